This is an optimization exercise on Yosys and OpenROAD, whose aim is small area, not a production implementation. The RTL was checked by simulation tests, not by an equivalence proof against the original design. Order is by start time. A run may have started before the one above it ended, and the first run may already hold edits. The series may have gaps, and a smaller design here may also do less where the tests do not look. Power figures rest on the tool's default switching activity, not on a simulated workload.

File: flow/design.v
module intra_pred_block_buf (
	input  logic         clk,
	input  logic         rst_n,
	input  logic         ena,
	input  logic [35:0]  pred_wr,        
	output logic [127:0] intra_pred
);
	logic [127:0] pix_q;
	logic [1:0]   cmd;
	logic [31:0]  col_pix;                
	logic [1:0]   col_idx;
	assign cmd     = pred_wr[35:34];
	assign col_pix = pred_wr[31:0];
	assign col_idx = 2'd3 - pred_wr[33:32];  
	always_ff @(posedge clk or negedge rst_n) begin
		if (!rst_n) begin
			pix_q <= '0;
		end else if (ena) begin
			case (cmd)
				2'd2: begin
					pix_q <= {16{col_pix[7:0]}};
				end
				2'd1: begin
					for (int r = 0; r < 4; r++) begin
						pix_q[{r[1:0], col_idx} * 8 +: 8] <= col_pix[r * 8 +: 8];  
					end
				end
				default: begin
					pix_q <= pix_q;                         
				end
			endcase
		end
	end
	assign intra_pred = pix_q;
endmodule
module intra_pred_up_nb (
	input  logic         clk,
	input  logic         rst_n,
	input  logic         ena,
	input  logic [2:0]   preload_counter,
	input  logic [95:0]  line_ram,       
	input  logic [34:0]  up_wr,          
	input  logic [1:0]   plane,
	output logic [127:0] up_mb
);
	logic [127:0] luma_q;
	logic [63:0]  cb_q;
	logic [63:0]  cr_q;
	logic       luma_pre;
	logic       chroma_pre;
	logic [1:0] luma_slot;
	logic       chroma_slot;
	assign luma_pre = (preload_counter != '0) &&
		(preload_counter <= 3'(4));
	assign luma_slot = 2'(3'(4) - preload_counter);  
	assign chroma_pre = (preload_counter == 3'(1)) ||
		(preload_counter == 3'(2));
	assign chroma_slot = (preload_counter == 3'(1));  
	always_ff @(posedge clk or negedge rst_n) begin
		if (!rst_n) begin
			luma_q <= '0;
		end else if (ena && luma_pre) begin
			luma_q[{luma_slot, 2'b00} * 8 +: 32] <= line_ram[95:64];
		end else if (ena && up_wr[34]) begin
			luma_q[{up_wr[33:32], 2'b00} * 8 +: 32] <= up_wr[31:0];  
		end
	end
	always_ff @(posedge clk or negedge rst_n) begin
		if (!rst_n) begin
			cb_q <= '0;
			cr_q <= '0;
		end else if (ena && chroma_pre) begin
			cb_q[{chroma_slot, 2'b00} * 8 +: 32] <= line_ram[63:32];
			cr_q[{chroma_slot, 2'b00} * 8 +: 32] <= line_ram[31:0];
		end
	end
	always_comb begin
		up_mb = '0;                                     
		case (plane)
			2'd0: begin
				up_mb = luma_q;
			end
			2'd1: begin
				up_mb[63:0] = cb_q;
			end
			2'd2: begin
				up_mb[63:0] = cr_q;
			end
			default: begin
				up_mb = '0;
			end
		endcase
	end
endmodule
module intra_pred_left_nb (
	input  logic         clk,
	input  logic         rst_n,
	input  logic         ena,
	input  logic [36:0]  left_wr,        
	input  logic [1:0]   plane,
	output logic [127:0] left_mb
);
	logic [127:0] luma_q;
	logic [63:0]  cb_q;
	logic [63:0]  cr_q;
	logic [1:0]  target;
	logic [1:0]  addr;
	logic [31:0] data;
	logic        wr_en;
	logic [3:0]  luma_base;
	logic [2:0]  chroma_base;
	assign target      = left_wr[36:35];
	assign addr        = left_wr[33:32];
	assign data        = left_wr[31:0];
	assign wr_en       = ena && left_wr[34];
	assign luma_base   = {addr, 2'b00};
	assign chroma_base = {addr[0], 2'b00};
	always_ff @(posedge clk or negedge rst_n) begin
		if (!rst_n) begin
			luma_q <= '0;
			cb_q <= '0;
			cr_q <= '0;
		end else if (wr_en) begin
			case (target)
				2'd0: begin
					luma_q[luma_base * 8 +: 32] <= data;
				end
				2'd1: begin
					cb_q[chroma_base * 8 +: 32] <= data;
				end
				2'd2: begin
					cr_q[chroma_base * 8 +: 32] <= data;
				end
				default: begin
					luma_q <= luma_q;                       
				end
			endcase
		end
	end
	always_comb begin
		left_mb = '0;
		case (plane)
			2'd0: begin
				left_mb = luma_q;
			end
			2'd1: begin
				left_mb[63:0] = cb_q;
			end
			2'd2: begin
				left_mb[63:0] = cr_q;
			end
			default: begin
				left_mb = '0;
			end
		endcase
	end
endmodule
module intra_pred_regs (
	input  logic         clk,
	input  logic         rst_n,
	input  logic         ena,
	input  logic [4:0]   blk4x4_counter,
	input  logic [35:0]  pred_wr,          
	input  logic [34:0]  up_wr,            
	input  logic [36:0]  left_wr,          
	input  logic [2:0]   preload_counter,
	input  logic [95:0]  line_ram,         
	output logic [127:0] intra_pred,
	output logic [127:0] up_mb,
	output logic [127:0] left_mb
);
	logic [1:0] plane;
	always_comb begin
		if (blk4x4_counter < 5'(16)) begin
			plane = 2'd0;
		end else if (blk4x4_counter < 5'(20)) begin
			plane = 2'd1;
		end else begin
			plane = 2'd2;
		end
	end
	intra_pred_block_buf u_block_buf (
		.clk        (clk),
		.rst_n      (rst_n),
		.ena        (ena),
		.pred_wr    (pred_wr),
		.intra_pred (intra_pred)
	);
	intra_pred_up_nb u_up_nb (
		.clk             (clk),
		.rst_n           (rst_n),
		.ena             (ena),
		.preload_counter (preload_counter),
		.line_ram        (line_ram),
		.up_wr           (up_wr),
		.plane           (plane),
		.up_mb           (up_mb)
	);
	intra_pred_left_nb u_left_nb (
		.clk     (clk),
		.rst_n   (rst_n),
		.ena     (ena),
		.left_wr (left_wr),
		.plane   (plane),
		.left_mb (left_mb)
	);
endmodule
File: flow/run.sh
#!/bin/bash
# synth_recipe.tcl (not shown) runs the flow's synth.tcl, then flattens the netlist and writes it again
# the make line also repeats each setting of config.mk as NAME=value (left out here)
make -C /OpenROAD-flow-scripts/flow DESIGN_CONFIG=/design/flow/config.mk WORK_HOME=/design/flow/orfs CLKGATE_MAP_FILE= SYNTH_SCRIPT=/design/flow/synth_recipe.tcl finish
File: flow/config.mk
export PLATFORM = sky130hd
export DESIGN_NAME = intra_pred_regs
export DESIGN_NICKNAME = intra_pred_regs
export VERILOG_FILES = /design/flow/design.v
export SDC_FILE = /design/flow/constraint.sdc
export NUM_CORES = 4
export LEC_CHECK = 0
export CAP_MARGIN = 20
export CORE_MARGIN = 2
export CORE_UTILIZATION = 40
export SLEW_MARGIN = 20
File: flow/constraint.sdc
create_clock -name core_clock -period 4.0 [get_ports {clk}]
set_input_delay 0.8000 -clock core_clock [delete_from_list [all_inputs] [get_ports {clk}]]
set_output_delay 0.8000 -clock core_clock [all_outputs]
set_load 0.01 [all_outputs]
==> results of run 1 <==
synthesized netlist by cell type, types with 3 or more instances:
library cell  count  share of area (%)
dfrtp_1         640                 52
mux2_2          253                9.2
a21oi_1         242                3.9
nor2_1          201                2.4
nand2_1         175                2.1
o21ai_0         171                2.8
a22o_1          158                4.5
mux2i_1         152                4.9
nor2b_1         141                2.9
clkbuf_1        130                1.6
a22oi_1         103                2.5
buf_2            83                1.3
a2bb2oi_1        63                1.8
o2bb2ai_1        58                1.6
inv_1            26               0.32
a221o_1          23               0.74
ha_1             23               0.93
nand4_1          23               0.47
or2_2            19               0.38
o211a_1          14               0.45
o211ai_1         13               0.32
buf_1            12               0.15
a221oi_1         11               0.31
a31oi_1           8               0.16
o21ai_1           8               0.13
a32oi_1           7               0.20
and3_1            7               0.14
buf_4             7               0.17
nand3_1           7               0.11
nand2b_1          6               0.12
and2_1            5               0.10
mux2_1            5               0.18
nor3_1            5              0.081
nand3b_1          4              0.097
buf_6             3               0.11
nor4bb_1          3              0.097
metal layers:
metal / GRT usage (%) / vias to the layer above / share of wire [%]
met5: 0 / - / 0.083
met4: 10.4 / 16 / 3.7
met3: 6.34 / 249 / 7.7
met2: 43.1 / 1107 / 45
met1: 39.3 / 13200 / 43
li1: - / 11400 / -
worst max-delay path, stage by stage:
cell and delay (ns):
clkdlybuf4s50_1 0.45, nor2_4 0.19, buf_12 0.27, buf_12 0.25, mux2i_1 0.10, a21oi_1 0.28, clkdlybuf4s50_1 0.60
power groups by stage:
stage	logic (mW)	registers (mW)	clock network [mW]
6_report	5.35	8.78	6.73
5_1_grt	5.73	8.91	7.14
4_1_cts	5.38	8.74	6.88
3_5_place_dp	5.35	8.83	0
3_3_place_gp	5.24	8.77	0
2_1_floorplan	2.56	8.68	0
layout make-up:
cell class / count / area, um^2
flip-flops and latches: 640 / 16000
well taps: 1030 / 1290
multi-input cells: 1933 / 13900
fillers: 6591 / 35400
inverters: 26 / 97.6
diodes: 18 / 45.0
clock buffers: 106 / 2120
clock inverters: 24 / 277
repair buffers: 703 / 7060
placed cells by master (no fill, tap or decap), drive strengths merged, types with 13 or more instances in the layout:
master,n
dfrtp,640
buf,110
a22o,158
nand2,175
a21oi,243
clkdlybuf4s50,593
mux2,258
ha,23
clkinv,18
nand4,23
inv,28
nor2,201
o211ai,13
clkbuf,106
o2bb2ai,58
nor2b,141
mux2i,152
a221o,23
o21ai,179
a2bb2oi,63
o211a,14
a22oi,103
diode,18
or2,19
stage by stage:
stage                     util [%]  worst slack (ns)  std cells  hold slack (ns)
final                         53.6             0.260       4480            0.315
after global placement        50.3             0.251       4332            0.463
after global routing          53.5             0.190       4478            0.351
after floorplan                  -              1.27       2835            0.442
after detailed placement      50.3             0.248       4332            0.467
after CTS                     53.5             0.233       4462            0.331
worst max path at each step:
stage | start | to | slack [ns] | cells after the start
2_1_floorplan | pred_wr[32] | u_block_buf.pix_q[31] | 1.27 | 9
3_3_place_gp | blk4x4_counter[3] | left_mb[40] | 0.25 | 7
3_5_place_dp | blk4x4_counter[3] | up_mb[23] | 0.25 | 7
4_1_cts | blk4x4_counter[3] | up_mb[23] | 0.23 | 7
5_1_grt | blk4x4_counter[3] | up_mb[7] | 0.19 | 7
6_report | blk4x4_counter[3] | up_mb[23] | 0.26 | 7
cell families after synthesis:
| family | share of synthesized area (%) |
|---|---|
| AOI/OAI and AO/OA | 19.7 |
| DFF | 51.8 |
| and+or+nand+nor | 9.46 |
| muxes | 14.3 |
| buffers and inverters | 3.68 |
| adders and majority gates | 0.963 |
| xor gates and xnor gates | 0.0890 |
==> results.toml, run 1 <==
[route]
route.vias.total = 26000
drc = 0
wire_per_inst_um = 25.7
antenna_left = 0
drtIter0Drc = 2259
first_pass_iters = 5
viasPerCell = 5.80
routed_wirelength_um = 115000

[synthesis]
synthesis.area_um2 = 30900
synth.distinct_cells = 58
syn_avg_cell_area_um2 = 10.9
ys_seq_area_share_pct = 51.8
ys_warn_count = 4
ys_seq_elements = 640
synthArstFlopShare_pct = 100
synth_edf_count = 0
syn_nets = 3073
synthCells = 2835
ys.flop_type = "dfrtp_1"

[min_path]
worst_hold_path_type = "primary input to async pin"

[cts]
postCtsHoldBufs = 0
cts_setup_buffers = 0
root_buffer = "clkbuf_16"
cts-resized-gates = 0
cts_sinks = 640
clk_latency_ns = 0.60
path_clk_slew_ns = 0.05
clk_path_buf_depth = 3
cts_buffers = 72
cts_tree = "done"
htreeDepth = 3

[timing]
finClkSkew_ns = 0
fmaxAchievable_mhz = 267
hold_viol = 0
worst_pin_slew_ns = 1.07
rsz0062_at_grt = "no"
period_share_pct = 93.5
fin_crit_ns = 3.74
setup_viol = 0
slew_viol_final = 0
relSlewSlack_pct = 28.7
finalSetupTns_ns = 0

[final_layout]
fin_nets = 3614
drive_gt1_share_pct = 15.2
syn2layout_area_growth_pct = 31.9
stdcell_area_um2 = 40800

[pwr]
sequentialPowerShare_pct = 42.1
power.total_mw = 20.9
power_leakage_nw = 16.9
internal_power_mw = 14.7
peakVddDrop_uv = 282
pwr-share-clk_pct = 32.3
p_sw_mw = 6.19
switching_share_pct = 29.7
power.density_nw_per_um2 = 511
p_comb_share_pct = 25.7

[global_route]
grt_pass1_vias = 25900
grt_overflow = 0
grt_max_degree = 99
antenna_found_initial = 28
grt_pass1_wl_um = 169000
grtUsageTotal_pct = 28.2

[critical_path]
crit_type = "primary input to primary output"
cp.required_ns = 3.20
cp-start-kind = "primary input"
r2r_slack_ns = 2.86
arrival_ns = 2.94
rr_startpoint = "u_block_buf.pix_q[100]"
r2r-end = "u_block_buf.pix_q[100]"
cp-end-kind = "primary output"
critical_path.max_fanout = 28
reg2regPathDepth = 4

[floorplan]
row_count = 101
initial_utilization_pct = 40.6
dieHeight_um = 282
core_area_um2 = 76200
pin_count = 599
dieArea_um2 = 79600
die-width_um = 282

[placed_design]
dp_hpwl_um = 81800
io_buffers = 596
place.gp.congestion = 0.935
placed_cell_area_um2 = 38400

[run_status]
status = "finished clean"

[run]
cap_violations = 0
==> run 2, diff against run 1 <==
==> flow/design.v (replaced) <==
module ip_hold #(parameter int W = 32) (
	input  logic         we,
	input  logic         web,
	input  logic [W-1:0] n,
	input  logic [W-1:0] q,
	output logic [W-1:0] d
);
	assign d = ({W{we}} & n) | ({W{web}} & q);
endmodule
module ip_sel3 #(parameter int W = 32) (
	input  logic         s0,
	input  logic         s1,
	input  logic         s2,
	input  logic [W-1:0] a0,
	input  logic [W-1:0] a1,
	input  logic [W-1:0] a2,
	output logic [W-1:0] y
);
	assign y = ({W{s0}} & a0) | ({W{s1}} & a1) | ({W{s2}} & a2);
endmodule
module ip_mask #(parameter int W = 32) (
	input  logic         sb,
	input  logic [W-1:0] qn,
	output logic [W-1:0] y
);
	assign y = ~({W{sb}} | qn);
endmodule
module intra_pred_regs (
	input  logic         clk,
	input  logic         rst_n,
	input  logic         ena,
	input  logic [4:0]   blk4x4_counter,
	input  logic [35:0]  pred_wr,          
	input  logic [34:0]  up_wr,            
	input  logic [36:0]  left_wr,          
	input  logic [2:0]   preload_counter,
	input  logic [95:0]  line_ram,         
	output logic [127:0] intra_pred,
	output logic [127:0] up_mb,
	output logic [127:0] left_mb
);
	logic sel_l, sel_b, sel_r;
	assign sel_l = ~blk4x4_counter[4];
	assign sel_b = blk4x4_counter[4] & ~blk4x4_counter[3] & ~blk4x4_counter[2];
	assign sel_r = blk4x4_counter[4] & (blk4x4_counter[3] | blk4x4_counter[2]);
	logic [127:0] pn_q;                    
	logic [127:0] pn_d;
	logic [3:0]   pv_q;
	logic         p_dc, p_col;
	logic [1:0]   p_c;
	logic [3:0]   p_we;
	logic [31:0]  p_nn;                    
	logic [31:0]  p_cq [4];                
	logic [31:0]  p_cd [4];
	assign p_dc  = ena & (pred_wr[35:34] == 2'd2);
	assign p_col = ena & (pred_wr[35:34] == 2'd1);
	assign p_c   = ~pred_wr[33:32];        
	always_comb begin
		for (int r = 0; r < 4; r++)
			p_nn[r*8 +: 8] = p_dc ? ~pred_wr[7:0] : ~pred_wr[r*8 +: 8];
		for (int c = 0; c < 4; c++)
			p_we[c] = p_dc | (p_col & (p_c == 2'(c)));
	end
	always_ff @(posedge clk or negedge rst_n) begin
		if (!rst_n) pv_q <= '0;
		else        pv_q <= pv_q | p_we;
	end
	for (genvar c = 0; c < 4; c++) begin : g_pcol
		for (genvar r = 0; r < 4; r++) begin : g_prow
			assign p_cq[c][r*8 +: 8]          = pn_q[(4*r+c)*8 +: 8];
			assign pn_d[(4*r+c)*8 +: 8]       = p_cd[c][r*8 +: 8];
		end
		ip_hold #(32) u_hold (.we(p_we[c]), .web(~p_we[c]), .n(p_nn), .q(p_cq[c]), .d(p_cd[c]));
		ip_mask #(32) u_mask (.sb(~pv_q[c]), .qn(p_cq[c]), .y({
			intra_pred[(12+c)*8 +: 8], intra_pred[(8+c)*8 +: 8],
			intra_pred[(4+c)*8 +: 8], intra_pred[c*8 +: 8]}));
	end
	always_ff @(posedge clk) pn_q <= pn_d;
	logic [127:0] ul_q, ul_d;              
	logic [63:0]  ub_q, ub_d, ur_q, ur_d;
	logic [3:0]   ulv_q;
	logic [1:0]   ucv_q;                   
	logic         u_pre;
	logic [1:0]   u_slot;
	logic [3:0]   ul_we;
	logic [1:0]   uc_we;
	logic [31:0]  ul_n, ul_nn;
	logic [31:0]  ul_nk [4];               
	assign u_pre  = (preload_counter != 3'd0) && (preload_counter <= 3'd4);
	assign u_slot = 2'(3'd4 - preload_counter);
	assign ul_n   = u_pre ? line_ram[95:64] : up_wr[31:0];
	assign ul_nn  = u_pre ? ~line_ram[95:64] : ~up_wr[31:0];
	assign ul_nk[0] = ul_n;
	assign ul_nk[1] = ul_n;
	assign ul_nk[2] = ul_nn;
	assign ul_nk[3] = ul_nn;
	assign uc_we[0] = ena & (preload_counter == 3'd2);
	assign uc_we[1] = ena & (preload_counter == 3'd1);
	always_comb begin
		for (int q = 0; q < 4; q++)
			ul_we[q] = ena & (u_pre ? (u_slot == 2'(q)) : (up_wr[34] & (up_wr[33:32] == 2'(q))));
	end
	always_ff @(posedge clk or negedge rst_n) begin
		if (!rst_n) begin
			ulv_q <= '0;
			ucv_q <= '0;
		end else begin
			ulv_q <= ulv_q | ul_we;
			ucv_q <= ucv_q | uc_we;
		end
	end
	for (genvar k = 0; k < 4; k++) begin : g_ul
		ip_hold #(32) u_hold (.we(ul_we[k]), .web(~ul_we[k]), .n(ul_nk[k]),
			.q(ul_q[k*32 +: 32]), .d(ul_d[k*32 +: 32]));
	end
	for (genvar k = 0; k < 2; k++) begin : g_uc
		ip_hold #(32) u_hold_b (.we(uc_we[k]), .web(~uc_we[k]), .n(line_ram[63:32]),
			.q(ub_q[k*32 +: 32]), .d(ub_d[k*32 +: 32]));
		ip_hold #(32) u_hold_r (.we(uc_we[k]), .web(~uc_we[k]), .n(line_ram[31:0]),
			.q(ur_q[k*32 +: 32]), .d(ur_d[k*32 +: 32]));
	end
	always_ff @(posedge clk) begin
		ul_q <= ul_d;
		ub_q <= ub_d;
		ur_q <= ur_d;
	end
	logic [127:0] ll_q, ll_d;              
	logic [63:0]  lb_q, lb_d, lr_q, lr_d;
	logic [3:0]   llv_q;
	logic [1:0]   lbv_q, lrv_q;
	logic [3:0]   ll_we;
	logic [1:0]   lb_we, lr_we;
	logic         l_wr;
	logic [31:0]  ll_nk [4];
	assign ll_nk[0] = left_wr[31:0];
	assign ll_nk[1] = left_wr[31:0];
	assign ll_nk[2] = ~left_wr[31:0];
	assign ll_nk[3] = ~left_wr[31:0];
	assign l_wr = ena & left_wr[34];
	always_comb begin
		for (int q = 0; q < 4; q++)
			ll_we[q] = l_wr & (left_wr[36:35] == 2'd0) & (left_wr[33:32] == 2'(q));
		for (int q = 0; q < 2; q++) begin
			lb_we[q] = l_wr & (left_wr[36:35] == 2'd1) & (left_wr[32] == 1'(q));
			lr_we[q] = l_wr & (left_wr[36:35] == 2'd2) & (left_wr[32] == 1'(q));
		end
	end
	always_ff @(posedge clk or negedge rst_n) begin
		if (!rst_n) begin
			llv_q <= '0;
			lbv_q <= '0;
			lrv_q <= '0;
		end else begin
			llv_q <= llv_q | ll_we;
			lbv_q <= lbv_q | lb_we;
			lrv_q <= lrv_q | lr_we;
		end
	end
	for (genvar k = 0; k < 4; k++) begin : g_ll
		ip_hold #(32) u_hold (.we(ll_we[k]), .web(~ll_we[k]), .n(ll_nk[k]),
			.q(ll_q[k*32 +: 32]), .d(ll_d[k*32 +: 32]));
	end
	for (genvar k = 0; k < 2; k++) begin : g_lc
		ip_hold #(32) u_hold_b (.we(lb_we[k]), .web(~lb_we[k]), .n(left_wr[31:0]),
			.q(lb_q[k*32 +: 32]), .d(lb_d[k*32 +: 32]));
		ip_hold #(32) u_hold_r (.we(lr_we[k]), .web(~lr_we[k]), .n(left_wr[31:0]),
			.q(lr_q[k*32 +: 32]), .d(lr_d[k*32 +: 32]));
	end
	always_ff @(posedge clk) begin
		ll_q <= ll_d;
		lb_q <= lb_d;
		lr_q <= lr_d;
	end
	for (genvar k = 0; k < 2; k++) begin : g_lo
		ip_sel3 #(32) u_up (.s0(sel_l & ulv_q[k]), .s1(sel_b & ucv_q[k]), .s2(sel_r & ucv_q[k]),
			.a0(ul_q[k*32 +: 32]), .a1(ub_q[k*32 +: 32]), .a2(ur_q[k*32 +: 32]), .y(up_mb[k*32 +: 32]));
		ip_sel3 #(32) u_left (.s0(sel_l & llv_q[k]), .s1(sel_b & lbv_q[k]), .s2(sel_r & lrv_q[k]),
			.a0(ll_q[k*32 +: 32]), .a1(lb_q[k*32 +: 32]), .a2(lr_q[k*32 +: 32]), .y(left_mb[k*32 +: 32]));
	end
	for (genvar k = 2; k < 4; k++) begin : g_hi
		ip_mask #(32) u_up (.sb(~(sel_l & ulv_q[k])), .qn(ul_q[k*32 +: 32]), .y(up_mb[k*32 +: 32]));
		ip_mask #(32) u_left (.sb(~(sel_l & llv_q[k])), .qn(ll_q[k*32 +: 32]), .y(left_mb[k*32 +: 32]));
	end
endmodule
--- a/flow/config.mk
+++ b/flow/config.mk
@@ -11 +11,2 @@
 export SLEW_MARGIN = 20
+export SYNTH_HIERARCHICAL = 1
==> results.toml, run 2 <==
[timing]
fin_crit_ns = 3.88
rsz0062_at_grt = "no"
hold_viol = 0
hold_ws_ns = 0.189
finClkSkew_ns = 0
worst_pin_slew_ns = 0.997
fmaxAchievable_mhz = 257
relSlewSlack_pct = 33.5
period_share_pct = 97.1
setup_viol = 0
slew_viol_final = 0

[synthesis]
synthCells = 2246
synth_top_area_share_pct = 50.8
syn_avg_cell_area_um2 = 11.2
synthesis.area_um2 = 25200
synthArstFlopShare_pct = 2.74
synth.most_common_cell = "dfxtp_1"
synth_top_area_cell = "dfxtp_1"
synth_edf_count = 0
syn_nets = 2461
ys.flop_type = "dfxtp_1"
ys_seq_area_share_pct = 52.6
synth.distinct_cells = 39
synthTopCellsByCount = "dfxtp_1, a22o_1, nor2_1"
ys_warn_count = 14
synthTopCellsByArea = "dfxtp_1, a22o_1, buf_6, a222oi_1, nor2_1"
ys_seq_elements = 658

[floorplan]
row_count = 92
pin_count = 599
initial_utilization_pct = 40.2
dieHeight_um = 255
dieArea_um2 = 65100
core_area_um2 = 62700
die-width_um = 255

[placed_design]
place.gp.congestion = 0.872
io_buffers = 596
dp_hpwl_um = 60000

[critical_path]
critical_path.max_fanout = 22
slowest_stage = "clkdlybuf4s50_1"
rr_startpoint = "pv_q[1]"
cp_top_family = "buffers and inverters"
path_cells = "clkdlybuf4s50_1 > buf_12 > nor2b_2 > and2_1 > buf_12 > a222oi_1 > inv_1 > clkdlybuf4s50_1"
cp-start-kind = "primary input"
crit_buf_inv = 5
slowest_delay_ns = 0.59
crit_type = "primary input to primary output"
cp-end-kind = "primary output"
cp.required_ns = 3.20
arrival_ns = 3.08
critPathLaunch = "blk4x4_counter[4]"

[route]
drtIter0Drc = 2182
wire_per_inst_um = 24.4
antenna_left = 0
route.vias.total = 21300
routed_wirelength_um = 90400
first_pass_iters = 9
drc = 0
viasPerCell = 5.73

[cts]
cts-resized-gates = 2
cts_tree = "done"
path_clk_slew_ns = 0.06
postCtsHoldBufs = 0
htreeDepth = 3
root_buffer = "clkbuf_16"
cts_setup_buffers = 0
clk_latency_ns = 0.60
clk_path_buf_depth = 3
cts_sinks = 658
cts_buffers = 71

[run_status]
status = "finished clean"

[pwr]
power.density_nw_per_um2 = 597
power.total_mw = 20.1
peakVddDrop_uv = 332
power_leakage_nw = 15.3

[final_layout]
syn2layout_area_growth_pct = 33.7
mostFrequentLayoutCell = "dfxtp_1"
reg_top3 = "ll_q x128, pn_q x128, ul_q x128"
fin_nets = 3020
drive_gt1_share_pct = 10.4
final_cell_mix = "dfxtp_1, a22o_1, clkdlybuf4s50_1"

[global_route]
antenna_found_initial = 3
grt_max_degree = 66
grt_overflow = 0
grt_pass1_wl_um = 133000
grt_pass1_vias = 21300
grtUsageTotal_pct = 26.5

[min_path]
worst_hold_path_type = "primary input to async pin"

[run]
cap_violations = 0
==> run 2: cell count changes after synthesis, moves of 134 or more <==
cell and delta:
mux2_2 -222, dfxtp_1 +640, buf_6 +153, inv_1 +164, nor2b_1 -134, nand2_1 -165, a21oi_1 -217, dfrtp_1 -622
a22o_1 +442, o21ai_0 -166
==> run 2: metal layers <==
| layer | GRT usage, % | wire [um] |
|---|---|---|
| met1 | 34.2 | 37700 |
| met2 | 43.3 | 42600 |
| met3 | 6.39 | 7490 |
| met4 | 9.37 | 2700 |
| met5 | 0 | 17 |
==> run 2: final cells by class <==
type                    instances  area, um^2
repair buffers                679        6880
flip-flops and latches        658       13300
inverters                     190         713
clock inverters                23         283
well taps                     846        1060
clock buffers                 102        2140
multi-input cells            1205        9370
fillers                      5455       29000
diodes                          6        15.0
==> run 2: worst reg2reg max path, stage by stage (launching register included) <==
cell,delay (ns)
dfrtp_1,0.36
inv_1,0.69
nand2_1,0.10
==> run 2: power by group <==
group / switching [mW] / internal [mW]
Sequential: 0.759 / 7.94
Clock: 2.74 / 4.05
Combinational: 2.01 / 2.65
==> run 2: logic make-up after synthesis <==
kind of cell               share of synthesized area, %
AOI/OAI and AO/OA                                  28.3
DFF                                                52.6
buffers and inverters                              10.6
and+or+nand+nor                                    5.74
muxes                                              2.70
xor gates and xnor gates                          0.109
adders and majority gates                        0.0397
==> run 2: worst paths after layout <==
kind | endpoint | slack (ns) | cells after the start
worst max-delay path | left_mb[63] | 0.12 | 8
worst min-delay path | pv_q[3] | 0.19 | 1
worst max register to register | pv_q[1] | 2.70 | 2
worst min register to register | lrv_q[0] | 0.46 | 1
max in group asynchronous | ucv_q[1] | 3.42 | 1
min in group core_clock | lrv_q[0] | 0.46 | 1
==> run 2: metrics by stage <==
stage	setup TNS, ns	std cells	setup WS [ns]	area (um^2)	utilization, %
2_1_floorplan	0	2246	0.937	25200	-
3_3_place_gp	-8.54	3578	-0.304	31300	49.9
3_5_place_dp	-3.41	3578	-0.203	31300	49.9
4_1_cts	0	3703	0.0415	33700	53.7
5_1_grt	0	3705	0.0242	33700	53.7
6_report	0	3709	0.116	33700	53.8
==> run 3, diff against run 2 <==
==> flow/flow/run.sh (new file) <==
#!/bin/bash
# Layout: the standard flow, with two changes:
#  - port buffers are the smallest buffer, buf_1
#  - CTS builds the tree from small clock buffers and adds no dummy loads
set -euo pipefail
bash standard.sh \
  BUFFER_PORTS_ARGS="-buffer_cell sky130_fd_sc_hd__buf_1" \
  CTS_ARGS="-sink_clustering_enable -repair_clock_nets -buf_list sky130_fd_sc_hd__clkbuf_4 -dont_use_dummy_load" \
  finish > standard_flow.log 2>&1
==> flow/standard.sh (new file) <==
#!/bin/bash
# synth_recipe.tcl (not shown) runs the flow's synth.tcl, then flattens the netlist and writes it again
# the make line also repeats each setting of config.mk as NAME=value (left out here)
make -C /OpenROAD-flow-scripts/flow DESIGN_CONFIG=/design/flow/config.mk WORK_HOME=/design/flow/orfs CLKGATE_MAP_FILE= SYNTH_SCRIPT=/design/flow/synth_recipe.tcl "${@:-finish}"
removed: flow/run.sh
==> results.toml, run 3 <==
[cts]
htreeDepth = 4
cts_buffers = 175
root_buffer = "clkbuf_4"
path_clk_slew_ns = 0.06
cts-resized-gates = 0
clk_path_buf_depth = 3
clk_latency_ns = 0.95
cts_tree = "done"
cts_sinks = 658

[global_route]
use_met1_pct = 31.4
grt_max_degree = 66
grt_pass1_wl_um = 128000
antenna_found_initial = 6
grt_use_met3_pct = 6.99
busiest_layer = "met2"
grt_overflow = 0
grtUsageTotal_pct = 25.4
grtUsageMet2_pct = 41.5
grt_pass1_vias = 22100

[synthesis]
synthCells = 2246
synth.most_common_cell = "dfxtp_1"
ys_seq_elements = 658
synth.distinct_cells = 39
synthTopCellsByCount = "dfxtp_1, a22o_1, nor2_1"
synth_top_area_cell = "dfxtp_1"
syn_nets = 2461
ys_warn_count = 14
synthesis.area_um2 = 25200
ys.flop_type = "dfxtp_1"
synth_top_area_share_pct = 50.8
synth_edf_count = 0
syn_avg_cell_area_um2 = 11.2
synthArstFlopShare_pct = 2.74
ys_seq_area_share_pct = 52.6
synthTopCellsByArea = "dfxtp_1, a22o_1, buf_6, a222oi_1, nor2_1"

[run]
cap_violations = 0

[min_path]
worst_hold_path_type = "primary input to flip-flop"
hold_depth = 2

[route]
wire_per_inst_um = 23.0
routed_wirelength_um = 86700
antenna_left = 0
drtIter0Drc = 2337
route.vias.total = 22000
drc = 0
viasPerCell = 5.84
first_pass_iters = 7

[timing]
finClkSkew_ns = 0
rsz0062_at_grt = "no"
fin_crit_ns = 3.78
hold_viol = 0
worst_slack_ns = 0.224
relSlewSlack_pct = 19.9
period_share_pct = 94.4
setup_viol = 0
fmaxAchievable_mhz = 265
slew_viol_final = 0
worst_pin_slew_ns = 1.20
finalSetupTns_ns = 0

[final_layout]
drive_gt1_share_pct = 11.8
syn2layout_area_growth_pct = 14.1
mostFrequentLayoutCell = "dfxtp_1"
fin_nets = 3131
nFillCells = 6082
final_cell_mix = "dfxtp_1, a22o_1, buf_1"
reg_top3 = "ll_q x128, pn_q x128, ul_q x128"
stdcell_area_um2 = 28800

[critical_path]
path_cells = "inv_1 > nor2_2 > buf_4 > a222oi_1 > inv_1 > buf_1"
critPathLaunch = "ulv_q[1]"
setup.worst_path.end = "up_mb[48]"
arrival_ns = 2.98
rr_startpoint = "pv_q[1]"
reg2regPathDepth = 2
cp-end-kind = "primary output"
r2r-end = "pv_q[1]"
r2r_slack_ns = 2.78
slowest_stage = "nor2_2"
crit_buf_inv = 4
slowest_delay_ns = 0.71
cp_top_family = "buffers and inverters"
cp.depth = 6
cp.required_ns = 3.20
crit_type = "flip-flop to primary output"
critical_path.max_fanout = 17
worst_path_most_repeated_cell = "inv_1"
cp-start-kind = "flip-flop"

[pwr]
pwr-share-clk_pct = 26.3
internal_power_mw = 11.5
peakVddDrop_uv = 266
power_leakage_nw = 13.2
sequentialPowerShare_pct = 52.3
switching_share_pct = 30.8
power.density_nw_per_um2 = 579
p_sw_mw = 5.13
p_comb_share_pct = 21.3

[run_status]
status = "finished clean"

[floorplan]
die-width_um = 255
row_count = 92
core_area_um2 = 62700
initial_utilization_pct = 40.2
dieHeight_um = 255
dieArea_um2 = 65100
pin_count = 599

[placed_design]
placed_cell_area_um2 = 27200
dpl_worst_slack_ns = 0.463
dp_hpwl_um = 56500
io_buffers = 596
place.gp.congestion = 0.863
## run 3: cell families after synthesis
family	Yosys count	synth area share (%)
and+or+nand+nor	335	5.74
buffers and inverters	383	10.6
DFF	658	52.6
muxes	64	2.70
AOI/OAI and AO/OA	804	28.3
xor gates and xnor gates	1	0.109
adders and majority gates	1	0.0397
## run 3: cell type report
cell class | count | area (um^2) | share of cell area, %
Timing Repair Buffer | 686 | 3060 | 10.6
Antenna cell | 5 | 12.5 | 0.0435
Tap cell | 846 | 1060 | 3.68
Inverter | 190 | 713 | 2.48
Sequential cell | 658 | 13300 | 46.1
Clock buffer | 175 | 1310 | 4.56
Multi-Input combinational cell | 1205 | 9380 | 32.6
## run 3: metal layers
metal	vias to the layer above	wire, um
li1	9731	-
met1	10900	35000
met2	1214	41000
met3	188	8100
met4	6	2620
met5	-	36
## run 3: power by group through the flow
stage	combinational [mW]	clock [mW]	sequential (mW)
after floorplan	2.38	0	8.58
final	3.56	4.39	8.72
after detailed placement	3.52	0	8.79
after CTS	3.56	4.53	8.68
after global placement	3.46	0	8.74
after global routing	3.86	4.85	8.84
## run 3: worst min path at each step
stage,start,to,slack (ns)
floorplan,ulv_q[0],ulv_q[0],0.42
global placement,ulv_q[0],ulv_q[0],0.43
finish,line_ram[56],ub_q[24],0.14
detailed placement,ulv_q[0],ulv_q[0],0.44
global route,line_ram[7],ur_q[7],0.05
CTS,line_ram[56],ub_q[24],0.006
## run 3: what timing repair did
item | CTS | global route
endpoints found under the setup margin | 0 | 0
hold buffers | 20 | 0
hold endpoints to repair | 52 | 0
setup buffers | 0 | 0
## run 3: per-stage QoR
stage | utilization (%) | total power [mW] | instances | hold WS (ns)
floorplan | - | 11.0 | 2246 | 0.420
global route | 45.9 | 17.6 | 3763 | 0.0500
finish | 45.9 | 16.7 | 3765 | 0.145
detailed placement | 43.4 | 12.3 | 3564 | 0.442
CTS | 45.8 | 16.8 | 3759 | 0.00583
global placement | 43.4 | 12.2 | 3563 | 0.434
==> run 4, diff against run 3 <==
--- a/flow/flow/run.sh
+++ b/flow/flow/run.sh
@@ -7,3 +7,3 @@
   BUFFER_PORTS_ARGS="-buffer_cell sky130_fd_sc_hd__buf_1" \
-  CTS_ARGS="-sink_clustering_enable -repair_clock_nets -buf_list sky130_fd_sc_hd__clkbuf_4 -dont_use_dummy_load" \
+  CTS_ARGS="-sink_clustering_enable -repair_clock_nets -buf_list sky130_fd_sc_hd__clkbuf_8 -sink_clustering_size 16 -sink_clustering_max_diameter 60 -dont_use_dummy_load" \
   finish > standard_flow.log 2>&1
==> results.toml, run 4 <==
[run_status]
status = "finished clean"

[cts]
clk_latency_ns = 0.65
cts_tree = "done"
root_buffer = "clkbuf_8"
cts_buffers = 50
cts-resized-gates = 0
path_clk_slew_ns = 0.10
cts_setup_buffers = 0
clk_path_buf_depth = 3
htreeDepth = 2
postCtsHoldBufs = 0
cts_sinks = 658

[synthesis]
ys_seq_elements = 658
ys.flop_type = "dfxtp_1"
synth_top_area_cell = "dfxtp_1"
syn_avg_cell_area_um2 = 11.2
synth_edf_count = 0
synth_top_area_share_pct = 50.8
synthesis.area_um2 = 25200
synthArstFlopShare_pct = 2.74
synth.most_common_cell = "dfxtp_1"
ys_warn_count = 14
synthCells = 2246
ys_seq_area_share_pct = 52.6
synthTopCellsByCount = "dfxtp_1, a22o_1, nor2_1"
synth.distinct_cells = 39
synthTopCellsByArea = "dfxtp_1, a22o_1, buf_6, a222oi_1, nor2_1"
syn_nets = 2461

[min_path]
worst_hold_path_type = "primary input to async pin"

[global_route]
grt_pass1_wl_um = 125000
grt_max_degree = 66
antenna_found_initial = 6
grt_pass1_vias = 20800
grt_overflow = 0
grtUsageTotal_pct = 24.6

[final_layout]
mostFrequentLayoutCell = "dfxtp_1"
reg_top3 = "ll_q x128, pn_q x128, ul_q x128"
multi_input_area_um2 = 9380
fin_nets = 2986
instances_no_fill = 3619
final_cell_mix = "dfxtp_1, a22o_1, buf_1"
drive_gt1_share_pct = 7.91
syn2layout_area_growth_pct = 10.8
nFillCells = 6106
register_area_um2 = 13300

[placed_design]
dp_hpwl_um = 56500
place.gp.congestion = 0.863
place_inst = 3564
io_buffers = 596

[route]
routed_wirelength_um = 84900
antenna_left = 0
drc = 0
first_pass_iters = 9
wire_per_inst_um = 23.5
drtIter0Drc = 2207
route.vias.total = 21200
viasPerCell = 5.86

[timing]
setup_viol = 0
rsz0062_at_grt = "no"
finalSetupTns_ns = 0
fin_crit_ns = 3.54
slew_viol_final = 0
hold_viol = 0
worst_pin_slew_ns = 1.16
finClkSkew_ns = 0
period_share_pct = 88.6
fmaxAchievable_mhz = 282
relSlewSlack_pct = 22.3

[run]
cap_violations = 0

[critical_path]
reg2regPathDepth = 2
critical_path.max_fanout = 17
arrival_ns = 2.74
r2r_slack_ns = 2.77
rr_startpoint = "pv_q[1]"
crit_type = "primary input to primary output"
cp.required_ns = 3.20
r2r-end = "pv_q[1]"
cp-end-kind = "primary output"
cp-start-kind = "primary input"

[floorplan]
dieArea_um2 = 65100
dieHeight_um = 255
pin_count = 599
core_area_um2 = 62700
row_count = 92
die-width_um = 255
initial_utilization_pct = 40.2

[pwr]
power.density_nw_per_um2 = 551
power_leakage_nw = 12.7
peakVddDrop_uv = 287
run 4: cell types whose count changed in the layout (fill, tap and decap cells not counted), sizes merged:
cell,previous run,this run
dlygate4sd3,20,0
clkbuf,177,52
diode,5,4
run 4: area by class of cell:
cell class,count,area share [%]
antenna,4,0.0358
clock buffer,50,2.46
inverter,190,2.55
multi-input combinational,1205,33.5
sequential,658,47.4
tap,846,3.79
timing repair buffer,666,10.2
run 4: power by group:
part | internal (mW) | switching [mW]
clock network | 1.12 | 2.06
logic | 1.60 | 1.94
registers | 7.93 | 0.771
run 4: worst max-delay path, cell delays in order:
cell and delay (ns):
buf_1 0.10, buf_4 0.20, nor2_2 0.70, buf_4 0.42, a222oi_1 0.18, inv_1 0.16, buf_1 0.18
run 4: cells by family (layout without fill, tap and decap cells):
family / after synthesis / after routing / synth area share, %
flops: 658 / 658 / 52.6
fa+ha+maj: 1 / 1 / 0.0397
mux: 64 / 64 / 2.70
compound gates: 804 / 804 / 28.3
simple gates: 335 / 335 / 5.74
buf+inv: 383 / 906 / 10.6
other cells: 0 / 4 / 0
xor+xnor: 1 / 1 / 0.109
run 4: worst max path at each step:
stage / cells after the start / from / end / slack [ns]
2_1_floorplan: 6 / preload_counter[2] / ub_q[62] / 0.94
3_3_place_gp: 7 / blk4x4_counter[4] / up_mb[51] / 0.45
3_5_place_dp: 7 / blk4x4_counter[4] / up_mb[48] / 0.46
4_1_cts: 6 / ulv_q[1] / up_mb[48] / 0.46
5_1_grt: 6 / ulv_q[1] / up_mb[51] / 0.38
6_report: 7 / blk4x4_counter[4] / up_mb[48] / 0.46
run 4: stage by stage:
| step | area (um^2) | util, % | setup WS (ns) | hold slack [ns] | total power [mW] |
|---|---|---|---|---|---|
| CTS | 27900 | 44.5 | 0.460 | 0.146 | 15.5 |
| finish | 28000 | 44.6 | 0.457 | 0.188 | 15.4 |
| detailed placement | 27200 | 43.4 | 0.463 | 0.442 | 12.3 |
| global placement | 27200 | 43.4 | 0.445 | 0.434 | 12.2 |
| global route | 28000 | 44.6 | 0.382 | 0.176 | 16.2 |
| floorplan | 25200 | - | 0.937 | 0.420 | 11.0 |
run 4: layer usage:
metal / global-route usage (%) / wire (um) / vias up
met4: 9.99 / 3130 / 6
met2: 40.0 / 39500 / 1063
met5: 0 / 35 / -
met1: 31.8 / 34900 / 10600
met3: 5.00 / 7400 / 171
li1: - / - / 9386
==> run 5, diff against run 4 <==
==> flow/flow/run.sh (replaced) <==
#!/bin/bash
# Layout: the standard flow, with two changes:
#  - port buffers are the smallest buffer, buf_1
#  - CTS builds the tree from small clock buffers and adds no dummy loads
set -euo pipefail
bash standard.sh \
  BUFFER_PORTS_ARGS="-buffer_cell sky130_fd_sc_hd__buf_1" \
  CTS_ARGS="-sink_clustering_enable -repair_clock_nets -buf_list sky130_fd_sc_hd__clkbuf_8 -sink_clustering_size 12 -sink_clustering_max_diameter 60 -dont_use_dummy_load" \
  finish > standard_flow.log 2>&1
--- a/flow/config.mk
+++ b/flow/config.mk
@@ -9,3 +9,3 @@
 export CORE_MARGIN = 2
-export CORE_UTILIZATION = 40
+export CORE_UTILIZATION = 65
 export SLEW_MARGIN = 20
==> results.toml, run 5 <==
[critical_path]
cp.required_ns = 3.20
crit_type = "primary input to primary output"
cp-start-kind = "primary input"
reg2regPathDepth = 2
cp-end-kind = "primary output"
arrival_ns = 2.62
rr_startpoint = "pv_q[2]"
r2r-end = "pv_q[2]"
critical_path.max_fanout = 21
r2r_slack_ns = 2.83

[final_layout]
final_cell_mix = "dfxtp_1, a22o_1, buf_1"
syn2layout_area_growth_pct = 9.47
instances_no_fill = 3294
drive_gt1_share_pct = 7.87
fin_nets = 2986
mostFrequentLayoutCell = "dfxtp_1"
reg_top3 = "ll_q x128, pn_q x128, ul_q x128"
stdcell_area_um2 = 27600

[placed_design]
io_buffers = 596
place_inst = 3226
place.gp.congestion = 0.911
dp_hpwl_um = 53900
placed_cell_area_um2 = 26700

[timing]
rsz0062_at_grt = "no"
period_share_pct = 85.5
fin_crit_ns = 3.42
setup_viol = 0
finalSetupTns_ns = 0
fmaxAchievable_mhz = 292
slew_viol_final = 0
worst_pin_slew_ns = 0.987
finClkSkew_ns = 0
relSlewSlack_pct = 34.2
hold_viol = 0

[synthesis]
ys.flop_type = "dfxtp_1"
syn_avg_cell_area_um2 = 11.2
synthArstFlopShare_pct = 2.74
synth.distinct_cells = 39
synthCells = 2246
ys_warn_count = 14
synthTopCellsByArea = "dfxtp_1, a22o_1, buf_6, a222oi_1, nor2_1"
ys_seq_elements = 658
synth_edf_count = 0
synth_top_area_cell = "dfxtp_1"
synth.most_common_cell = "dfxtp_1"
syn_nets = 2461
synthesis.area_um2 = 25200
ys_seq_area_share_pct = 52.6
synthTopCellsByCount = "dfxtp_1, a22o_1, nor2_1"
synth_top_area_share_pct = 50.8

[route]
wire_per_inst_um = 24.6
drtIter0Drc = 2599
route.vias.total = 21600
drc = 0
antenna_left = 0
viasPerCell = 6.56
first_pass_iters = 9
routed_wirelength_um = 80900

[pwr]
power_leakage_nw = 12.8
sequentialPowerShare_pct = 55.5
peakVddDrop_uv = 404
pwr-share-clk_pct = 21.9
power.density_nw_per_um2 = 569
p_comb_share_pct = 22.6
p_sw_mw = 4.85
internal_power_mw = 10.9
switching_share_pct = 30.9

[floorplan]
row_count = 72
pin_count = 599
dieHeight_um = 201
dieArea_um2 = 40400
initial_utilization_pct = 65.6
core_area_um2 = 38500
die-width_um = 201

[cts]
clk_latency_ns = 0.68
clk_path_buf_depth = 3
path_clk_slew_ns = 0.08
cts-resized-gates = 0
cts_buffers = 60
postCtsHoldBufs = 0
cts_setup_buffers = 0
htreeDepth = 2
root_buffer = "clkbuf_8"
cts_tree = "done"
cts_sinks = 658

[global_route]
grtUsageMet2_pct = 58.9
use_met1_pct = 49.6
antenna_found_initial = 9
busiest_layer = "met2"
grt_pass1_wl_um = 122000
grt_overflow = 0
grt_use_met3_pct = 10.0
grtUsageTotal_pct = 38.2
grt_max_degree = 65
grt_pass1_vias = 21000

[min_path]
worst_hold_path_type = "primary input to async pin"

[run_status]
status = "finished clean"

[run]
cap_violations = 0
==> run 5: cell types whose count changed in the layout (fill, tap and decap cells not counted), sizes merged <==
cell	change
buf	-8
clkbuf	+8
diode	+3
clkinv	-1
inv	+1
==> run 5: power groups by stage <==
| stage | combinational (mW) | clock, mW | sequential (mW) |
|---|---|---|---|
| floorplan | 2.38 | 0 | 8.58 |
| global placement | 3.42 | 0 | 8.74 |
| detailed placement | 3.50 | 0 | 8.79 |
| CTS | 3.51 | 3.47 | 8.67 |
| global route | 3.81 | 3.69 | 8.84 |
| finish | 3.55 | 3.45 | 8.71 |
==> run 5: area by class of cell <==
type	count	area, um^2
Inverter	190	713
Sequential cell	658	13300
Multi-Input combinational cell	1205	9360
Antenna cell	7	17.5
Tap cell	518	648
Timing Repair Buffer	656	2790
Clock buffer	60	826
Fill cell	3026	10900
==> run 5: cell families (layout without fill, tap and decap cells) <==
| kind of cell | count (synthesis) | count (layout) | synth area share [%] |
|---|---|---|---|
| flops | 658 | 658 | 52.6 |
| mux | 64 | 64 | 2.70 |
| fa+ha+maj | 1 | 1 | 0.0397 |
| other cells | 0 | 7 | 0 |
| buf+inv | 383 | 906 | 10.6 |
| simple gates | 335 | 335 | 5.74 |
| compound gates | 804 | 804 | 28.3 |
| xor+xnor | 1 | 1 | 0.109 |
==> run 5: worst max-delay path: stages <==
cell and delay [ns]:
buf_1 0.29, nor2_2 0.61, buf_4 0.42, a222oi_1 0.16
inv_1 0.09, buf_1 0.24
==> run 5: worst max path at each step <==
stage / start / end / slack, ns / depth (start not counted)
detailed placement: blk4x4_counter[4] / left_mb[46] / 0.62 / 7
CTS: blk4x4_counter[4] / left_mb[46] / 0.62 / 7
global placement: blk4x4_counter[4] / left_mb[0] / 0.62 / 7
finish: blk4x4_counter[4] / up_mb[47] / 0.58 / 6
floorplan: preload_counter[2] / ub_q[62] / 0.94 / 6
global route: blk4x4_counter[4] / left_mb[54] / 0.46 / 7
==> run 5: per-stage QoR <==
| stage | total power [mW] | util [%] | worst slack (ns) | hold WS (ns) |
|---|---|---|---|---|
| CTS | 15.7 | 71.7 | 0.621 | 0.0409 |
| floorplan | 11.0 | - | 0.937 | 0.420 |
| detailed placement | 12.3 | 69.5 | 0.624 | 0.452 |
| finish | 15.7 | 71.8 | 0.578 | 0.0604 |
| global placement | 12.2 | 69.4 | 0.623 | 0.436 |
| global route | 16.3 | 71.8 | 0.458 | 0.0616 |
==> run 5: routing by layer <==
layer / vias to the layer above / share of wire, %
met5: - / 0.023
met1: 10600 / 38
met3: 215 / 11
li1: 9391 / -
met4: 4 / 5.1
met2: 1377 / 45
==> run 6, diff against run 5 <==
==> flow/flow/run.sh (replaced) <==
#!/bin/bash
# Layout: the standard flow, with two changes:
#  - port buffers are the smallest buffer, buf_1
#  - CTS builds the tree from small clock buffers and adds no dummy loads
set -euo pipefail
bash standard.sh \
  BUFFER_PORTS_ARGS="-buffer_cell sky130_fd_sc_hd__buf_1" \
  CTS_ARGS="-sink_clustering_enable -repair_clock_nets -buf_list sky130_fd_sc_hd__clkbuf_8 -sink_clustering_size 16 -sink_clustering_max_diameter 60 -dont_use_dummy_load" \
  finish > standard_flow.log 2>&1
--- a/flow/config.mk
+++ b/flow/config.mk
@@ -7,6 +7,6 @@
 export LEC_CHECK = 0
-export CAP_MARGIN = 20
+export CAP_MARGIN = 0
 export CORE_MARGIN = 2
-export CORE_UTILIZATION = 65
-export SLEW_MARGIN = 20
+export CORE_UTILIZATION = 40
+export SLEW_MARGIN = 0
 export SYNTH_HIERARCHICAL = 1
==> results.toml, run 6 <==
[run_status]
status = "finished clean"

[critical_path]
r2r_slack_ns = 2.52
slowest_delay_ns = 0.69
r2r-end = "pv_q[2]"
cp-end-kind = "primary output"
slowest_stage = "nor2_2"
rr_startpoint = "pv_q[2]"
crit_type = "primary input to primary output"
arrival_ns = 2.76
path_cells = "buf_1 > buf_4 > nor2_2 > buf_4 > a222oi_1 > inv_1 > buf_1"
critical_path.max_fanout = 17
cp-start-kind = "primary input"
cp.required_ns = 3.20
reg2regPathDepth = 2

[synthesis]
ys_warn_count = 14
synth_edf_count = 0
syn_nets = 2461
ys_seq_area_share_pct = 52.6
synth.most_common_cell = "dfxtp_1"
synth_top_area_share_pct = 50.8
synthTopCellsByArea = "dfxtp_1, a22o_1, buf_6, a222oi_1, nor2_1"
synthTopCellsByCount = "dfxtp_1, a22o_1, nor2_1"
synth.distinct_cells = 39
synthesis.area_um2 = 25200
syn_avg_cell_area_um2 = 11.2
ys_seq_elements = 658
synthArstFlopShare_pct = 2.74
ys.flop_type = "dfxtp_1"
synth_top_area_cell = "dfxtp_1"
synthCells = 2246

[timing]
setup_viol = 0
relSlewSlack_pct = 18.6
rsz0062_at_grt = "no"
fin_crit_ns = 3.56
worst_slack_ns = 0.437
worst_pin_slew_ns = 1.22
fmaxAchievable_mhz = 281
slew_viol_final = 0
period_share_pct = 89.1
finalSetupTns_ns = 0
finClkSkew_ns = 0
hold_ws_ns = 0.188
hold_viol = 0

[cts]
clk_latency_ns = 0.66
cts-resized-gates = 0
cts_setup_buffers = 0
cts_sinks = 658
path_clk_slew_ns = 0.10
htreeDepth = 2
clk_path_buf_depth = 3
cts_tree = "done"
postCtsHoldBufs = 0
root_buffer = "clkbuf_8"
cts_buffers = 52

[route]
drc = 0
route.vias.total = 21100
drtIter0Drc = 1985
wire_per_inst_um = 23.5
viasPerCell = 5.82
antenna_left = 0
routed_wirelength_um = 85200
first_pass_iters = 9

[pwr]
peakVddDrop_uv = 319
power.density_nw_per_um2 = 555
power_leakage_nw = 12.7
p_comb_share_pct = 22.8
p_sw_mw = 4.80
power.total_mw = 15.5
pwr-share-clk_pct = 21.0
switching_share_pct = 31.0
sequentialPowerShare_pct = 56.2
internal_power_mw = 10.7

[placed_design]
place.gp.congestion = 0.863
place_inst = 3563
dpl_worst_slack_ns = 0.450
dp_hpwl_um = 56300
io_buffers = 596

[min_path]
worst_hold_path_type = "primary input to async pin"

[final_layout]
instances_no_fill = 3618
reg_top3 = "ll_q x128, pn_q x128, ul_q x128"
syn2layout_area_growth_pct = 10.7
mostFrequentLayoutCell = "dfxtp_1"
fin_nets = 2986
final_cell_mix = "dfxtp_1, a22o_1, buf_1"
drive_gt1_share_pct = 7.87

[global_route]
grtUsageTotal_pct = 24.5
grt_pass1_wl_um = 125000
antenna_found_initial = 5
grt_pass1_vias = 20500
grt_max_degree = 66
grt_overflow = 0

[floorplan]
die-width_um = 255
dieArea_um2 = 65100
dieHeight_um = 255
initial_utilization_pct = 40.2
pin_count = 599
core_area_um2 = 62700
row_count = 92

[run]
cap_violations = 0
==> run 6: cell types whose count changed in the layout (fill, tap and decap cells not counted), sizes merged <==
cell | previous run | this run
buf | 656 | 662
clkbuf | 60 | 54
diode | 7 | 3
clkinv | 1 | 0
inv | 189 | 190
==> run 6: worst max path at each step <==
stage / start / to
2_1_floorplan: preload_counter[2] / ub_q[62]
4_1_cts: ulv_q[1] / up_mb[48]
6_report: blk4x4_counter[4] / up_mb[48]
3_5_place_dp: blk4x4_counter[4] / up_mb[48]
3_3_place_gp: blk4x4_counter[4] / up_mb[51]
5_1_grt: ulv_q[1] / up_mb[48]
==> run 6: logic make-up after synthesis <==
group | share of synthesized area, %
buf+inv | 10.6
simple gates | 5.74
flops | 52.6
compound gates | 28.3
xor+xnor | 0.109
mux | 2.70
fa+ha+maj | 0.0397
==> run 6: power groups by stage <==
stage	Combinational, mW	Sequential (mW)	Clock, mW
2_1_floorplan	2.38	8.58	0
3_3_place_gp	3.46	8.74	0
3_5_place_dp	3.52	8.79	0
4_1_cts	3.54	8.67	3.36
5_1_grt	3.84	8.83	3.58
6_report	3.54	8.70	3.26
==> run 6: final cells by class <==
class,count,area [um^2]
fillers,6063,34800
flip-flops and latches,658,13300
multi-input cells,1205,9380
repair buffers,664,2800
well taps,846,1060
clock buffers,52,716
inverters,190,713
diodes,3,7.51
==> run 6: stage by stage <==
stage	util [%]	cell area [um^2]
floorplan	-	25200
global placement	43.4	27200
detailed placement	43.4	27200
CTS	44.5	27900
global route	44.5	27900
finish	44.5	27900
==> run 6: worst max-delay path: cells and delay by family <==
kind | cells | cell delay [ns]
AOI/OAI and AO/OA | 1 | 0.18
and+or+nand+nor | 1 | 0.69
buffers and inverters | 5 | 1.08
==> run 6: metal layers <==
metal  routed length, um  global-route usage [%]  vias up
met5                  27                       0        -
met4                2480                    8.55        4
met3                7000                    4.91      151
met2               39700                    40.2     1058
met1               35900                    32.1    10400
li1                    -                       -     9392
==> run 7, diff against run 6 <==
==> flow/flow/run.sh (replaced) <==
#!/bin/bash
# Layout: the standard flow, with two changes:
#  - port buffers are the smallest buffer, buf_1
#  - CTS builds the tree from small clock buffers and adds no dummy loads
set -euo pipefail
bash standard.sh \
  BUFFER_PORTS_ARGS="-buffer_cell sky130_fd_sc_hd__buf_1" \
  CTS_ARGS="-sink_clustering_enable -repair_clock_nets -buf_list sky130_fd_sc_hd__clkbuf_16 -sink_clustering_size 24 -sink_clustering_max_diameter 80 -dont_use_dummy_load" \
  finish > standard_flow.log 2>&1
--- a/flow/config.mk
+++ b/flow/config.mk
@@ -7,6 +7,6 @@
 export LEC_CHECK = 0
-export CAP_MARGIN = 0
+export CAP_MARGIN = 20
 export CORE_MARGIN = 2
 export CORE_UTILIZATION = 40
-export SLEW_MARGIN = 0
+export SLEW_MARGIN = 20
 export SYNTH_HIERARCHICAL = 1
==> results.toml, run 7 <==
[critical_path]
critical_path.max_fanout = 17
path_cells = "buf_1 > buf_4 > nor2_2 > buf_4 > a222oi_1 > inv_1 > buf_1"
cp-end-kind = "primary output"
cp-start-kind = "primary input"
slowest_delay_ns = 0.70
crit_type = "primary input to primary output"
slowest_stage = "nor2_2"
cp.required_ns = 3.20
arrival_ns = 2.76

[global_route]
grt_pass1_vias = 20600
grtUsageTotal_pct = 24.5
busiest_layer = "met2"
grt_max_degree = 66
grt_pass1_wl_um = 124000
grt_use_met3_pct = 4.76
use_met1_pct = 31.8
grt_overflow = 0
antenna_found_initial = 4
grtUsageMet2_pct = 40.2

[min_path]
worst_hold_path_type = "primary input to async pin"

[synthesis]
synth_edf_count = 0
synth-adder-area-share_pct = 0.0397
synth-xor-area-share_pct = 0.109
syn_nets = 2461
synthArstFlopShare_pct = 2.74
synth_compound_area_share_pct = 28.3
yosys.area_share.simple_pct = 5.74
synthesis.area_um2 = 25200
synthTopCellsByCount = "dfxtp_1, a22o_1, nor2_1"
synth.area.mux_share_pct = 2.70
synthCells = 2246
syn_avg_cell_area_um2 = 11.2
synth_top_area_share_pct = 50.8
synthTopCellsByArea = "dfxtp_1, a22o_1, buf_6, a222oi_1, nor2_1"
ys.flop_type = "dfxtp_1"
synth_comb_area_leader = "compound AO/OA/AOI/OAI gates"
synth.most_common_cell = "dfxtp_1"
synth_top_area_cell = "dfxtp_1"
synth.distinct_cells = 39
ys_seq_area_share_pct = 52.6
ys_warn_count = 14
ys_seq_elements = 658

[route]
wire_per_inst_um = 23.5
first_pass_iters = 8
drtIter0Drc = 2304
route.vias.total = 21100
routed_wirelength_um = 84600
antenna_left = 0
viasPerCell = 5.85
drc = 0

[cts]
clk_path_buf_depth = 3
cts_sinks = 658
postCtsHoldBufs = 0
cts_setup_buffers = 0
htreeDepth = 2
root_buffer = "clkbuf_16"
cts_buffers = 36
path_clk_slew_ns = 0.10
cts_tree = "done"
cts-resized-gates = 0
clk_latency_ns = 0.58

[final_layout]
stdcell_area_um2 = 28200
mostFrequentLayoutCell = "dfxtp_1"
drive_gt1_share_pct = 7.44
instances_no_fill = 3603
fin_nets = 2972
reg_top3 = "ll_q x128, pn_q x128, ul_q x128"
final_cell_mix = "dfxtp_1, a22o_1, buf_1"
syn2layout_area_growth_pct = 11.7

[run_status]
status = "finished clean"

[timing]
rsz0062_at_grt = "no"
period_share_pct = 89.1
relSlewSlack_pct = 22.9
finClkSkew_ns = 0
fin_crit_ns = 3.56
finalSetupTns_ns = 0
worst_pin_slew_ns = 1.16
setup_viol = 0
hold_viol = 0
hold_ws_ns = 0.278
fmaxAchievable_mhz = 281
slew_viol_final = 0
worst_slack_ns = 0.438

[floorplan]
row_count = 92
pin_count = 599
initial_utilization_pct = 40.2
dieArea_um2 = 65100
die-width_um = 255
core_area_um2 = 62700
dieHeight_um = 255

[placed_design]
place.gp.congestion = 0.863
place_inst = 3564
io_buffers = 596
dpl_worst_slack_ns = 0.463
dp_hpwl_um = 56500
placed_cell_area_um2 = 27200

[pwr]
peakVddDrop_uv = 300
power_leakage_nw = 12.8
power.density_nw_per_um2 = 567

[run]
cap_violations = 0
-- run 7: cell counts after synthesis --
No cell type changed its count.
-- run 7: worst max-delay path, delay by kind of cell --
family                 cells  cell delay (ns)
AO/OA/AOI/OAI              1             0.18
buffers and inverters      5             1.07
AND/OR/NAND/NOR            1             0.70
-- run 7: final timing paths --
kind | to | slack (ns) | cells past startpoint | from
worst max-delay path | up_mb[48] | 0.44 | 7 | blk4x4_counter[4]
worst min-delay path | llv_q[2] | 0.28 | 1 | rst_n
worst max register to register | pv_q[1] | 2.77 | 2 | pv_q[1]
worst min register to register | ulv_q[0] | 0.45 | 1 | ulv_q[0]
max in group asynchronous | ulv_q[2] | 3.19 | 1 | rst_n
min in group core_clock | ulv_q[0] | 0.45 | 1 | ulv_q[0]
-- run 7: through the flow --
stage	utilization, %	total power [mW]
5_1_grt	44.9	16.7
2_1_floorplan	-	11.0
4_1_cts	44.9	16.0
6_report	44.9	16.0
3_3_place_gp	43.4	12.2
3_5_place_dp	43.4	12.3
-- run 7: power by group --
part	internal, mW	switching, mW
Sequential	7.93	0.769
Combinational	1.60	1.93
Clock	1.61	2.12
-- run 7: per-layer routing --
layer | vias to the layer above | part of all wire (%)
met4 | 4 | 3.4
met1 | 10500 | 41
met2 | 1102 | 47
met3 | 150 | 8.8
li1 | 9370 | -
met5 | - | 0.027
-- run 7: kinds of logic after synthesis --
logic type      count (synthesis)
simple gates                  335
mux                            64
fa+ha+maj                       1
xor+xnor                        1
compound gates                804
flops                         658
buf+inv                       383
-- run 7: cell type report --
cell class / count / area (um^2)
tap: 846 / 1060
antenna: 2 / 5.00
fill: 6073 / 34600
multi-input combinational: 1205 / 9380
inverter: 190 / 713
clock buffer: 36 / 901
sequential: 658 / 13300
timing repair buffer: 666 / 2860
==> run 8, diff against run 7 <==
==> flow/flow/run.sh (replaced) <==
#!/bin/bash
# Layout: the standard flow, with two changes:
#  - port buffers are the smallest buffer, buf_1
#  - CTS builds the tree from small clock buffers and adds no dummy loads
set -euo pipefail
bash standard.sh \
  BUFFER_PORTS_ARGS="-buffer_cell sky130_fd_sc_hd__buf_1" \
  CTS_ARGS="-sink_clustering_enable -repair_clock_nets -buf_list sky130_fd_sc_hd__clkbuf_8 -sink_clustering_size 16 -sink_clustering_max_diameter 60 -dont_use_dummy_load" \
  RECOVER_POWER=100 \
  finish > standard_flow.log 2>&1
--- a/flow/config.mk
+++ b/flow/config.mk
@@ -9,3 +9,4 @@
 export CORE_MARGIN = 2
-export CORE_UTILIZATION = 40
+export CORE_UTILIZATION = 60
+export PLACE_DENSITY = 0.75
 export SLEW_MARGIN = 20
==> results.toml, run 8 <==
[run_status]
status = "complete, but fails checks"
violations = "capacitance limit, slew limit"

[pwr]
internal_power_mw = 10.6
p_comb_share_pct = 23.0
power_leakage_nw = 12.5
pwr-share-clk_pct = 20.3
peakVddDrop_uv = 358
p_sw_mw = 4.74
sequentialPowerShare_pct = 56.6
power.density_nw_per_um2 = 562
switching_share_pct = 30.9

[floorplan]
pin_count = 599
die-width_um = 209
dieHeight_um = 209
dieArea_um2 = 43700
row_count = 75
initial_utilization_pct = 60.4
core_area_um2 = 41800

[timing]
relSlewSlack_pct = -37.9
slew_viol_final = 603
period_share_pct = 91.9
hold_viol = 0
rsz0062_at_grt = "no"
worst_pin_slew_ns = 2.07
fin_crit_ns = 3.68
hold_ws_ns = 0.385
finClkSkew_ns = 0
setup_viol = 0
finalSetupTns_ns = 0
fmaxAchievable_mhz = 272

[cts]
cts_setup_buffers = 0
cts_sinks = 658
htreeDepth = 2
cts_buffers = 49
cts_tree = "done"
clk_path_buf_depth = 3
postCtsHoldBufs = 0
clk_latency_ns = 0.66
path_clk_slew_ns = 0.10
root_buffer = "clkbuf_8"
cts-resized-gates = 0

[final_layout]
nFillCells = 3413
multi_input_area_um2 = 9330
fin_nets = 2976
final_util_pct = 65.4
mostFrequentLayoutCell = "dfxtp_1"
drive_gt1_share_pct = 6.34
stdcell_area_um2 = 27300
reg_top3 = "ll_q x128, pn_q x128, ul_q x128"
syn2layout_area_growth_pct = 8.28
register_area_um2 = 13300
final_cell_mix = "dfxtp_1, a22o_1, buf_1"

[route]
antenna_left = 0
first_pass_iters = 9
drtIter0Drc = 2829
routed_wirelength_um = 81300
route.vias.total = 21400
drc = 0
viasPerCell = 6.48
wire_per_inst_um = 24.6

[critical_path]
slowest_stage = "clkbuf_1"
slowest_delay_ns = 1.11
arrival_ns = 2.88
rr_startpoint = "pv_q[2]"
cp.required_ns = 3.20
critical_path.max_fanout = 32
worst_path_most_repeated_cell = "clkbuf_1"
crit_buf_inv = 4
cp_top_family = "buffers and inverters"
r2r_slack_ns = 2.21
r2r-end = "pv_q[2]"
reg2regPathDepth = 3
cp-end-kind = "primary output"
crit_type = "primary input to primary output"
critPathLaunch = "blk4x4_counter[4]"
cp-start-kind = "primary input"
path_cells = "clkbuf_1 > buf_4 > nand2b_1 > clkbuf_1 > nor2_1 > buf_1"

[synthesis]
synth.distinct_cells = 39
syn_nets = 2461
synth_edf_count = 0
ys.flop_type = "dfxtp_1"
synthTopCellsByCount = "dfxtp_1, a22o_1, nor2_1"
synthesis.area_um2 = 25200
ys_seq_area_share_pct = 52.6
synthArstFlopShare_pct = 2.74
synth_top_area_share_pct = 50.8
ys_warn_count = 14
synth.most_common_cell = "dfxtp_1"
synth_top_area_cell = "dfxtp_1"
synthTopCellsByArea = "dfxtp_1, a22o_1, buf_6, a222oi_1, nor2_1"
ys_seq_elements = 658
syn_avg_cell_area_um2 = 11.2
synthCells = 2246

[global_route]
grtUsageTotal_pct = 35.1
grt_pass1_wl_um = 122000
grt_overflow = 0
grt_pass1_vias = 20600
grt_max_degree = 66
antenna_found_initial = 8

[placed_design]
place.gp.congestion = 0.942
placed_cell_area_um2 = 26700
dp_hpwl_um = 54100
io_buffers = 596

[min_path]
min_from = "line_ram[0]"
hold_depth = 2
worst_hold_path_type = "primary input to flip-flop"
min_to = "ur_q[32]"

[run]
cap_violations = 17
-- run 8: area by class of cell --
cell class	instances	area share [%]
antenna	7	0.0641
clock buffer	49	2.47
inverter	190	2.61
multi-input combinational	1205	34.2
sequential	658	48.6
tap	539	2.47
timing repair buffer	657	9.67
-- run 8: worst register-to-register path, stage by stage, from the launching register on --
cell and delay, ns:
dfrtp_1 0.37, inv_1 0.41, clkbuf_1 0.75, nand2_1 0.09
-- run 8: power groups by stage --
stage | clock (mW) | combinational, mW | sequential (mW)
after floorplan | 0 | 2.38 | 8.58
after CTS | 3.16 | 3.51 | 8.66
after detailed placement | 0 | 3.49 | 8.79
after global routing | 3.38 | 3.80 | 8.83
after global placement | 0 | 3.41 | 8.74
final | 3.13 | 3.53 | 8.70
-- run 8: worst max path at each step --
stage | end | depth (start not counted)
after floorplan | ub_q[62] | 6
after detailed placement | ul_q[94] | 5
final | up_mb[78] | 6
after global placement | ul_q[94] | 5
after CTS | up_mb[18] | 8
after global routing | up_mb[72] | 6
-- run 8: per-stage QoR --
step | power, mW | setup WS (ns) | cells
floorplan | 11.0 | 0.937 | 2246
finish | 15.4 | 0.322 | 3305
CTS | 15.3 | 0.547 | 3296
detailed placement | 12.3 | 0.262 | 3247
global placement | 12.2 | 0.303 | 3247
global route | 16.0 | 0.239 | 3305
-- run 8: routing by layer --
metal	global-route usage, %	share of wire (%)
met4	16.6	4.5
met2	55.3	46
met5	0	0.021
met1	46.0	39
met3	8.04	10
-- run 8: logic make-up (layout without fill, tap and decap cells) --
| kind of cell | Yosys count | in the layout | share of synthesized area [%] |
|---|---|---|---|
| AO/OA/AOI/OAI | 804 | 804 | 28.3 |
| adder cells (fa/ha/maj) | 1 | 1 | 0.0397 |
| XOR/XNOR | 1 | 1 | 0.109 |
| multiplexers | 64 | 64 | 2.70 |
| buffers and inverters | 383 | 896 | 10.6 |
| other | 0 | 7 | 0 |
| flip-flops | 658 | 658 | 52.6 |
| AND/OR/NAND/NOR | 335 | 335 | 5.74 |
==> run 9, diff against run 8 <==
--- a/flow/flow/run.sh
+++ b/flow/flow/run.sh
@@ -7,3 +7,3 @@
   BUFFER_PORTS_ARGS="-buffer_cell sky130_fd_sc_hd__buf_1" \
-  CTS_ARGS="-sink_clustering_enable -repair_clock_nets -buf_list sky130_fd_sc_hd__clkbuf_8 -sink_clustering_size 16 -sink_clustering_max_diameter 60 -dont_use_dummy_load" \
+  CTS_ARGS="-sink_clustering_enable -repair_clock_nets -buf_list sky130_fd_sc_hd__clkbuf_4 -sink_clustering_size 9 -sink_clustering_max_diameter 40 -dont_use_dummy_load" \
   RECOVER_POWER=100 \
==> results.toml, run 9 <==
[synthesis]
synth_edf_count = 0
synthTopCellsByCount = "dfxtp_1, a22o_1, nor2_1"
synthArstFlopShare_pct = 2.74
synth_top_area_share_pct = 50.8
synth.distinct_cells = 39
ys.flop_type = "dfxtp_1"
synth.most_common_cell = "dfxtp_1"
synth_top_area_cell = "dfxtp_1"
syn_avg_cell_area_um2 = 11.2
synthesis.area_um2 = 25200
syn_nets = 2461
ys_seq_elements = 658
synthTopCellsByArea = "dfxtp_1, a22o_1, buf_6, a222oi_1, nor2_1"
synthCells = 2246
ys_seq_area_share_pct = 52.6
ys_warn_count = 14

[placed_design]
dp_hpwl_um = 54100
place.gp.congestion = 0.942
placed_cell_area_um2 = 26700
io_buffers = 596

[timing]
fmaxAchievable_mhz = 268
fin_crit_ns = 3.73
rsz0062_at_grt = "no"
setup_viol = 0
slew_viol_final = 536
worst_pin_slew_ns = 2.06
relSlewSlack_pct = -37.1
finClkSkew_ns = 0
period_share_pct = 93.2
finalSetupTns_ns = 0
hold_viol = 0

[pwr]
sequentialPowerShare_pct = 56.5
p_comb_share_pct = 23.0
power.total_mw = 15.4
p_sw_mw = 4.82
peakVddDrop_uv = 298
switching_share_pct = 31.3
power.density_nw_per_um2 = 563
power_leakage_nw = 12.6
pwr-share-clk_pct = 20.5
internal_power_mw = 10.6

[critical_path]
cp-start-kind = "primary input"
setup.worst_path.end = "up_mb[118]"
critPathLaunch = "blk4x4_counter[4]"
cp-end-kind = "primary output"
arrival_ns = 2.93
r2r-end = "pv_q[3]"
cp.required_ns = 3.20
crit_type = "primary input to primary output"
rr_startpoint = "pv_q[3]"
r2r_slack_ns = 2.49
critical_path.max_fanout = 32
reg2regPathDepth = 2

[floorplan]
die-width_um = 209
dieArea_um2 = 43700
row_count = 75
core_area_um2 = 41800
pin_count = 599
dieHeight_um = 209
initial_utilization_pct = 60.4

[final_layout]
final_util_pct = 65.5
reg_top3 = "ll_q x128, pn_q x128, ul_q x128"
final_cell_mix = "dfxtp_1, a22o_1, buf_1"
stdcell_area_um2 = 27300
drive_gt1_share_pct = 7.81
fin_nets = 3020
mostFrequentLayoutCell = "dfxtp_1"
syn2layout_area_growth_pct = 8.40

[route]
drtIter0Drc = 2648
route.vias.total = 21700
wire_per_inst_um = 24.4
viasPerCell = 6.48
antenna_left = 0
first_pass_iters = 9
routed_wirelength_um = 81700
drc = 0

[run]
cap_violations = 15

[min_path]
worst_hold_path_type = "primary input to flip-flop"

[cts]
path_clk_slew_ns = 0.09
htreeDepth = 3
cts_sinks = 658
root_buffer = "clkbuf_4"
clk_path_buf_depth = 3
cts_tree = "done"
clk_latency_ns = 0.80
cts_buffers = 93

[global_route]
grt_max_degree = 66
grt_pass1_vias = 21100
antenna_found_initial = 8
grt_pass1_wl_um = 123000
grt_overflow = 0
grtUsageTotal_pct = 35.6

[run_status]
violations = "capacitance limit, slew limit"
status = "complete, but fails checks"
run 9: kinds of logic after synthesis:
kind of cell / count (synthesis) / synth area share (%)
buf+inv: 383 / 10.6
compound gates: 804 / 28.3
xor+xnor: 1 / 0.109
fa+ha+maj: 1 / 0.0397
simple gates: 335 / 5.74
mux: 64 / 2.70
flops: 658 / 52.6
run 9: timing repair:
item,CTS,global route
endpoints found under the hold margin,18,0
setup endpoints to repair,0,0
gates resized for setup,0,0
hold buffers,1,0
setup buffers,0,0
run 9: power groups by stage:
| stage | Combinational (mW) | Clock, mW | Sequential [mW] |
|---|---|---|---|
| 3_3_place_gp | 3.41 | 0 | 8.74 |
| 6_report | 3.54 | 3.16 | 8.70 |
| 2_1_floorplan | 2.38 | 0 | 8.58 |
| 4_1_cts | 3.51 | 3.22 | 8.66 |
| 3_5_place_dp | 3.49 | 0 | 8.79 |
| 5_1_grt | 3.80 | 3.49 | 8.83 |
run 9: through the flow:
| step | std cells | worst slack [ns] | hold slack, ns |
|---|---|---|---|
| finish | 3349 | 0.273 | 0.227 |
| global route | 3349 | 0.191 | 0.173 |
| CTS | 3341 | 0.544 | 0.157 |
| detailed placement | 3247 | 0.262 | 0.445 |
| global placement | 3247 | 0.303 | 0.436 |
| floorplan | 2246 | 0.937 | 0.420 |
run 9: critical path, cell delays in order:
cell and delay (ns):
clkbuf_1 0.20, buf_4 0.22, nand2b_1 0.15, clkbuf_1 1.13
nor2_1 0.21, buf_1 0.20
run 9: metal layers:
metal / global-route usage (%) / vias to the layer above / wire length [um]
li1: - / 9503 / -
met1: 45.6 / 10600 / 32000
met2: 55.7 / 1407 / 37300
met3: 8.76 / 222 / 8500
met4: 18.7 / 2 / 3840
met5: 0 / - / 17
run 9: cell type report:
type,count,area (um^2)
fill,3424,14400
timing repair buffer,657,2650
multi-input combinational,1205,9330
inverter,190,713
sequential,658,13300
antenna,7,17.5
clock buffer,93,698
tap,539,674
run 9: worst min path at each step:
stage / from / endpoint / slack [ns] / cells after the start
global route: line_ram[4] / ur_q[4] / 0.17 / 2
global placement: ulv_q[0] / ulv_q[0] / 0.44 / 1
detailed placement: ulv_q[0] / ulv_q[0] / 0.44 / 1
CTS: line_ram[0] / ur_q[32] / 0.16 / 2
finish: line_ram[0] / ur_q[32] / 0.23 / 2
floorplan: ulv_q[0] / ulv_q[0] / 0.42 / 1
==> run 10, diff against run 9 <==
==> flow/flow/run.sh (replaced) <==
#!/bin/bash
# Layout: the standard flow, with two changes:
#  - port buffers are the smallest buffer, buf_1
#  - CTS builds the tree from small clock buffers and adds no dummy loads
set -euo pipefail
bash standard.sh \
  BUFFER_PORTS_ARGS="-buffer_cell sky130_fd_sc_hd__buf_1" \
  CTS_ARGS="-sink_clustering_enable -repair_clock_nets -buf_list sky130_fd_sc_hd__clkbuf_8 -sink_clustering_size 16 -sink_clustering_max_diameter 60 -dont_use_dummy_load" \
  finish > standard_flow.log 2>&1
==> results.toml, run 10 <==
[run_status]
status = "finished clean"

[synthesis]
ys_warn_count = 14
ys_seq_area_share_pct = 52.6
synthTopCellsByArea = "dfxtp_1, a22o_1, buf_6, a222oi_1, nor2_1"
syn_avg_cell_area_um2 = 11.2
synth_top_area_cell = "dfxtp_1"
synth.distinct_cells = 39
synthTopCellsByCount = "dfxtp_1, a22o_1, nor2_1"
ys_seq_elements = 658
synthArstFlopShare_pct = 2.74
synthCells = 2246
synth_top_area_share_pct = 50.8
synth_edf_count = 0
synth.most_common_cell = "dfxtp_1"
syn_nets = 2461
ys.flop_type = "dfxtp_1"
synthesis.area_um2 = 25200

[timing]
worst_pin_slew_ns = 1.09
period_share_pct = 89.3
hold_viol = 0
setup_viol = 0
rsz0062_at_grt = "no"
finalSetupTns_ns = 0
fmaxAchievable_mhz = 280
slew_viol_final = 0
finClkSkew_ns = 0
relSlewSlack_pct = 27.1
hold_ws_ns = 0.0873
fin_crit_ns = 3.57

[pwr]
p_comb_share_pct = 23.0
p_sw_mw = 4.75
internal_power_mw = 10.6
pwr-share-clk_pct = 20.4
sequentialPowerShare_pct = 56.6
switching_share_pct = 30.9
power.density_nw_per_um2 = 560
peakVddDrop_uv = 361
power_leakage_nw = 12.6

[cts]
postCtsHoldBufs = 0
cts_buffers = 49
cts_sinks = 658
cts_tree = "done"
cts-resized-gates = 0
cts_setup_buffers = 0
path_clk_slew_ns = 0.10
root_buffer = "clkbuf_8"
htreeDepth = 2
clk_path_buf_depth = 3
clk_latency_ns = 0.66

[global_route]
antenna_found_initial = 8
grtUsageTotal_pct = 35.1
grt_max_degree = 66
grt_pass1_wl_um = 122000
grt_pass1_vias = 20600
grt_overflow = 0

[floorplan]
dieHeight_um = 209
dieArea_um2 = 43700
initial_utilization_pct = 60.4
die-width_um = 209
row_count = 75
core_area_um2 = 41800
pin_count = 599

[critical_path]
slowest_stage = "nor2_1"
critical_path.max_fanout = 32
crit_type = "primary input to primary output"
cp-start-kind = "primary input"
path_cells = "buf_1 > nor2_1 > nor2b_1 > and2_1 > buf_4 > a222oi_1 > inv_1 > buf_1"
worst_path_most_repeated_cell = "buf_1"
reg2regPathDepth = 2
cp-end-kind = "primary output"
slowest_delay_ns = 0.46
arrival_ns = 2.77
cp.required_ns = 3.20

[run]
cap_violations = 0

[route]
first_pass_iters = 9
drtIter0Drc = 2925
route.vias.total = 21500
drc = 0
wire_per_inst_um = 24.5
routed_wirelength_um = 81200
antenna_left = 0
viasPerCell = 6.50

[final_layout]
syn2layout_area_growth_pct = 8.86
fin_nets = 2976
reg_top3 = "ll_q x128, pn_q x128, ul_q x128"
final_cell_mix = "dfxtp_1, a22o_1, buf_1"
stdcell_area_um2 = 27500
drive_gt1_share_pct = 7.65
mostFrequentLayoutCell = "dfxtp_1"

[placed_design]
dp_hpwl_um = 54100
io_buffers = 596
placed_cell_area_um2 = 26700
place.gp.congestion = 0.942

[min_path]
worst_hold_path_type = "primary input to async pin"
-- run 10: critical path: cells and delay by family --
| family | cells | cell delay, ns |
|---|---|---|
| AND/OR/NAND/NOR | 3 | 0.86 |
| AO/OA/AOI/OAI | 1 | 0.43 |
| buffers and inverters | 4 | 0.67 |
-- run 10: per-stage QoR --
| stage | power (mW) | util [%] | cells | setup WS, ns |
|---|---|---|---|---|
| 4_1_cts | 15.3 | 65.6 | 3296 | 0.547 |
| 2_1_floorplan | 11.0 | - | 2246 | 0.937 |
| 5_1_grt | 16.0 | 65.8 | 3305 | 0.395 |
| 6_report | 15.4 | 65.8 | 3306 | 0.427 |
| 3_3_place_gp | 12.2 | 64.0 | 3247 | 0.303 |
| 3_5_place_dp | 12.3 | 64.0 | 3247 | 0.262 |
-- run 10: worst paths after layout --
check                             to         startpoint  slack (ns)
setup / recovery           up_mb[18]  blk4x4_counter[3]        0.43
hold / removal              llv_q[1]              rst_n        0.09
setup reg to reg             pv_q[3]            pv_q[3]        2.49
hold reg to reg             ulv_q[0]           ulv_q[0]        0.47
max in group asynchronous   ulv_q[2]              rst_n        3.64
min in group core_clock     ur_q[32]        line_ram[0]        0.39
-- run 10: metal layers --
layer,up-vias,track usage [%],wire (um)
met5,-,0,17
met4,2,16.6,3630
met1,10500,46.0,32000
li1,9378,-,-
met3,211,8.04,8430
met2,1357,55.3,37000
-- run 10: power by group through the flow --
stage	logic [mW]	clock network, mW	registers (mW)
finish	3.54	3.13	8.70
global route	3.81	3.38	8.83
CTS	3.51	3.16	8.66
detailed placement	3.49	0	8.79
global placement	3.41	0	8.74
floorplan	2.38	0	8.58
-- run 10: final cells by class --
class	instances	area, um^2
timing repair buffer	657	2750
clock buffer	49	674
inverter	190	713
tap	539	674
antenna	8	20.0
fill	3376	14300
multi-input combinational	1205	9370
sequential	658	13300
-- run 10: cell families (layout without fill, tap and decap cells) --
kind of cell | Yosys count | after routing | share of synthesized area, %
xor gates and xnor gates | 1 | 1 | 0.109
other | 0 | 8 | 0
AOI/OAI and AO/OA | 804 | 804 | 28.3
DFF | 658 | 658 | 52.6
buffers and inverters | 383 | 896 | 10.6
adders and majority gates | 1 | 1 | 0.0397
and+or+nand+nor | 335 | 335 | 5.74
muxes | 64 | 64 | 2.70
==> run 11, diff against run 10 <==
--- a/flow/design.v
+++ b/flow/design.v
@@ -7,3 +7,14 @@
 );
-	assign d = ({W{we}} & n) | ({W{web}} & q);
+	for (genvar i = 0; i < W / 8; i++) begin : g_byte
+		ip_hold8 u_b (.we(we), .web(web), .n(n[i*8 +: 8]), .q(q[i*8 +: 8]), .d(d[i*8 +: 8]));
+	end
+endmodule
+module ip_hold8 (
+	input  logic       we,
+	input  logic       web,
+	input  logic [7:0] n,
+	input  logic [7:0] q,
+	output logic [7:0] d
+);
+	assign d = ({8{we}} & n) | ({8{web}} & q);
 endmodule
==> results.toml, run 11 <==
[final_layout]
nFillCells = 3379
syn2layout_area_growth_pct = 9.36
reg_top3 = "ll_q x128, pn_q x128, ul_q x128"
final_cell_mix = "a22o_1, dfxtp_1, buf_1"
final_util_pct = 66.8
fin_nets = 2979
drive_gt1_share_pct = 6.19
stdcell_area_um2 = 27500

[floorplan]
die-width_um = 209
pin_count = 599
initial_utilization_pct = 61.1
dieHeight_um = 209
core_area_um2 = 41100
dieArea_um2 = 43500
row_count = 74

[timing]
finClkSkew_ns = 0
relSlewSlack_pct = 29.5
worst_pin_slew_ns = 1.06
fin_crit_ns = 3.46
slew_viol_final = 0
rsz0062_at_grt = "no"
finalSetupTns_ns = 0
period_share_pct = 86.4
fmaxAchievable_mhz = 289
hold_viol = 0
setup_viol = 0

[cts]
htreeDepth = 2
root_buffer = "clkbuf_8"
cts_buffers = 48
clk_path_buf_depth = 3
cts-resized-gates = 0
path_clk_slew_ns = 0.10
cts_tree = "done"
cts_setup_buffers = 0
clk_latency_ns = 0.63
cts_sinks = 658
postCtsHoldBufs = 0

[route]
first_pass_iters = 10
route.vias.total = 21600
routed_wirelength_um = 82000
antenna_left = 0
drc = 0
viasPerCell = 6.55
drtIter0Drc = 2917
wire_per_inst_um = 24.8

[critical_path]
cp.required_ns = 3.20
reg2regPathDepth = 2
cp-start-kind = "primary input"
critPathLaunch = "blk4x4_counter[2]"
r2r_slack_ns = 2.64
critical_path.max_fanout = 32
arrival_ns = 2.66
r2r-end = "pv_q[0]"
cp-end-kind = "primary output"
crit_type = "primary input to primary output"
setup.worst_path.end = "up_mb[58]"
rr_startpoint = "pv_q[0]"

[pwr]
p_comb_share_pct = 23.1
internal_power_mw = 10.6
pwr-share-clk_pct = 20.1
peakVddDrop_uv = 351
power.density_nw_per_um2 = 559
sequentialPowerShare_pct = 56.8
p_sw_mw = 4.77
switching_share_pct = 31.0
power_leakage_nw = 12.7

[global_route]
grtUsageMet2_pct = 57.5
use_met1_pct = 45.5
grtUsageTotal_pct = 35.9
grt_pass1_vias = 20700
grt_overflow = 0
busiest_layer = "met2"
grt_max_degree = 66
antenna_found_initial = 16
grt_pass1_wl_um = 124000
grt_use_met3_pct = 9.12

[run]
cap_violations = 0

[synthesis]
ys_warn_count = 14
synth_edf_count = 0
synthCells = 2286
synthTopCellsByCount = "a22o_1, dfxtp_1, nor2_1"
synth.distinct_cells = 38
synth_top_area_cell = "dfxtp_1"
synth_top_area_share_pct = 51.0
ys_seq_elements = 658
ys.flop_type = "dfxtp_1"
syn_nets = 2501
syn_avg_cell_area_um2 = 11.0
synthArstFlopShare_pct = 2.74
synthTopCellsByArea = "dfxtp_1, a22o_1, buf_6, a222oi_1, nor2_1"
ys_seq_area_share_pct = 52.8
synthesis.area_um2 = 25100

[placed_design]
io_buffers = 596
placed_cell_area_um2 = 26700
place.gp.congestion = 0.932
dp_hpwl_um = 54600

[run_status]
status = "finished clean"

[min_path]
worst_hold_path_type = "primary input to async pin"
## run 11: cell count changes after synthesis, sizes merged
cell	previous run	this run
buf	187	227
## run 11: logic make-up after synthesis
logic type               count (synthesis)  share of synthesized area (%)
AO/OA/AOI/OAI                          804                           28.2
multiplexers                            64                           2.71
AND/OR/NAND/NOR                        335                           5.76
adder cells (fa/ha/maj)                  1                         0.0398
buffers and inverters                  423                           10.4
flip-flops                             658                           52.8
XOR/XNOR                                 1                          0.110
## run 11: per-stage QoR
step	instances	hold slack, ns	worst slack (ns)	power, mW
after detailed placement	3243	0.446	0.611	12.3
final	3305	0.0993	0.543	15.4
after global placement	3242	0.440	0.606	12.1
after global routing	3300	0.124	0.458	16.0
after floorplan	2286	0.420	1.15	10.9
after CTS	3291	0.0634	0.595	15.3
## run 11: routing by layer
layer | vias up | wire length [um] | part of all wire, %
li1 | 9390 | - | -
met2 | 1365 | 37800 | 46
met1 | 10700 | 31900 | 39
met4 | 12 | 3720 | 4.5
met5 | - | 87 | 0.11
met3 | 215 | 8540 | 10
## run 11: final cells by class
| cell class | count | area, um^2 | area share [%] |
|---|---|---|---|
| Multi-Input combinational cell | 1205 | 9310 | 33.9 |
| Inverter | 190 | 713 | 2.60 |
| Antenna cell | 11 | 27.5 | 0.100 |
| Clock buffer | 48 | 661 | 2.40 |
| Sequential cell | 658 | 13300 | 48.3 |
| Timing Repair Buffer | 661 | 2840 | 10.3 |
| Tap cell | 532 | 666 | 2.42 |
## run 11: Yosys stat by module, one instance, submodules excluded, a selection
module           cells  flip-flops and latches  copies in the design  cell area [um^2]
intra_pred_regs    914                     658                     1             15000
ip_hold8            10                       0                    80              86.3
## run 11: power groups by stage
stage	Combinational, mW	Clock [mW]	Sequential, mW
2_1_floorplan	2.36	0	8.58
3_3_place_gp	3.41	0	8.74
3_5_place_dp	3.50	0	8.79
4_1_cts	3.51	3.13	8.68
5_1_grt	3.81	3.35	8.85
6_report	3.55	3.09	8.73
## run 11: worst min-delay path by stage
stage / start / to / slack, ns
2_1_floorplan: ulv_q[0] / ulv_q[0] / 0.42
3_3_place_gp: ulv_q[0] / ulv_q[0] / 0.44
3_5_place_dp: ulv_q[0] / ulv_q[0] / 0.45
4_1_cts: rst_n / pv_q[0] / 0.06
5_1_grt: rst_n / llv_q[2] / 0.12
6_report: rst_n / llv_q[2] / 0.1
## run 11: critical path: stages
cell and delay (ns):
buf_1 0.08, nor2_1 0.44, nor2b_1 0.17, and2_1 0.20, buf_4 0.28, a222oi_1 0.42, inv_1 0.09, buf_1 0.14
==> run 12, diff against run 11 <==
--- a/flow/design.v
+++ b/flow/design.v
@@ -21,6 +21,6 @@
 module ip_sel3 #(parameter int W = 32) (
-	input  logic         s0,
+	input  logic         s0b,
 	input  logic         s1,
 	input  logic         s2,
-	input  logic [W-1:0] a0,
+	input  logic [W-1:0] a0n,
 	input  logic [W-1:0] a1,
@@ -29,3 +29,5 @@
 );
-	assign y = ({W{s0}} & a0) | ({W{s1}} & a1) | ({W{s2}} & a2);
+	logic [W-1:0] y12n;                    
+	assign y12n = ~(({W{s1}} & a1) | ({W{s2}} & a2));
+	assign y    = ~(({W{s0b}} | a0n) & y12n);
 endmodule
@@ -97,12 +99,6 @@
 	logic [1:0]   uc_we;
-	logic [31:0]  ul_n, ul_nn;
-	logic [31:0]  ul_nk [4];               
+	logic [31:0]  ul_nn;                   
 	assign u_pre  = (preload_counter != 3'd0) && (preload_counter <= 3'd4);
 	assign u_slot = 2'(3'd4 - preload_counter);
-	assign ul_n   = u_pre ? line_ram[95:64] : up_wr[31:0];
 	assign ul_nn  = u_pre ? ~line_ram[95:64] : ~up_wr[31:0];
-	assign ul_nk[0] = ul_n;
-	assign ul_nk[1] = ul_n;
-	assign ul_nk[2] = ul_nn;
-	assign ul_nk[3] = ul_nn;
 	assign uc_we[0] = ena & (preload_counter == 3'd2);
@@ -123,3 +119,3 @@
 	for (genvar k = 0; k < 4; k++) begin : g_ul
-		ip_hold #(32) u_hold (.we(ul_we[k]), .web(~ul_we[k]), .n(ul_nk[k]),
+		ip_hold #(32) u_hold (.we(ul_we[k]), .web(~ul_we[k]), .n(ul_nn),
 			.q(ul_q[k*32 +: 32]), .d(ul_d[k*32 +: 32]));
@@ -144,7 +140,2 @@
 	logic         l_wr;
-	logic [31:0]  ll_nk [4];
-	assign ll_nk[0] = left_wr[31:0];
-	assign ll_nk[1] = left_wr[31:0];
-	assign ll_nk[2] = ~left_wr[31:0];
-	assign ll_nk[3] = ~left_wr[31:0];
 	assign l_wr = ena & left_wr[34];
@@ -170,3 +161,3 @@
 	for (genvar k = 0; k < 4; k++) begin : g_ll
-		ip_hold #(32) u_hold (.we(ll_we[k]), .web(~ll_we[k]), .n(ll_nk[k]),
+		ip_hold #(32) u_hold (.we(ll_we[k]), .web(~ll_we[k]), .n(~left_wr[31:0]),
 			.q(ll_q[k*32 +: 32]), .d(ll_d[k*32 +: 32]));
@@ -185,6 +176,6 @@
 	for (genvar k = 0; k < 2; k++) begin : g_lo
-		ip_sel3 #(32) u_up (.s0(sel_l & ulv_q[k]), .s1(sel_b & ucv_q[k]), .s2(sel_r & ucv_q[k]),
-			.a0(ul_q[k*32 +: 32]), .a1(ub_q[k*32 +: 32]), .a2(ur_q[k*32 +: 32]), .y(up_mb[k*32 +: 32]));
-		ip_sel3 #(32) u_left (.s0(sel_l & llv_q[k]), .s1(sel_b & lbv_q[k]), .s2(sel_r & lrv_q[k]),
-			.a0(ll_q[k*32 +: 32]), .a1(lb_q[k*32 +: 32]), .a2(lr_q[k*32 +: 32]), .y(left_mb[k*32 +: 32]));
+		ip_sel3 #(32) u_up (.s0b(~(sel_l & ulv_q[k])), .s1(sel_b & ucv_q[k]), .s2(sel_r & ucv_q[k]),
+			.a0n(ul_q[k*32 +: 32]), .a1(ub_q[k*32 +: 32]), .a2(ur_q[k*32 +: 32]), .y(up_mb[k*32 +: 32]));
+		ip_sel3 #(32) u_left (.s0b(~(sel_l & llv_q[k])), .s1(sel_b & lbv_q[k]), .s2(sel_r & lrv_q[k]),
+			.a0n(ll_q[k*32 +: 32]), .a1(lb_q[k*32 +: 32]), .a2(lr_q[k*32 +: 32]), .y(left_mb[k*32 +: 32]));
 	end
==> results.toml, run 12 <==
[critical_path]
worst_path_most_repeated_cell = "buf_1"
critical_path.max_fanout = 14
path_cells = "buf_1 > nor2_1 > nor2b_1 > and2_1 > buf_4 > a22oi_1 > o21ai_0 > buf_1"
cp.required_ns = 3.20
cp-end-kind = "primary output"
arrival_ns = 2.69
slowest_delay_ns = 0.42
cp-start-kind = "primary input"
crit_type = "primary input to primary output"
slowest_stage = "nor2_1"
r2r_slack_ns = 2.64
reg2regPathDepth = 3

[final_layout]
multi_input_area_um2 = 9270
nFillCells = 3324
final_util_pct = 66.3
syn2layout_area_growth_pct = 9.43
drive_gt1_share_pct = 4.94
register_area_um2 = 13300
fin_nets = 2948
reg_top3 = "ll_q x128, pn_q x128, ul_q x128"
final_cell_mix = "a22o_1, dfxtp_1, buf_1"

[synthesis]
synth_top_area_cell = "dfxtp_1"
ys_warn_count = 10
synth_top_area_share_pct = 52.1
ys.flop_type = "dfxtp_1"
synth.distinct_cells = 38
synthTopCellsByArea = "dfxtp_1, a22o_1, buf_6, nor2_1, a22oi_1"
synth_edf_count = 0
syn_avg_cell_area_um2 = 10.9
syn_nets = 2466
synthCells = 2251
ys_seq_area_share_pct = 53.9
synthTopCellsByCount = "a22o_1, dfxtp_1, nor2_1"
synthArstFlopShare_pct = 2.74
ys_seq_elements = 658
synthesis.area_um2 = 24600

[pwr]
internal_power_mw = 10.5
peakVddDrop_uv = 415
pwr-share-clk_pct = 20.3
power.density_nw_per_um2 = 567
power.total_mw = 15.3
switching_share_pct = 31.2
power_leakage_nw = 11.6
sequentialPowerShare_pct = 56.9
p_comb_share_pct = 22.7
p_sw_mw = 4.77

[global_route]
antenna_found_initial = 15
grtUsageMet2_pct = 58.1
grt_max_degree = 66
grt_pass1_vias = 20100
grt_use_met3_pct = 10.3
grt_overflow = 0
use_met1_pct = 48.5
grtUsageTotal_pct = 37.2
busiest_layer = "met2"
grt_pass1_wl_um = 122000

[min_path]
worst_hold_path_type = "primary input to async pin"

[cts]
cts_setup_buffers = 0
cts_tree = "done"
cts_sinks = 658
cts-resized-gates = 0
htreeDepth = 2
cts_buffers = 48
clk_path_buf_depth = 3
clk_latency_ns = 0.65
path_clk_slew_ns = 0.10
postCtsHoldBufs = 0
root_buffer = "clkbuf_8"

[placed_design]
place.gp.congestion = 0.915
dp_hpwl_um = 55400
io_buffers = 596

[timing]
fin_crit_ns = 3.49
fmaxAchievable_mhz = 287
period_share_pct = 87.2
hold_viol = 0
worst_pin_slew_ns = 1.09
rsz0062_at_grt = "no"
setup_viol = 0
slew_viol_final = 0
finClkSkew_ns = 0
relSlewSlack_pct = 27.1
finalSetupTns_ns = 0

[floorplan]
pin_count = 599
row_count = 74
dieHeight_um = 207
initial_utilization_pct = 60.6
dieArea_um2 = 42700
die-width_um = 207
core_area_um2 = 40600

[route]
routed_wirelength_um = 83300
drc = 0
wire_per_inst_um = 25.4
first_pass_iters = 5
viasPerCell = 6.50
route.vias.total = 21300
drtIter0Drc = 2188
antenna_left = 0

[run_status]
status = "finished clean"

[run]
cap_violations = 0
run 12: metrics by stage:
step / setup slack [ns] / cells / hold WS, ns / cell area, um^2
after floorplan: 1.15 / 2251 / 0.424 / 24600
after global placement: 0.623 / 3213 / 0.438 / 26200
after detailed placement: 0.548 / 3213 / 0.443 / 26200
after CTS: 0.562 / 3261 / 0.152 / 26900
after global routing: 0.434 / 3270 / 0.172 / 26900
final: 0.513 / 3272 / 0.202 / 26900
run 12: worst paths after layout:
path                                         from         to
worst max register to register            pv_q[1]    pv_q[1]
worst max-delay path            blk4x4_counter[3]  up_mb[35]
min in group core_clock              line_ram[35]   ub_q[35]
max in group asynchronous                   rst_n   ulv_q[0]
worst min register to register           lrv_q[0]   lrv_q[0]
worst min-delay path                        rst_n    pv_q[0]
run 12: per-layer routing:
layer	share of wire, %	vias up
met3	11	211
met5	0.12	-
met2	45	1317
li1	-	9252
met4	4.2	14
met1	40	10500
run 12: power by group through the flow:
stage	Combinational [mW]	Sequential, mW	Clock [mW]
floorplan	2.24	8.57	0
global placement	3.34	8.72	0
detailed placement	3.41	8.77	0
CTS	3.43	8.65	3.13
global route	3.74	8.82	3.36
finish	3.47	8.70	3.10
run 12: worst max-delay path: cells and delay by family:
| kind | cells | cell delay [ns] |
|---|---|---|
| buffers and inverters | 3 | 0.54 |
| AO/OA/AOI/OAI | 2 | 0.37 |
| AND/OR/NAND/NOR | 3 | 0.96 |
run 12: cell type report:
type | instances | area share (%)
Antenna cell | 9 | 0.0836
Multi-Input combinational cell | 1301 | 34.4
Tap cell | 532 | 2.47
Timing Repair Buffer | 662 | 10.5
Inverter | 62 | 0.864
Sequential cell | 658 | 49.2
Clock buffer | 48 | 2.45
run 12: cells by family after synthesis:
group / synth area share, %
adders and majority gates: 0.0407
xor gates and xnor gates: 0.112
buffers and inverters: 8.68
and+or+nand+nor: 5.89
DFF: 53.9
muxes: 1.30
AOI/OAI and AO/OA: 30.1
run 12: modules after synthesis (local to each module, per instance), a selection:
module | area, um^2 | cells inside | times used | flops+latches
ip_hold8 | 86.3 | 10 | 80 | 0
intra_pred_regs | 14600 | 879 | 1 | 658
==> run 13, diff against run 12 <==
==> flow/flow/run.sh (replaced) <==
#!/bin/bash
# Layout: the standard flow, with two changes:
#  - port buffers are the smallest buffer, buf_1
#  - CTS builds the tree from small clock buffers and adds no dummy loads
set -euo pipefail
bash standard.sh \
  BUFFER_PORTS_ARGS="-buffer_cell sky130_fd_sc_hd__buf_1" \
  CTS_ARGS="-sink_clustering_enable -repair_clock_nets -buf_list sky130_fd_sc_hd__clkbuf_4 -sink_clustering_size 10 -sink_clustering_max_diameter 40 -dont_use_dummy_load" \
  finish > standard_flow.log 2>&1
==> results.toml, run 13 <==
[floorplan]
core_area_um2 = 40600
row_count = 74
dieHeight_um = 207
die-width_um = 207
pin_count = 599
initial_utilization_pct = 60.6
dieArea_um2 = 42700

[cts]
cts_tree = "done"
clk_latency_ns = 0.83
root_buffer = "clkbuf_4"
cts_buffers = 86
clk_path_buf_depth = 3
htreeDepth = 3
cts_setup_buffers = 0
cts_sinks = 658
path_clk_slew_ns = 0.11

[synthesis]
ys_seq_area_share_pct = 53.9
syn_avg_cell_area_um2 = 10.9
synthCells = 2251
ys_seq_elements = 658
synth_top_area_share_pct = 52.1
ys.flop_type = "dfxtp_1"
syn_nets = 2466
synthTopCellsByCount = "a22o_1, dfxtp_1, nor2_1"
synth_edf_count = 0
synthTopCellsByArea = "dfxtp_1, a22o_1, buf_6, nor2_1, a22oi_1"
synth.distinct_cells = 38
ys_warn_count = 10
synthArstFlopShare_pct = 2.74
synth_top_area_cell = "dfxtp_1"
synthesis.area_um2 = 24600

[route]
drtIter0Drc = 2190
wl_met1_um = 33000
met3_length_um = 9320
routed.top_layer = "met5"
drc = 0
first_pass_iters = 5
antenna_left = 0
routed_wirelength_um = 83800
wl_met2_um = 37700
wire_per_inst_um = 25.3
viasPerCell = 6.47
route.vias.total = 21500

[critical_path]
cp_top_family = "simple AND/OR/NAND/NOR gates"
slowest_stage = "nor2_1"
arrival_ns = 2.65
reg2regPathDepth = 3
path_cells = "buf_1 > nor2_1 > nor2b_1 > and2_1 > buf_4 > a22oi_1 > o21ai_0 > buf_1"
crit_type = "primary input to primary output"
r2r-end = "pv_q[1]"
crit_buf_inv = 3
cp.required_ns = 3.20
worst_path_most_repeated_cell = "buf_1"
r2r_slack_ns = 2.61
critical_path.max_fanout = 14
cp-start-kind = "primary input"
slowest_delay_ns = 0.41
cp-end-kind = "primary output"
rr_startpoint = "pv_q[1]"

[timing]
rsz0062_at_grt = "no"
finalSetupTns_ns = 0
period_share_pct = 86.3
setup_viol = 0
slew_viol_final = 0
fin_crit_ns = 3.45
relSlewSlack_pct = 28.1
fmaxAchievable_mhz = 290
hold_viol = 0
worst_pin_slew_ns = 1.07
finClkSkew_ns = 0

[final_layout]
instances_no_fill = 3315
syn2layout_area_growth_pct = 9.45
stdcell_area_um2 = 26900
final_cell_mix = "a22o_1, dfxtp_1, buf_1"
fin_nets = 2987
drive_gt1_share_pct = 6.25
reg_top3 = "ll_q x128, pn_q x128, ul_q x128"

[placed_design]
io_buffers = 596
place.gp.congestion = 0.915
place_inst = 3213
dp_hpwl_um = 55400
placed_cell_area_um2 = 26200

[pwr]
peakVddDrop_uv = 357
power_leakage_nw = 11.6
power.density_nw_per_um2 = 567

[global_route]
grt_pass1_wl_um = 122000
antenna_found_initial = 16
grt_overflow = 0
grtUsageTotal_pct = 37.4
grt_pass1_vias = 20400
grt_max_degree = 66

[min_path]
hold_depth = 2
worst_hold_path_type = "primary input to flip-flop"
min_from = "line_ram[57]"
min_to = "ub_q[57]"

[run]
cap_violations = 0

[run_status]
status = "finished clean"
==> run 13: cell count changes in the layout (fill, tap and decap cells not counted) <==
cell,previous run,this run
clkbuf_4,0,86
clkbuf_8,48,0
diode_2,9,13
dlygate4sd3_1,0,1
==> run 13: layer usage <==
layer	global-route usage, %	vias up
met5	0	-
met4	16.6	14
met3	10.9	227
met2	58.1	1350
met1	48.4	10500
li1	-	9363
==> run 13: cell families after synthesis <==
logic type                 count (synthesis)  synth area share, %
adders and majority gates                  1               0.0407
buffers and inverters                    292                 8.68
DFF                                      658                 53.9
and+or+nand+nor                          335                 5.89
muxes                                     32                 1.30
AOI/OAI and AO/OA                        932                 30.1
xor gates and xnor gates                   1                0.112
==> run 13: worst max-delay path by stage <==
| stage | startpoint | end | slack, ns | cells after the start |
|---|---|---|---|---|
| 6_report | blk4x4_counter[3] | up_mb[35] | 0.55 | 8 |
| 5_1_grt | blk4x4_counter[3] | up_mb[42] | 0.43 | 8 |
| 4_1_cts | blk4x4_counter[3] | up_mb[35] | 0.55 | 8 |
| 3_5_place_dp | blk4x4_counter[3] | up_mb[35] | 0.55 | 8 |
| 3_3_place_gp | blk4x4_counter[3] | up_mb[35] | 0.62 | 8 |
| 2_1_floorplan | preload_counter[2] | ub_q[32] | 1.15 | 6 |
==> run 13: power by group <==
group          total [mW]  switching [mW]  internal, mW
combinational        3.48            1.99          1.49
clock                3.09            2.10         0.987
sequential           8.69           0.765          7.93
total                15.3            4.86          10.4
==> run 13: per-stage QoR <==
step / hold WS, ns / util, % / power (mW) / setup WS [ns]
final: 0.230 / 66.3 / 15.3 / 0.547
after global routing: 0.198 / 66.3 / 15.9 / 0.425
after floorplan: 0.424 / - / 10.8 / 1.15
after global placement: 0.438 / 64.5 / 12.1 / 0.623
after detailed placement: 0.443 / 64.5 / 12.2 / 0.548
after CTS: 0.188 / 66.1 / 15.2 / 0.552
==> run 13: layout make-up <==
class | instances | area, um^2
Fill cell | 3368 | 13700
Sequential cell | 658 | 13300
Clock buffer | 86 | 646
Antenna cell | 13 | 32.5
Multi-Input combinational cell | 1301 | 9270
Tap cell | 532 | 666
Timing Repair Buffer | 663 | 2830
Inverter | 62 | 233
==> run 13: Yosys stat by module (local to each module, per instance), a selection <==
module,flops+latches,cell area [um^2],times used
ip_hold8,0,86.3,80
intra_pred_regs,658,14600,1
==> run 13: repair_timing <==
action	in CTS	in global routing
setup endpoints to repair	0	0
endpoints found under the hold margin	13	0
hold buffers	1	0
gates resized for setup	0	0
==> run 14, diff against run 13 <==
==> flow/flow/run.sh (replaced) <==
#!/bin/bash
# Layout: the standard flow, with two changes:
#  - port buffers are the smallest buffer, buf_1
#  - CTS builds the tree from small clock buffers and adds no dummy loads
set -euo pipefail
bash standard.sh \
  BUFFER_PORTS_ARGS="-buffer_cell sky130_fd_sc_hd__buf_1" \
  CTS_ARGS="-sink_clustering_enable -repair_clock_nets -buf_list sky130_fd_sc_hd__clkbuf_8 -sink_clustering_size 16 -sink_clustering_max_diameter 60 -dont_use_dummy_load" \
  finish > standard_flow.log 2>&1
--- a/flow/config.mk
+++ b/flow/config.mk
@@ -9,4 +9,4 @@
 export CORE_MARGIN = 2
-export CORE_UTILIZATION = 60
-export PLACE_DENSITY = 0.75
+export CORE_UTILIZATION = 70
+export PLACE_DENSITY = 0.85
 export SLEW_MARGIN = 20
==> results.toml, run 14 <==
[synthesis]
synth_top_area_cell = "dfxtp_1"
syn_avg_cell_area_um2 = 10.9
synthArstFlopShare_pct = 2.74
synthTopCellsByArea = "dfxtp_1, a22o_1, buf_6, nor2_1, a22oi_1"
synthCells = 2251
ys_seq_elements = 658
ys.flop_type = "dfxtp_1"
ys_seq_area_share_pct = 53.9
ys_warn_count = 10
synth_edf_count = 0
synth.distinct_cells = 38
synth_top_area_share_pct = 52.1
synthesis.area_um2 = 24600
syn_nets = 2466
synthTopCellsByCount = "a22o_1, dfxtp_1, nor2_1"

[floorplan]
dieHeight_um = 192
pin_count = 599
dieArea_um2 = 36700
initial_utilization_pct = 71.3
die-width_um = 192
row_count = 68
core_area_um2 = 34500

[timing]
fmaxAchievable_mhz = 276
hold_viol = 0
fin_crit_ns = 3.63
period_share_pct = 90.7
worst_slack_ns = 0.373
relSlewSlack_pct = 20.1
finalSetupTns_ns = 0
hold_ws_ns = 0.112
finClkSkew_ns = 0
slew_viol_final = 0
setup_viol = 0
worst_pin_slew_ns = 1.20
rsz0062_at_grt = "no"

[global_route]
grt_max_degree = 66
grtUsageTotal_pct = 43.1
grt_pass1_vias = 20600
grt_overflow = 0
antenna_found_initial = 15
grt_pass1_wl_um = 122000

[route]
drc = 0
routed_wirelength_um = 83000
wire_per_inst_um = 25.9
route.vias.total = 21800
first_pass_iters = 8
drtIter0Drc = 2756
viasPerCell = 6.82
antenna_left = 0

[cts]
cts_buffers = 47
path_clk_slew_ns = 0.10
htreeDepth = 2
cts_tree = "done"
root_buffer = "clkbuf_8"
cts_sinks = 658
postCtsHoldBufs = 0
clk_path_buf_depth = 3
cts-resized-gates = 0
clk_latency_ns = 0.60
cts_setup_buffers = 0

[pwr]
peakVddDrop_uv = 366
power.total_mw = 15.3
power.density_nw_per_um2 = 570
power_leakage_nw = 11.6

[run]
cap_violations = 0

[placed_design]
dpl_worst_slack_ns = 0.518
place.gp.congestion = 0.943
placed_cell_area_um2 = 26000
io_buffers = 596
dp_hpwl_um = 55200
place_inst = 3133

[final_layout]
final_cell_mix = "a22o_1, dfxtp_1, buf_1"
nFillCells = 2398
register_area_um2 = 13300
multi_input_area_um2 = 9270
stdcell_area_um2 = 26800
drive_gt1_share_pct = 4.77
fin_nets = 2944
syn2layout_area_growth_pct = 8.81
instances_no_fill = 3200
reg_top3 = "ll_q x128, pn_q x128, ul_q x128"
final_util_pct = 77.5

[critical_path]
cp.required_ns = 3.20
crit_type = "primary input to primary output"
reg2regPathDepth = 2
cp-start-kind = "primary input"
critical_path.max_fanout = 24
arrival_ns = 2.83
cp-end-kind = "primary output"

[min_path]
worst_hold_path_type = "primary input to async pin"

[run_status]
status = "finished clean"
[run 14: cell counts after synthesis]
Identical to the previous run, type by type.
[run 14: cells by family (layout without fill, tap and decap cells)]
family / Yosys count / in the layout / share of synthesized area (%)
AND/OR/NAND/NOR: 335 / 335 / 5.89
flip-flops: 658 / 658 / 53.9
adder cells (fa/ha/maj): 1 / 1 / 0.0407
multiplexers: 32 / 32 / 1.30
other: 0 / 18 / 0
AO/OA/AOI/OAI: 932 / 932 / 30.1
XOR/XNOR: 1 / 1 / 0.112
buffers and inverters: 292 / 768 / 8.68
[run 14: power breakdown]
group / total [mW] / switching, mW / internal (mW) / leakage, nW
logic: 3.48 / 2.00 / 1.48 / 5.71
clock network: 3.06 / 2.00 / 1.06 / 0.338
registers: 8.71 / 0.782 / 7.93 / 5.53
[run 14: layout make-up]
class                      instances  share of cell area [%]
antenna                           18                   0.168
clock buffer                      47                    2.42
inverter                          62                   0.869
multi-input combinational       1301                    34.6
sequential                       658                    49.5
tap                              455                    2.13
timing repair buffer             659                    10.3
[run 14: critical path, stage by stage]
cell and delay, ns:
buf_1 0.40, nand2b_1 0.98, o21ai_0 0.41, buf_1 0.22
[run 14: final timing paths]
check | slack (ns) | to | from
worst max-delay path | 0.37 | left_mb[63] | blk4x4_counter[4]
worst min-delay path | 0.11 | ucv_q[1] | rst_n
worst max register to register | 2.63 | pv_q[3] | pv_q[3]
worst min register to register | 0.46 | lrv_q[0] | lrv_q[0]
max in group asynchronous | 3.56 | llv_q[2] | rst_n
min in group core_clock | 0.45 | ur_q[40] | line_ram[8]
[run 14: modules after synthesis, one instance, submodules excluded, a selection]
module,cell area (um^2),cells inside,copies in the design
intra_pred_regs,14600,879,1
ip_hold8,86.3,10,80
[run 14: layer usage]
layer  global-route usage [%]  routed length, um  up-vias
met5                        0                 50        -
met2                     65.3              37000     1716
met4                     22.8               4500        8
met1                     56.7              30700    10600
met3                     11.1              10700      310
li1                         -                  -     9252
==> run 15, diff against run 14 <==
--- a/flow/config.mk
+++ b/flow/config.mk
@@ -9,4 +9,4 @@
 export CORE_MARGIN = 2
-export CORE_UTILIZATION = 70
-export PLACE_DENSITY = 0.85
+export CORE_UTILIZATION = 80
+export PLACE_DENSITY = 0.9
 export SLEW_MARGIN = 20
==> results.toml, run 15 <==
[run_status]
status = "finished clean"

[pwr]
internal_power_mw = 10.5
power.total_mw = 15.4
peakVddDrop_uv = 375
pwr-share-clk_pct = 19.9
sequentialPowerShare_pct = 57.0
p_comb_share_pct = 23.1
p_sw_mw = 4.94
switching_share_pct = 32.1
power.density_nw_per_um2 = 577
power_leakage_nw = 11.5

[timing]
slew_viol_final = 0
finalSetupTns_ns = 0
relSlewSlack_pct = 30.5
period_share_pct = 86.2
setup_viol = 0
finClkSkew_ns = 0
fin_crit_ns = 3.45
worst_pin_slew_ns = 1.04
hold_viol = 0
rsz0062_at_grt = "no"
fmaxAchievable_mhz = 290

[synthesis]
ys_seq_area_share_pct = 53.9
synthTopCellsByArea = "dfxtp_1, a22o_1, buf_6, nor2_1, a22oi_1"
ys_seq_elements = 658
ys_warn_count = 10
synthArstFlopShare_pct = 2.74
synthesis.area_um2 = 24600
synthCells = 2251
syn_nets = 2466
synth_top_area_share_pct = 52.1
synth.distinct_cells = 38
synthTopCellsByCount = "a22o_1, dfxtp_1, nor2_1"
ys.flop_type = "dfxtp_1"
synth_top_area_cell = "dfxtp_1"
synth_edf_count = 0
syn_avg_cell_area_um2 = 10.9

[route]
viasPerCell = 7.20
drtIter0Drc = 3643
drc = 0
wire_per_inst_um = 28.1
first_pass_iters = 7
antenna_left = 0
route.vias.total = 22700
routed_wirelength_um = 88700

[floorplan]
initial_utilization_pct = 80.9
dieHeight_um = 179
die-width_um = 179
row_count = 64
dieArea_um2 = 32200
pin_count = 599
core_area_um2 = 30400

[global_route]
antenna_found_initial = 36
grt_pass1_vias = 21300
grt_overflow = 0
grt_max_degree = 66
grtUsageTotal_pct = 52.8
grt_pass1_wl_um = 133000

[critical_path]
cp.required_ns = 3.20
cp-start-kind = "primary input"
critical_path.max_fanout = 32
r2r_slack_ns = 2.67
arrival_ns = 2.65
cp-end-kind = "primary output"
reg2regPathDepth = 2
crit_type = "primary input to primary output"
rr_startpoint = "pv_q[2]"
r2r-end = "pv_q[2]"

[final_layout]
drive_gt1_share_pct = 4.59
nFillCells = 1552
reg_top3 = "ll_q x128, pn_q x128, ul_q x128"
instances_no_fill = 3152
multi_input_area_um2 = 9270
fin_nets = 2940
register_area_um2 = 13300
final_cell_mix = "a22o_1, dfxtp_1, buf_1"
syn2layout_area_growth_pct = 8.38

[placed_design]
place.gp.congestion = 0.964
place_inst = 3072
dp_hpwl_um = 58500
io_buffers = 596

[cts]
htreeDepth = 2
clk_path_buf_depth = 3
clk_latency_ns = 0.60
cts-resized-gates = 0
cts_buffers = 47
path_clk_slew_ns = 0.10
cts_tree = "done"
postCtsHoldBufs = 0
cts_setup_buffers = 0
cts_sinks = 658
root_buffer = "clkbuf_8"

[min_path]
worst_hold_path_type = "primary input to async pin"

[run]
cap_violations = 0
==> run 15: cell type report <==
type                            instances  share of cell area, %
Antenna cell                           33                  0.310
Clock buffer                           47                   2.42
Inverter                               62                  0.877
Multi-Input combinational cell       1301                   34.7
Sequential cell                       658                   49.7
Tap cell                              396                   1.86
Timing Repair Buffer                  655                   10.1
==> run 15: cell families (layout without fill, tap and decap cells) <==
family	after synthesis	count (layout)	share of synthesized area [%]
AOI/OAI and AO/OA	932	932	30.1
xor gates and xnor gates	1	1	0.112
adders and majority gates	1	1	0.0407
buffers and inverters	292	764	8.68
DFF	658	658	53.9
muxes	32	32	1.30
other	0	33	0
and+or+nand+nor	335	335	5.89
==> run 15: worst max-delay path, cell delays in order <==
cell and delay (ns):
buf_1 0.08, nor2_1 0.37, nor2b_1 0.16, and2_1 0.19
buf_4 0.25, a22oi_1 0.29, o21ai_0 0.28, buf_1 0.21
==> run 15: routing by layer <==
| metal | up-vias | GRT usage [%] | routed length, um |
|---|---|---|---|
| met2 | 2252 | 75.6 | 37500 |
| met3 | 526 | 17.3 | 12600 |
| met4 | 10 | 44.2 | 9160 |
| li1 | 9258 | - | - |
| met1 | 10600 | 64.6 | 29300 |
| met5 | - | 1.19 | 67 |
==> run 15: worst max path at each step <==
stage,from,endpoint,slack (ns),cells after the start
2_1_floorplan,preload_counter[2],ub_q[32],1.15,6
3_3_place_gp,blk4x4_counter[3],left_mb[58],0.69,8
3_5_place_dp,blk4x4_counter[2],left_mb[58],0.69,8
4_1_cts,blk4x4_counter[3],left_mb[58],0.66,8
5_1_grt,blk4x4_counter[3],left_mb[58],0.57,8
6_report,blk4x4_counter[2],left_mb[58],0.55,8
==> run 15: per-stage QoR <==
stage	hold WS, ns	worst slack [ns]	util (%)	cell area (um^2)
finish	0.306	0.551	87.7	26700
global route	0.375	0.568	87.6	26700
CTS	0.336	0.662	87.4	26600
detailed placement	0.443	0.687	85.3	25900
global placement	0.439	0.689	85.2	25900
floorplan	0.424	1.15	-	24600
==> run 15: power groups by stage <==
stage               logic (mW)  clock network [mW]  registers, mW
floorplan                 2.24                   0           8.57
global placement          3.29                   0           8.74
detailed placement        3.40                   0           8.82
CTS                       3.44                3.01           8.71
global route              3.72                3.25           8.87
finish                    3.55                3.07           8.78
==> run 15: modules after synthesis (local to each module, per instance), a selection <==
| module | times used | area, um^2 |
|---|---|---|
| intra_pred_regs | 1 | 14600 |
| ip_hold8 | 80 | 86.3 |

==> static timing again, ports no longer ideal <==
Ports are ideal in the flow. The routed layouts listed here were re-timed in OpenROAD.
Step 1 assumes that a clkbuf_16 drives the clock port and a buf_2 every other input.
Step 2 adds t to the input delays and takes it off the output delays; t is the mean of the earliest and latest rising clock arrival at the registers after step 1. Input paths then give back, and output paths get back, about the clock's delay inside the block.
a / b / c = no drivers / after step 1 / after step 2; a / b = the first two.
run | t (ns) | slack for setup (ns) | hold slack, ns | worst register clock-pin slew, ns | pins driven straight from the clock port
run 1 | 0.677 | 0.260 / 0.218 / 0.213 | 0.315 / 0.299 / 0.482 | 0.07 / 0.07 | 1
run 2 | 0.660 | 0.116 / 0.020 / 0.020 | 0.189 / 0.239 / 0.458 | 0.07 / 0.07 | 1
run 3 | 0.969 | 0.224 / 0.167 / 0.408 | 0.145 / 0.115 / 0.445 | 0.07 / 0.07 | 1
run 4 | 0.699 | 0.457 / 0.422 / 0.422 | 0.188 / 0.148 / 0.449 | 0.11 / 0.11 | 1
run 5 | 0.735 | 0.578 / 0.490 / 0.490 | 0.060 / 0.084 / 0.469 | 0.09 / 0.09 | 1
run 6 | 0.696 | 0.437 / 0.406 / 0.406 | 0.188 / 0.157 / 0.453 | 0.11 / 0.11 | 1
run 7 | 0.620 | 0.438 / 0.405 / 0.405 | 0.278 / 0.240 / 0.450 | 0.10 / 0.10 | 1
run 8 | 0.688 | 0.322 / 0.234 / -0.123 | 0.385 / 0.367 / 0.465 | 0.10 / 0.10 | 1
run 9 | 0.838 | 0.273 / 0.180 / -0.153 | 0.227 / 0.203 / 0.463 | 0.10 / 0.10 | 1
run 10 | 0.689 | 0.427 / 0.407 / 0.170 | 0.087 / 0.102 / 0.466 | 0.10 / 0.10 | 1
run 11 | 0.694 | 0.543 / 0.498 / 0.498 | 0.099 / 0.137 / 0.462 | 0.11 / 0.11 | 1
run 12 | 0.692 | 0.513 / 0.493 / 0.493 | 0.202 / 0.171 / 0.465 | 0.10 / 0.10 | 1
run 13 | 0.858 | 0.547 / 0.527 / 0.515 | 0.230 / 0.220 / 0.462 | 0.12 / 0.12 | 1
run 14 | 0.657 | 0.373 / 0.347 / 0.347 | 0.112 / 0.151 / 0.463 | 0.10 / 0.10 | 1
run 15 | 0.642 | 0.551 / 0.501 / 0.501 | 0.306 / 0.360 / 0.467 | 0.11 / 0.11 | 1
For run 8, which loses most, drivers alone change the setup slack by -0.088 ns; drivers and shift together by -0.445 ns.
